Context: an optimization exercise on an open-source flow, tuned for a short achievable clock period and few clock cycles. The choices shown serve that exercise and are no tape-out recipe.
In this exercise RTL edits were held to simulation tests only and were not proved equivalent to the original.
Runs are listed by start time; runs that overlapped did not see each other's results, and the first one shown may already differ from the original design.
The series may have gaps, and a smaller design here may also do less where the tests do not look.
No activity file was given, so power comes from the tool's default toggle rates.

==> design/flow/constraint.sdc <==
create_clock -name core_clock -period 8.5 [get_ports {clk}]
set_input_delay 1.7000 -clock core_clock [delete_from_list [all_inputs] [get_ports {clk}]]
set_output_delay 1.7000 -clock core_clock [all_outputs]
set_load 0.01 [all_outputs]
==> design/flow/run.sh <==
#!/bin/bash
# synth_recipe.tcl (not shown) runs the flow's synth.tcl, then flattens the netlist and writes it again
# the make line also repeats each setting of config.mk as NAME=value (left out here)
make -C /OpenROAD-flow-scripts/flow DESIGN_CONFIG=/design/flow/config.mk WORK_HOME=/design/flow/orfs CLKGATE_MAP_FILE= SYNTH_SCRIPT=/design/flow/synth_recipe.tcl finish
==> design/flow/design.v <==
`default_nettype none
package cpu_pkg;
	localparam logic [5:0] OP_ALU  = 6'd0;
	localparam logic [5:0] OP_LWI  = 6'd2;
	localparam logic [5:0] OP_SWI  = 6'd3;
	localparam logic [5:0] OP_BEQ  = 6'd4;
	localparam logic [5:0] OP_ADDI = 6'd8;
	localparam int NT = 8;
endpackage
`default_nettype wire
`default_nettype none
module pipeline_top (
	input  logic        clk,
	input  logic        rst_n,
	input  logic [31:0] instruction,
	output logic        im_read,
	output logic [9:0]  im_address,
	output logic        dm_read,
	output logic        dm_write,
	output logic [11:0] dm_address,
	output logic [31:0] dm_in,
	input  logic [31:0] dm_out,
	output logic        alu_overflow
);
	localparam bit FOLD = 1'b1;
	localparam int NT   = cpu_pkg::NT;
	localparam int TW   = $clog2(NT);
	logic [9:0]  pc_f;
	logic        fetch_on;
	logic        v_d;
	logic [31:0] ir;
	logic [9:0]  pc_d;
	logic [4:0]  s2;        
	logic [9:0]  pn_d;      
	logic [9:0]  pp_d;      
	logic        pok_d;     
	logic        lok;       
	logic        e_wr, e_wrnl, e_ld, e_st, e_cb, e_ov;
	logic [4:0]  e_dest;
	logic [31:0] e_a, e_b, e_sd;
	logic        e_fa, e_fbp, e_fbn, e_fsd;
	logic        e_sub, e_and, e_or, e_xor, e_ar;
	logic [9:0]  e_tgt;
	logic        m_wr, m_ld, m_st, m_ovf;
	logic [4:0]  m_dest;
	logic [31:0] m_res, m_resn, m_sd;
	logic [31:0] rf [32];
	logic [NT-1:0] t_v;
	logic [9:0]    t_key [NT];
	logic [9:0]    t_nx  [NT];
	logic [TW-1:0] t_ptr;
	logic [NT-1:0] t_hit;
	logic [9:0]    t_pred;
	logic [9:0]    pn_f;
	always_comb begin
		t_pred = '0;
		for (int i = 0; i < NT; i++) begin
			t_hit[i] = t_v[i] && (t_key[i] == pc_f);
			t_pred   = t_pred | ({10{t_hit[i]}} & t_nx[i]);
		end
		pn_f = (|t_hit) ? t_pred : pc_f + 10'd1;
	end
	assign im_address = pc_f;
	assign im_read    = fetch_on;
	logic [5:0]  op;
	logic [4:0]  rt, ra, rb;
	logic [31:0] imm;
	logic        d_alu, d_addi, d_lw, d_sw, d_beq, d_jmp, d_cbr, d_nop;
	logic        d_wr, d_use_a, d_use_b, d_imm, d_sub;
	assign op  = ir[31:26];
	assign rt  = ir[25:21];
	assign ra  = ir[20:16];
	assign rb  = ir[15:11];
	assign imm = {{16{ir[15]}}, ir[15:0]};
	logic [5:0]  f_op;
	logic [4:0]  f_sub;
	logic        f_alu, f_beq;
	logic [13:0] f_dec, d_dec;
	assign f_op  = instruction[31:26];
	assign f_sub = instruction[4:0];
	assign f_alu = (f_op == cpu_pkg::OP_ALU) && (f_sub <= 5'd4);
	assign f_beq = (f_op == cpu_pkg::OP_BEQ);
	assign f_dec = {
		f_alu,                                                    
		f_op == cpu_pkg::OP_ADDI,                                 
		f_op == cpu_pkg::OP_LWI,                                  
		f_op == cpu_pkg::OP_SWI,                                  
		f_beq,                                                    
		f_beq && (instruction[25:21] == instruction[20:16]),      
		f_beq && (instruction[25:21] != instruction[20:16]),      
		!(f_alu || f_beq || f_op == cpu_pkg::OP_ADDI ||
		  f_op == cpu_pkg::OP_LWI || f_op == cpu_pkg::OP_SWI),    
		f_alu && (f_sub == 5'd1),                                 
		f_alu && (f_sub <= 5'd1),                                 
		f_alu && (f_sub == 5'd2),                                 
		f_alu && (f_sub == 5'd3),                                 
		f_alu && (f_sub == 5'd4),                                 
		1'b0
	};
	assign d_alu   = d_dec[13];
	assign d_addi  = d_dec[12];
	assign d_lw    = d_dec[11];
	assign d_sw    = d_dec[10];
	assign d_beq   = d_dec[9];
	assign d_jmp   = d_dec[8];
	assign d_cbr   = d_dec[7];
	assign d_nop   = d_dec[6];
	assign d_sub   = d_dec[5];
	assign d_wr    = d_alu || d_addi || d_lw;
	assign d_use_a = d_alu || d_addi || d_lw || d_sw || d_cbr;
	assign d_use_b = d_alu || d_sw || d_cbr;
	assign d_imm   = d_addi || d_lw || d_sw;
	logic stall;
	assign stall = v_d && e_ld &&
		((d_use_a && ra == e_dest) || (d_use_b && s2 == e_dest));
	logic [31:0] m_val;
	assign m_val = m_ld ? dm_out : m_res;
	logic [31:0] a_val, b_val;
	logic        fa, fb;
	assign a_val = (m_wr && m_dest == ra) ? m_val : rf[ra];
	assign b_val = (m_wr && m_dest == s2) ? m_val : rf[s2];
	assign fa = e_wrnl && e_dest == ra;
	assign fb = e_wrnl && e_dest == s2;
	logic [9:0] jtgt;    
	logic [31:0] A, Bx, sum, res;
	logic        ovf, e_redir;
	assign A   = e_fa ? m_res : e_a;
	assign Bx  = e_fbp ? m_res : (e_fbn ? m_resn : e_b);
	logic [32:0] pg_g [7];
	logic [32:0] pg_p [7];
	assign pg_g[0] = {A & Bx, e_sub};
	assign pg_p[0] = {A ^ Bx, 1'b0};
	for (genvar l = 0; l < 6; l++) begin : g_pfx
		for (genvar i = 0; i < 33; i++) begin : g_bit
			if (i >= (1 << l)) begin : g_op
				assign pg_g[l+1][i] = pg_g[l][i] | (pg_p[l][i] & pg_g[l][i - (1 << l)]);
				assign pg_p[l+1][i] = pg_p[l][i] & pg_p[l][i - (1 << l)];
			end else begin : g_pass
				assign pg_g[l+1][i] = pg_g[l][i];
				assign pg_p[l+1][i] = pg_p[l][i];
			end
		end
	end
	assign sum = pg_p[0][32:1] ^ pg_g[6][31:0];
	assign res = ({32{e_ar}} & sum) | ({32{e_and}} & (A & Bx)) |
		({32{e_or}} & (A | Bx)) | ({32{e_xor}} & (A ^ Bx));
	assign ovf = e_ov && (A[31] == Bx[31]) && (sum[31] != A[31]);
	logic eq_ab, eq_mb, eq_am;
	assign eq_ab = (e_a == e_b);
	assign eq_mb = (m_res == e_b);
	assign eq_am = (e_a == m_res);
	assign e_redir = e_cb && (e_fa ? (e_fbp || eq_mb) : (e_fbp ? eq_am : eq_ab));
	logic       d_redir;
	logic [9:0] d_tgt;
	if (FOLD) begin : g_fold
		assign d_redir = v_d && !e_redir && d_jmp && (pn_d != jtgt);
		assign d_tgt   = jtgt;
	end else begin : g_nofold
		assign d_redir = v_d && !e_redir && !stall &&
			(d_jmp ? (pn_d != jtgt) : (pn_d != pc_d + 10'd1));
		assign d_tgt   = d_jmp ? jtgt : pc_d + 10'd1;
	end
	logic          d_ok, l_fold, l_jmp, l_en;
	logic [9:0]    l_key, l_nx;
	logic [NT-1:0] l_hit;
	assign d_ok   = v_d && !stall;
	assign l_fold = FOLD && d_ok && pok_d && (d_jmp || d_nop);
	assign l_jmp  = d_ok && d_jmp && !l_fold;
	assign l_en   = l_fold || l_jmp;
	assign l_key  = l_fold ? pp_d : pc_d;
	assign l_nx   = d_jmp ? jtgt : pn_d;
	always_comb begin
		for (int i = 0; i < NT; i++) l_hit[i] = t_v[i] && (t_key[i] == l_key);
	end
	always_ff @(posedge clk or negedge rst_n) begin
		if (!rst_n) begin
			t_v   <= '0;
			t_ptr <= '0;
			for (int i = 0; i < NT; i++) begin
				t_key[i] <= '0;
				t_nx[i]  <= '0;
			end
		end else if (l_en) begin
			if (|l_hit) begin
				for (int i = 0; i < NT; i++) if (l_hit[i]) t_nx[i] <= l_nx;
			end else begin
				t_v[t_ptr]   <= 1'b1;
				t_key[t_ptr] <= l_key;
				t_nx[t_ptr]  <= l_nx;
				t_ptr        <= t_ptr + 1'b1;
			end
		end
	end
	always_ff @(posedge clk or negedge rst_n) begin
		if (!rst_n) begin
			pc_f     <= '0;
			fetch_on <= 1'b0;
			v_d      <= 1'b0;
			lok      <= 1'b0;
			ir       <= '0;
			d_dec    <= '0;
			jtgt     <= '0;
			s2       <= '0;
			pc_d     <= '0;
			pn_d     <= '0;
			pp_d     <= '0;
			pok_d    <= 1'b0;
		end else begin
			fetch_on <= 1'b1;
			if (e_redir) begin
				pc_f <= e_tgt;
				v_d  <= 1'b0;
				lok  <= 1'b0;
			end else if (d_redir) begin
				pc_f <= d_tgt;
				v_d  <= 1'b0;
				lok  <= 1'b0;
			end else if (!stall) begin
				pc_f  <= pn_f;
				v_d   <= 1'b1;
				ir    <= instruction;
				d_dec <= f_dec;
				jtgt  <= pc_f + instruction[9:0];
				s2    <= (instruction[31:26] == cpu_pkg::OP_ALU) ? instruction[15:11] : instruction[25:21];
				pc_d  <= pc_f;
				pn_d  <= pn_f;
				pp_d  <= pc_d;
				pok_d <= v_d ? !d_jmp : lok;
			end
		end
	end
	logic e_go;
	assign e_go = v_d && !stall && !e_redir && (d_alu || d_addi || d_lw || d_sw || d_cbr);
	always_ff @(posedge clk or negedge rst_n) begin
		if (!rst_n) begin
			e_wr   <= 1'b0;
			e_wrnl <= 1'b0;
			e_ld   <= 1'b0;
			e_st   <= 1'b0;
			e_cb   <= 1'b0;
			e_ov   <= 1'b0;
		end else begin
			e_wr   <= e_go && d_wr;
			e_wrnl <= e_go && (d_alu || d_addi);
			e_ld   <= e_go && d_lw;
			e_st   <= e_go && d_sw;
			e_cb   <= e_go && d_cbr;
			e_ov   <= e_go && (d_imm || d_dec[4]);
		end
	end
	always_ff @(posedge clk) begin
		e_dest <= rt;
		e_a    <= a_val;
		e_b    <= d_imm ? imm : (b_val ^ {32{d_sub}});
		e_sd   <= b_val;
		e_fa   <= fa;
		e_fbp  <= fb && !d_imm && !d_sub;
		e_fbn  <= fb && !d_imm && d_sub;
		e_fsd  <= fb;
		e_sub  <= d_sub;
		e_ar   <= d_imm || d_dec[4];
		e_and  <= d_dec[3];
		e_or   <= d_dec[2];
		e_xor  <= d_dec[1];
		e_tgt  <= jtgt;
	end
	always_ff @(posedge clk or negedge rst_n) begin
		if (!rst_n) begin
			m_wr  <= 1'b0;
			m_ld  <= 1'b0;
			m_st  <= 1'b0;
			m_ovf <= 1'b0;
		end else begin
			m_wr  <= e_wr;
			m_ld  <= e_ld;
			m_st  <= e_st;
			m_ovf <= ovf;
		end
	end
	always_ff @(posedge clk) begin
		m_dest <= e_dest;
		m_res  <= res;
		m_resn <= ~res;
	end
	logic [11:0] m_addr;
	always_ff @(posedge clk) begin
		if (e_ld || e_st) m_addr <= res[11:0];
		if (e_st) m_sd <= e_fsd ? m_res : e_sd;
	end
	assign dm_read      = m_ld;
	assign dm_write     = m_st;
	assign dm_address   = m_addr;
	assign dm_in        = m_sd;
	assign alu_overflow = m_ovf;
	always_ff @(posedge clk or negedge rst_n) begin
		if (!rst_n) begin
			for (int i = 0; i < 32; i++) rf[i] <= '0;
		end else if (m_wr) begin
			rf[m_dest] <= m_val;
		end
	end
endmodule
`default_nettype wire
==> design/flow/config.mk <==
export PLATFORM = sky130hd
export DESIGN_NAME = pipeline_top
export DESIGN_NICKNAME = pipeline_top
export VERILOG_FILES = /design/flow/design.v
export SDC_FILE = /design/flow/constraint.sdc
export NUM_CORES = 4
export LEC_CHECK = 0
export CAP_MARGIN = 20
export CORE_MARGIN = 2
export CORE_UTILIZATION = 40
export SETUP_SLACK_MARGIN = 5
export SLEW_MARGIN = 20
==> impl_metrics.ini, run 1 <==
[setup_path]
start_kind = flip-flop
r2r_cells = 17
crit_path_end_kind = flip-flop
crit_end = t_nx[2][1]$_DFFE_PN0P_
worstPathArrival_ns = 5.02
critPathKind = reg2reg
regToRegSetupSlack_ns = 4.19
crit_start = d_dec[7]$_DFFE_PN0P_
reg2reg_from = d_dec[7]$_DFFE_PN0P_
crit_required_ns = 9.20
timing.rr.end = t_nx[2][1]$_DFFE_PN0P_
crit_fanout = 5

[clocking]
cts_buffers = 165
insertion_delay_ns = 0.86
cts_sinks = 1534
clk_pin_slew_ns = 0.06
clockBufferDepth = 3
ctsHtreeMaxLevel = 4
cts_tree = done
clockRootBuffer = clkbuf_16

[yosys]
synth_edf_count = 44
syn_area_sq_um = 74200
synth_flop_cell = dfrtp_1
yosys.cell_types.count = 78
syn_inst = 7547
ys_seq_elements = 1534
synth_seq_area_share = 0.508
synth_area_leaders = dfrtp_1, a21oi_1, dfxtp_1
yosysWarnings = 6
synthArstFlopShare = 0.848
syn_nets = 7698
post-synth-top-area-cell = dfrtp_1
netlist.area_leader.share = 0.439
syn_area_per_cell_sq_um = 9.83

[global_routing]
grt_max_degree = 171
grt.overflow.total = 0
grt_use_total = 0.367
grt_pass1_vias = 65690
grt_pass1_wl_um = 494000
antenna_found_initial = 19

[placed_design]
place_inst = 9695
numPortBuffers = 123
place.gp.congestion = 0.961
dp_hpwl_um = 197000
dp_slack_ns = 3.24
place_area_sq_um = 79200

[timing]
slew_violations = 0
tightest_slew_ns = 1.28
hold_violations = 0
finalSetupViolCount = 0
clock-skew-final_ns = 0.0572
rsz0062_at_grt = yes
relSlewSlack = 0.143
whs_ns = 0.365
timing.fmax_mhz = 232
tns_ns = 0
final.min_clock_period_ns = 4.31
worst_slack_ns = 4.19
period_share = 0.507

[floorplanning]
chipHeight_um = 435
start_util = 0.401
core_area_sq_um = 185000
ios = 124
fp.dieArea_sq_um = 189000
dieWidth_um = 435
rows = 158

[route]
remaining_drc_errors = 0
wirelength_um = 357000
vias_per_cell = 6.77
drt-initial-drc-count = 12738
ant_nets = 0
routedWlPerCell_um = 34.6
vias = 69767
drt-pass1-iter-count = 11

[final_layout]
nets = 7816
most-common-layout-cells = dfrtp_1, a21oi_1, nor2_1, nand2_1, o21ai_0
drive_gt1_frac = 0.178
fillers = 16711
syn2layout_area_growth_pct = 20.9
fin_util = 0.485
final_common_cell = dfrtp_1
final_cells = 10306
fin_area_sq_um = 89700

[power_and_ir_drop]
p_leak_nw = 35.4
total_power_mw = 23.7
p_per_area_nw_per_um2 = 264
irDropWorstVdd_v = 0.000256

[run_status]
status = timing/DRC/antenna clean

[hold_path]
hp-class = reg2reg

[run]
maxCapViolations = 0
-- worst min path at each step --
stage	start	slack [ns]	cells past startpoint	endpoint
6_report	e_wr$_DFF_PN0_	0.37	0	m_wr$_DFF_PN0_
2_1_floorplan	e_wr$_DFF_PN0_	0.33	0	m_wr$_DFF_PN0_
3_5_place_dp	ir[24]$_DFFE_PN0P_	0.36	0	e_dest[3]$_DFF_P_
5_1_grt	d_dec[3]$_DFFE_PN0P_	0.39	0	e_and$_DFF_P_
3_3_place_gp	ir[24]$_DFFE_PN0P_	0.35	0	e_dest[3]$_DFF_P_
4_1_cts	d_dec[3]$_DFFE_PN0P_	0.37	0	e_and$_DFF_P_
-- registers in the layout (all words and copies together), names as in the netlist, 5 cells and up --
register  count
d_dec        12
e_a          32
e_b          32
e_dest        5
e_sd         32
e_tgt        10
ir           26
jtgt         10
m_addr       12
m_dest        5
m_res        32
m_resn       32
m_sd         32
pc_d         10
pc_f         10
pn_d         10
pp_d         10
rf         1024
s2            5
t_key        80
t_nx         80
t_v           8
-- cells in the mapped netlist (10+ instances only) --
cell	count
a21o_1	34
ha_1	83
edfxtp_1	44
o211ai_1	15
dfxtp_1	189
nand3_1	130
mux2_4	20
nand4_1	176
nor2_1	783
o21ai_0	511
a22o_1	318
nor3_1	28
a22oi_1	365
mux2_2	228
o21bai_1	13
xnor2_1	240
buf_1	65
buf_6	11
o32a_1	58
a221oi_1	324
mux2i_1	142
inv_1	125
xor2_1	82
o21a_1	33
mux2_1	10
a2bb2oi_1	13
nand2b_1	18
nand2_1	606
nor4_1	24
or4_1	10
a21oi_1	845
dfrtp_1	1301
clkbuf_1	567
-- report_power, final --
| part | internal [mW] | switching [mW] | total, mW | leakage [nW] |
|---|---|---|---|---|
| registers | 8.27 | 1.04 | 9.31 | 14.6 |
| logic | 3.23 | 3.55 | 6.78 | 18.1 |
| clock network | 4.33 | 3.25 | 7.58 | 2.78 |
-- cells by family (layout without fill, tap and decap cells) --
| family | after synthesis | count (layout) | share of synthesized area |
|---|---|---|---|
| multiplexers | 404 | 404 | 0.0601 |
| XOR/XNOR | 323 | 323 | 0.0382 |
| flip-flops | 1534 | 1534 | 0.508 |
| adder cells (fa/ha/maj) | 85 | 85 | 0.0145 |
| other | 1 | 18 | 0.0000505 |
| AO/OA/AOI/OAI | 2577 | 2581 | 0.230 |
| AND/OR/NAND/NOR | 1849 | 1850 | 0.109 |
| buffers and inverters | 774 | 1031 | 0.0406 |
-- final cells by class --
type / count / area, sq um / area share
timing repair buffer: 595 / 6330 / 0.0706
multi-input combinational: 5244 / 36400 / 0.406
tap: 2480 / 3100 / 0.0346
antenna: 17 / 42.5 / 0.000474
sequential: 1534 / 37700 / 0.420
clock buffer: 239 / 4810 / 0.0536
inverter: 125 / 469 / 0.00523
clock inverter: 72 / 837 / 0.00933
-- worst max-delay path, stage by stage, from the launching register on --
cell and delay [ns]:
dfrtp_1 0.38, or3_4 0.42, o311ai_4 0.26, o22ai_4 0.15, a21oi_4 0.20, buf_12 0.16
buf_12 0.10, mux2i_4 0.29, xnor2_2 0.12, or4_4 0.56, nor4_4 0.24, buf_4 0.17
nand4_1 0.21, nand2_8 0.18, buf_6 0.11, o32ai_4 0.12, clkbuf_16 0.21, mux2_4 0.30
-- routing by layer --
layer | wire, um | GRT usage | share of wire
met2 | 143000 | 0.509 | 0.40
met3 | 52200 | 0.156 | 0.15
met4 | 33100 | 0.263 | 0.093
met1 | 128000 | 0.454 | 0.36
met5 | 342 | 0.0113 | 0.00096
-- timing repair --
action,4_1_cts,5_1_grt
hold buffers,0,0
gates resized for setup,229,194
pin swaps,100,74
cloned,15,5
endpoints found under the hold margin,0,0
setup endpoints to repair,416,324
setup buffers,182,73
Testbench counts, summed over its fixed seeds: cycles 112,154.
==> inputs of run 2 (changes only) <==
==> design/flow/design.v (replaced) <==
`default_nettype none
package cpu_pkg;
	localparam logic [5:0] OP_ALU  = 6'd0;
	localparam logic [5:0] OP_LWI  = 6'd2;
	localparam logic [5:0] OP_SWI  = 6'd3;
	localparam logic [5:0] OP_BEQ  = 6'd4;
	localparam logic [5:0] OP_ADDI = 6'd8;
	localparam int NT = 8;
	localparam int NC = 16;
	localparam int CW = $clog2(NC);
	localparam int DECW = 17;
	typedef logic [16:0] dec_t;
	localparam int D_ALU  = 16;   
	localparam int D_ADDI = 15;
	localparam int D_LW   = 14;
	localparam int D_SW   = 13;
	localparam int D_CBR  = 12;   
	localparam int D_JMP  = 11;   
	localparam int D_NOP  = 10;
	localparam int D_SUB  = 9;
	localparam int D_AR   = 8;    
	localparam int D_AND  = 7;
	localparam int D_OR   = 6;
	localparam int D_XOR  = 5;
	function automatic dec_t decode(input logic [31:0] w);
		dec_t d;
		logic [5:0] op;
		logic [4:0] sf;
		logic       alu;
		op     = w[31:26];
		sf     = w[4:0];
		alu    = (op == OP_ALU) && (sf <= 5'd4);
		d[D_ALU]  = alu;
		d[D_ADDI] = (op == OP_ADDI);
		d[D_LW]   = (op == OP_LWI);
		d[D_SW]   = (op == OP_SWI);
		d[D_CBR]  = (op == OP_BEQ) && (w[25:21] != w[20:16]);
		d[D_JMP]  = (op == OP_BEQ) && (w[25:21] == w[20:16]);
		d[D_NOP]  = !(alu || op == OP_ADDI || op == OP_LWI || op == OP_SWI || op == OP_BEQ);
		d[D_SUB]  = alu && (sf == 5'd1);
		d[D_AR]   = (alu && (sf <= 5'd1)) || op == OP_ADDI || op == OP_LWI || op == OP_SWI;
		d[D_AND] = alu && (sf == 5'd2);
		d[D_OR]  = alu && (sf == 5'd3);
		d[D_XOR] = alu && (sf == 5'd4);
		d[4:0]   = (op == OP_ALU) ? w[15:11] : w[25:21];
		decode = d;
	endfunction
	function automatic logic issues(input dec_t d);
		issues = d[D_ALU] || d[D_ADDI] || d[D_LW] || d[D_SW] || d[D_CBR];
	endfunction
	function automatic logic writes(input dec_t d);
		writes = d[D_ALU] || d[D_ADDI] || d[D_LW];
	endfunction
	function automatic logic uses_a(input dec_t d);
		uses_a = d[D_ALU] || d[D_ADDI] || d[D_LW] || d[D_SW] || d[D_CBR];
	endfunction
	function automatic logic uses_b(input dec_t d);
		uses_b = d[D_ALU] || d[D_SW] || d[D_CBR];
	endfunction
	function automatic logic has_imm(input dec_t d);
		has_imm = d[D_ADDI] || d[D_LW] || d[D_SW];
	endfunction
	function automatic logic pairable(input logic [31:0] wx, input dec_t x,
		input logic [31:0] wy, input dec_t y);
		logic dep;
		dep = writes(x) &&
			((uses_a(y) && wy[20:16] == wx[25:21]) || (uses_b(y) && y[4:0] == wx[25:21]));
		pairable = issues(x) && issues(y) && !dep &&
			!((x[D_LW] || x[D_SW]) && (y[D_LW] || y[D_SW]));
	endfunction
endpackage
`default_nettype wire
`default_nettype none
module pipeline_top (
	input  logic        clk,
	input  logic        rst_n,
	input  logic [31:0] instruction,
	output logic        im_read,
	output logic [9:0]  im_address,
	output logic        dm_read,
	output logic        dm_write,
	output logic [11:0] dm_address,
	output logic [31:0] dm_in,
	input  logic [31:0] dm_out,
	output logic        alu_overflow
);
	localparam int NT = cpu_pkg::NT;
	localparam int TW = $clog2(NT);
	localparam int NC = cpu_pkg::NC;
	localparam int CW = cpu_pkg::CW;
	logic [9:0]  pc_f;
	logic        fetch_on;
	logic           v_d;       
	logic           pr_d;      
	logic [31:0]    w0, w1;
	cpu_pkg::dec_t  d0, d1;
	logic [9:0]     pc0, pc1;
	logic [9:0]     pn_d;      
	logic [9:0]     jt_d;      
	logic [9:0]     pp_d;      
	logic           pok_d;     
	logic           ppr_d;     
	logic           psg_d;     
	logic [31:0]    pw_d;      
	cpu_pkg::dec_t  pdec_d;
	logic [9:0]     ppc_d;     
	logic [1:0]        e_wr, e_wrnl, e_ld, e_st, e_cb, e_ov;
	logic [1:0]        e_sub, e_and, e_or, e_xor, e_ar;
	logic [1:0][4:0]   e_dest;
	logic [1:0][31:0]  e_a, e_b, e_sd;
	logic [1:0]        e_fa1s, e_fa1l, e_fa0s, e_fa0l, e_fan;
	logic [1:0]        e_fb1s, e_fb1l, e_fb0s, e_fb0l, e_fbn;
	logic [1:0]        e_fs0, e_fs1;
	logic [1:0]        e_qa1, e_qa0, e_qb1, e_qb0, e_qbn;
	logic [1:0][9:0]   e_tgt;
	logic [1:0]        m_wr, m_ld;
	logic              m_rd, m_st, m_ovf;
	logic [1:0][4:0]   m_dest;
	logic [31:0]       m_we0, m_we1;    
	logic [1:0][31:0]  m_sum, m_lg, m_res;
	logic [1:0]        m_isar;
	logic [11:0] m_addr;
	logic [31:0] m_sd;
	logic [2:0]  ovf_pend;
	logic [31:0] rf [32];
	logic [NT-1:0] t_v;
	logic [9:0]    t_key [NT];
	logic [9:0]    t_nx  [NT];
	logic [TW-1:0] t_ptr;
	logic [NC-1:0]  c_v;
	logic [9-CW:0]  c_tag [NC];
	logic [31:0]    c_w1 [NC];
	cpu_pkg::dec_t  c_d1 [NC];
	logic [9:0]     c_pc1 [NC];
	logic [9:0]     c_nx [NC];
	logic [NT-1:0] t_hit;
	logic [9:0]    t_pred;
	logic [9:0]    pn_f;
	logic [CW-1:0] ci;
	logic          c_hit;
	always_comb begin
		t_pred = '0;
		for (int i = 0; i < NT; i++) begin
			t_hit[i] = t_v[i] && (t_key[i] == pc_f);
			t_pred   = t_pred | ({10{t_hit[i]}} & t_nx[i]);
		end
		pn_f = (|t_hit) ? t_pred : pc_f + 10'd1;
	end
	assign ci    = pc_f[CW-1:0];
	assign c_hit = c_v[ci] && (c_tag[ci] == pc_f[9:CW]);
	cpu_pkg::dec_t f_dec;
	assign f_dec = cpu_pkg::decode(instruction);
	assign im_address = pc_f;
	assign im_read    = fetch_on;
	logic [4:0] ra0, ra1, s20, s21, rt0, rt1;
	assign ra0 = w0[20:16];
	assign ra1 = w1[20:16];
	assign rt0 = w0[25:21];
	assign rt1 = w1[25:21];
	assign s20 = d0[4:0];
	assign s21 = d1[4:0];
	logic is0, is1;
	assign is0 = v_d && cpu_pkg::issues(d0);
	assign is1 = v_d && pr_d;
	function automatic logic ld_hit(input logic [4:0] r);
		ld_hit = (e_ld[0] && e_dest[0] == r) || (e_ld[1] && e_dest[1] == r);
	endfunction
	logic haz0, haz1, stall;
	assign haz0 = (cpu_pkg::uses_a(d0) && ld_hit(ra0)) || (cpu_pkg::uses_b(d0) && ld_hit(s20));
	assign haz1 = (cpu_pkg::uses_a(d1) && ld_hit(ra1)) || (cpu_pkg::uses_b(d1) && ld_hit(s21));
	assign stall = (is0 && (haz0 || pend_next != 3'd0)) ||
		(is1 && (haz1 || (d0[cpu_pkg::D_AR] && d1[cpu_pkg::D_SW] && e_ov[0] && e_ov[1])));
	logic [1:0][31:0] m_val;
	assign m_res[0] = m_isar[0] ? m_sum[0] : m_lg[0];
	assign m_res[1] = m_isar[1] ? m_sum[1] : m_lg[1];
	assign m_val[0] = m_ld[0] ? dm_out : m_res[0];
	assign m_val[1] = m_ld[1] ? dm_out : m_res[1];
	function automatic logic [31:0] rd_val(input logic [4:0] r);
		if (m_wr[1] && m_dest[1] == r)      rd_val = m_val[1];
		else if (m_wr[0] && m_dest[0] == r) rd_val = m_val[0];
		else                                rd_val = rf[r];
	endfunction
	function automatic logic fw1(input logic [4:0] r);
		fw1 = e_wrnl[1] && e_dest[1] == r;
	endfunction
	function automatic logic fw0(input logic [4:0] r);
		fw0 = e_wrnl[0] && e_dest[0] == r && !(e_wr[1] && e_dest[1] == r);
	endfunction
	logic [31:0] a_v0, b_v0, a_v1, b_v1;
	assign a_v0 = rd_val(ra0);
	assign b_v0 = rd_val(s20);
	assign a_v1 = rd_val(ra1);
	assign b_v1 = rd_val(s21);
	logic [1:0][31:0] A, Bx, sum, res, SD;
	logic [1:0]       ovr, eq;
	logic             eq_m10;
	assign eq_m10 = (m_res[0] == m_res[1]);
	for (genvar k = 0; k < 2; k++) begin : g_ex
		assign A[k]  = ({32{e_fa1s[k]}} & m_sum[1]) | ({32{e_fa1l[k]}} & m_lg[1]) |
			({32{e_fa0s[k]}} & m_sum[0]) | ({32{e_fa0l[k]}} & m_lg[0]) |
			({32{e_fan[k]}} & e_a[k]);
		assign Bx[k] = (({32{e_fb1s[k]}} & m_sum[1]) | ({32{e_fb1l[k]}} & m_lg[1]) |
			({32{e_fb0s[k]}} & m_sum[0]) | ({32{e_fb0l[k]}} & m_lg[0]) |
			({32{e_fbn[k]}} & e_b[k])) ^ {32{e_sub[k]}};
		assign SD[k] = e_fs1[k] ? m_res[1] : (e_fs0[k] ? m_res[0] : e_sd[k]);
		logic [32:0] pg_g [7];
		logic [32:0] pg_p [7];
		assign pg_g[0] = {A[k] & Bx[k], e_sub[k]};
		assign pg_p[0] = {A[k] ^ Bx[k], 1'b0};
		for (genvar l = 0; l < 6; l++) begin : g_pfx
			for (genvar i = 0; i < 33; i++) begin : g_bit
				if (i >= (1 << l)) begin : g_op
					assign pg_g[l+1][i] = pg_g[l][i] | (pg_p[l][i] & pg_g[l][i - (1 << l)]);
					assign pg_p[l+1][i] = pg_p[l][i] & pg_p[l][i - (1 << l)];
				end else begin : g_pass
					assign pg_g[l+1][i] = pg_g[l][i];
					assign pg_p[l+1][i] = pg_p[l][i];
				end
			end
		end
		assign sum[k] = pg_p[0][32:1] ^ pg_g[6][31:0];
		assign res[k] = ({32{e_and[k]}} & (A[k] & Bx[k])) |
			({32{e_or[k]}} & (A[k] | Bx[k])) | ({32{e_xor[k]}} & (A[k] ^ Bx[k]));
		assign ovr[k] = e_ov[k] && (A[k][31] == Bx[k][31]) && (sum[k][31] != A[k][31]);
		logic na;
		assign na    = !e_qa1[k] && !e_qa0[k];
		assign eq[k] = (e_qa1[k] && e_qb1[k]) || (e_qa0[k] && e_qb0[k]) ||
			(((e_qa1[k] && e_qb0[k]) || (e_qa0[k] && e_qb1[k])) && eq_m10) ||
			(e_qa1[k] && e_qbn[k] && (m_res[1] == e_b[k])) ||
			(e_qa0[k] && e_qbn[k] && (m_res[0] == e_b[k])) ||
			(na && e_qb1[k] && (e_a[k] == m_res[1])) ||
			(na && e_qb0[k] && (e_a[k] == m_res[0])) ||
			(na && e_qbn[k] && (e_a[k] == e_b[k]));
	end
	logic r0, r1, e_redir;
	logic [9:0] e_tg;
	assign r0      = e_cb[0] && eq[0];
	assign r1      = e_cb[1] && eq[1] && !r0;
	assign e_redir = r0 || r1;
	assign e_tg    = r0 ? e_tgt[0] : e_tgt[1];
	logic d_redir;
	assign d_redir = v_d && !pr_d && d0[cpu_pkg::D_JMP] && (pn_d != jt_d) && !e_redir;
	logic          fold_x, l_fold, l_jmp, l_en;
	logic [9:0]    l_key, l_nx;
	logic [NT-1:0] l_hit;
	assign fold_x = v_d && !pr_d && (d0[cpu_pkg::D_JMP] || d0[cpu_pkg::D_NOP]);
	assign l_fold = fold_x && pok_d;
	assign l_jmp  = v_d && !pr_d && d0[cpu_pkg::D_JMP] && !l_fold;
	assign l_en   = l_fold || l_jmp;
	assign l_key  = l_fold ? pp_d : pc0;
	assign l_nx   = d0[cpu_pkg::D_JMP] ? jt_d : pn_d;
	logic       lq_en;
	logic [9:0] lq_key, lq_nx;
	always_ff @(posedge clk or negedge rst_n) begin
		if (!rst_n) begin
			lq_en  <= 1'b0;
			lq_key <= '0;
			lq_nx  <= '0;
		end else begin
			lq_en  <= l_en;
			lq_key <= l_key;
			lq_nx  <= l_nx;
		end
	end
	always_comb begin
		for (int i = 0; i < NT; i++) l_hit[i] = t_v[i] && (t_key[i] == lq_key);
	end
	always_ff @(posedge clk or negedge rst_n) begin
		if (!rst_n) begin
			t_v   <= '0;
			t_ptr <= '0;
			for (int i = 0; i < NT; i++) begin
				t_key[i] <= '0;
				t_nx[i]  <= '0;
			end
		end else if (lq_en) begin
			if (|l_hit) begin
				for (int i = 0; i < NT; i++) if (l_hit[i]) t_nx[i] <= lq_nx;
			end else begin
				t_v[t_ptr]   <= 1'b1;
				t_key[t_ptr] <= lq_key;
				t_nx[t_ptr]  <= lq_nx;
				t_ptr        <= t_ptr + 1'b1;
			end
		end
	end
	logic          c_fill, c_relink;
	assign c_fill   = v_d && !pr_d && psg_d && pok_d &&
		cpu_pkg::pairable(pw_d, pdec_d, w0, d0);
	assign c_relink = l_fold && ppr_d;
	logic          q_fill, q_relink;
	logic [9:0]    q_pc, q_pc1, q_nx;
	logic [31:0]   q_w1;
	cpu_pkg::dec_t q_d1;
	always_ff @(posedge clk or negedge rst_n) begin
		if (!rst_n) begin
			q_fill   <= 1'b0;
			q_relink <= 1'b0;
		end else begin
			q_fill   <= c_fill;
			q_relink <= c_relink && !c_fill;
		end
	end
	always_ff @(posedge clk) begin
		q_pc  <= ppc_d;
		q_w1  <= w0;
		q_d1  <= d0;
		q_pc1 <= pc0;
		q_nx  <= c_fill ? pn_d : l_nx;
	end
	always_ff @(posedge clk or negedge rst_n) begin
		if (!rst_n) begin
			c_v <= '0;
		end else if (q_fill) begin
			c_v[q_pc[CW-1:0]] <= 1'b1;
		end
	end
	always_ff @(posedge clk) begin
		if (q_fill) begin
			c_tag[q_pc[CW-1:0]] <= q_pc[9:CW];
			c_w1[q_pc[CW-1:0]]  <= q_w1;
			c_d1[q_pc[CW-1:0]]  <= q_d1;
			c_pc1[q_pc[CW-1:0]] <= q_pc1;
			c_nx[q_pc[CW-1:0]]  <= q_nx;
		end else if (q_relink && c_tag[q_pc[CW-1:0]] == q_pc[9:CW]) begin
			c_nx[q_pc[CW-1:0]]  <= q_nx;
		end
	end
	logic [9:0] last_pc;
	assign last_pc = pr_d ? pc1 : pc0;
	always_ff @(posedge clk or negedge rst_n) begin
		if (!rst_n) begin
			pc_f     <= '0;
			fetch_on <= 1'b0;
			v_d      <= 1'b0;
			pok_d    <= 1'b0;
			ppr_d    <= 1'b0;
			psg_d    <= 1'b0;
		end else begin
			fetch_on <= 1'b1;
			if (e_redir) begin
				pc_f  <= e_tg;
				v_d   <= 1'b0;
				pok_d <= 1'b0;
				ppr_d <= 1'b0;
				psg_d <= 1'b0;
			end else if (d_redir) begin
				pc_f  <= jt_d;
				v_d   <= 1'b0;
				pok_d <= 1'b0;
				ppr_d <= 1'b0;
				psg_d <= 1'b0;
			end else if (!stall) begin
				pc_f  <= c_hit ? c_nx[ci] : pn_f;
				v_d   <= 1'b1;
				pok_d <= v_d && !(!pr_d && d0[cpu_pkg::D_JMP]);
				ppr_d <= v_d && pr_d;
				psg_d <= v_d && !pr_d && cpu_pkg::issues(d0);
			end
		end
	end
	always_ff @(posedge clk or negedge rst_n) begin
		if (!rst_n) begin
			pr_d     <= 1'b0;
			w0       <= '0;
			w1       <= '0;
			d0       <= '0;
			d1       <= '0;
			pc0      <= '0;
			pc1      <= '0;
			pn_d     <= '0;
			jt_d     <= '0;
			pp_d     <= '0;
			pw_d     <= '0;
			pdec_d   <= '0;
			ppc_d    <= '0;
		end else if (!stall) begin
			pc0    <= pc_f;
			jt_d   <= pc_f + instruction[9:0];
			pp_d   <= last_pc;
			pw_d   <= w0;
			pdec_d <= d0;
			ppc_d  <= pc0;
			w0     <= instruction;
			d0     <= f_dec;
			w1     <= c_w1[ci];
			d1     <= c_d1[ci];
			pc1    <= c_pc1[ci];
			pr_d   <= c_hit;
			pn_d   <= c_hit ? c_nx[ci] : pn_f;
		end
	end
	logic [1:0]                go;
	logic [1:0][31:0]          w;
	logic [1:0][16:0] dd;
	logic [1:0][31:0]          av, bv;
	logic [1:0][9:0]           pcs;
	assign go[0]  = is0 && !stall && !e_redir;
	assign go[1]  = is1 && !stall && !e_redir;
	assign w[0]   = w0;
	assign w[1]   = w1;
	assign dd[0]  = d0;
	assign dd[1]  = d1;
	assign av[0]  = a_v0;
	assign av[1]  = a_v1;
	assign bv[0]  = b_v0;
	assign bv[1]  = b_v1;
	assign pcs[0] = pc0;
	assign pcs[1] = pc1;
	always_ff @(posedge clk or negedge rst_n) begin
		if (!rst_n) begin
			e_wr   <= '0;
			e_wrnl <= '0;
			e_ld   <= '0;
			e_st   <= '0;
			e_cb   <= '0;
			e_ov   <= '0;
		end else begin
			for (int k = 0; k < 2; k++) begin
				e_wr[k]   <= go[k] && cpu_pkg::writes(dd[k]);
				e_wrnl[k] <= go[k] && (dd[k][cpu_pkg::D_ALU] || dd[k][cpu_pkg::D_ADDI]);
				e_ld[k]   <= go[k] && dd[k][cpu_pkg::D_LW];
				e_st[k]   <= go[k] && dd[k][cpu_pkg::D_SW];
				e_cb[k]   <= go[k] && dd[k][cpu_pkg::D_CBR];
				e_ov[k]   <= go[k] && dd[k][cpu_pkg::D_AR];
			end
		end
	end
	always_ff @(posedge clk) begin
		for (int k = 0; k < 2; k++) begin
			e_dest[k] <= w[k][25:21];
			e_a[k]    <= av[k];
			e_b[k]    <= cpu_pkg::has_imm(dd[k]) ? {{16{w[k][15]}}, w[k][15:0]} : bv[k];
			e_sd[k]   <= bv[k];
			e_fa1s[k]  <= fw1(w[k][20:16]) && e_ar[1];
			e_fa1l[k]  <= fw1(w[k][20:16]) && !e_ar[1];
			e_fa0s[k]  <= fw0(w[k][20:16]) && e_ar[0];
			e_fa0l[k]  <= fw0(w[k][20:16]) && !e_ar[0];
			e_fan[k]   <= !fw1(w[k][20:16]) && !fw0(w[k][20:16]);
			e_fb1s[k]  <= fw1(dd[k][4:0]) && !cpu_pkg::has_imm(dd[k]) && e_ar[1];
			e_fb1l[k]  <= fw1(dd[k][4:0]) && !cpu_pkg::has_imm(dd[k]) && !e_ar[1];
			e_fb0s[k]  <= fw0(dd[k][4:0]) && !cpu_pkg::has_imm(dd[k]) && e_ar[0];
			e_fb0l[k]  <= fw0(dd[k][4:0]) && !cpu_pkg::has_imm(dd[k]) && !e_ar[0];
			e_fbn[k]   <= cpu_pkg::has_imm(dd[k]) || (!fw1(dd[k][4:0]) && !fw0(dd[k][4:0]));
			e_fs1[k]   <= fw1(dd[k][4:0]);
			e_fs0[k]   <= fw0(dd[k][4:0]);
			e_qa1[k]   <= fw1(w[k][20:16]);
			e_qa0[k]   <= fw0(w[k][20:16]);
			e_qb1[k]   <= fw1(dd[k][4:0]);
			e_qb0[k]   <= fw0(dd[k][4:0]);
			e_qbn[k]   <= !fw1(dd[k][4:0]) && !fw0(dd[k][4:0]);
			e_sub[k]  <= dd[k][cpu_pkg::D_SUB];
			e_ar[k]   <= dd[k][cpu_pkg::D_AR];
			e_and[k]  <= dd[k][cpu_pkg::D_AND];
			e_or[k]   <= dd[k][cpu_pkg::D_OR];
			e_xor[k]  <= dd[k][cpu_pkg::D_XOR];
			e_tgt[k]  <= pcs[k] + w[k][9:0];
		end
	end
	logic k1;
	assign k1 = !r0;
	logic [1:0] m_o;
	logic [2:0] pend_next;
	always_comb begin
		pend_next = ovf_pend + {2'b0, m_o[0]} + {2'b0, m_o[1]} - {2'b0, m_ovf};
	end
	always_ff @(posedge clk or negedge rst_n) begin
		if (!rst_n) begin
			m_wr     <= '0;
			m_we0    <= '0;
			m_we1    <= '0;
			m_ld     <= '0;
			m_rd     <= 1'b0;
			m_st     <= 1'b0;
			m_ovf    <= 1'b0;
			m_o      <= '0;
			ovf_pend <= '0;
		end else begin
			m_wr[0]  <= e_wr[0];
			m_wr[1]  <= e_wr[1] && k1;
			for (int i = 0; i < 32; i++) begin
				m_we1[i] <= e_wr[1] && k1 && e_dest[1] == 5'(i);
				m_we0[i] <= e_wr[0] && e_dest[0] == 5'(i) && !(e_wr[1] && k1 && e_dest[1] == 5'(i));
			end
			m_ld[0]  <= e_ld[0];
			m_ld[1]  <= e_ld[1] && k1;
			m_rd     <= e_ld[0] || (e_ld[1] && k1);
			m_st     <= e_st[0] || (e_st[1] && k1);
			m_o[0]   <= ovr[0];
			m_o[1]   <= ovr[1] && k1;
			m_ovf    <= (pend_next != 3'd0) || ovr[0] || (ovr[1] && k1);
			ovf_pend <= pend_next;
		end
	end
	always_ff @(posedge clk) begin
		m_dest <= e_dest;
		m_sum  <= sum;
		m_lg   <= res;
		m_isar <= e_ar;
	end
	always_ff @(posedge clk) begin
		if (e_ld[0] || e_st[0])      m_addr <= sum[0][11:0];
		else if (e_ld[1] || e_st[1]) m_addr <= sum[1][11:0];
		if (e_st[0])      m_sd <= SD[0];
		else if (e_st[1]) m_sd <= SD[1];
	end
	assign dm_read      = m_rd;
	assign dm_write     = m_st;
	assign dm_address   = m_addr;
	assign dm_in        = m_sd;
	assign alu_overflow = m_ovf;
	always_ff @(posedge clk or negedge rst_n) begin
		if (!rst_n) begin
			for (int i = 0; i < 32; i++) rf[i] <= '0;
		end else begin
			for (int i = 0; i < 32; i++) begin
				if (m_we1[i])      rf[i] <= m_val[1];
				else if (m_we0[i]) rf[i] <= m_val[0];
			end
		end
	end
endmodule
`default_nettype wire
==> design/flow/flow/run.sh (new file) <==
#!/bin/bash
# The standard layout (standard.sh: ORFS synthesis through finish),
# with two changes to how timing is repaired:
#  - MATCH_CELL_FOOTPRINT=0 lets the resizer swap a cell for a stronger one of
#    another footprint (sky130hd's platform default keeps the footprint);
#  - SETUP_SLACK_MARGIN=5.5 keeps repair working past the design's period.
# The design, clock period, constraints and synthesis are unchanged.
set -euo pipefail
cd "$(dirname "$0")/.."
bash standard.sh MATCH_CELL_FOOTPRINT=0 SETUP_SLACK_MARGIN=5.5 finish > standard_finish.log 2>&1
==> design/flow/standard.sh (new file) <==
#!/bin/bash
# synth_recipe.tcl (not shown) runs the flow's synth.tcl, then flattens the netlist and writes it again
# the make line also repeats each setting of config.mk as NAME=value (left out here)
make -C /OpenROAD-flow-scripts/flow DESIGN_CONFIG=/design/flow/config.mk WORK_HOME=/design/flow/orfs CLKGATE_MAP_FILE= SYNTH_SCRIPT=/design/flow/synth_recipe.tcl "${@:-finish}"
--- a/design/flow/config.mk
+++ b/design/flow/config.mk
@@ -8,5 +8,4 @@
 export CAP_MARGIN = 20
 export CORE_MARGIN = 2
 export CORE_UTILIZATION = 40
-export SETUP_SLACK_MARGIN = 5
 export SLEW_MARGIN = 20
removed: design/flow/run.sh
==> run 2 against run 1 <==
The flow now stops in global routing. Synthesized area is 120% higher. Synthesized cell count rose by 110%.
==> impl_metrics.ini, run 2 <==
[floorplanning]
chipHeight_um = 646
dieWidth_um = 646
rows = 235
ios = 124
start_util = 0.402

[run_status]
status = aborted with a tool error
toolErrorMsg = [ERROR GRT-0232] Routing congestion too high. Check the congestion heatmap in the GUI.
stop_stage = global routing

[yosys]
yosys.area_share.simple = 0.0973
yosysMostFrequentCell = nand2_1
synth_area_leaders = dfrtp_1, edfxtp_1, mux2i_1
yosysWarnings = 8
netlist.area_leader.share = 0.226
syn_area_per_cell_sq_um = 10.6
muxShareOfSynthArea = 0.141
yosys.cell_types.count = 82
synth_comb_area_leader = compound AO/OA/AOI/OAI gates
synth_fa_ha_area_frac = 0.0136
yosys-top-cells-count = nand2_1, dfrtp_1, a22oi_1
synthArstFlopShare = 0.486
post-synth-top-area-cell = dfrtp_1
syn_inst = 15606
syn_area_sq_um = 165000
syn_nets = 15848
synthXorXnorAreaFrac = 0.0421
synth_seq_area_share = 0.486
synth-compound-area-share = 0.182
synth_flop_cell = dfrtp_1
ys_seq_elements = 3071
synth_edf_count = 1116

[clocking]
cts_buffers = 341
cts_sinks = 3071
ctsHtreeMaxLevel = 5
clockBufferDepth = 4
clockRootBuffer = clkbuf_16

[global_routing]
grt.overflow.total = 1
grt_max_degree = 176
grt_use_total = 0.536

[placed_design]
numPortBuffers = 123
place.gp.congestion = 1.11
dp_hpwl_um = 593000
## run 2: how the worst min path moves through the flow
stage | from | to | slack (ns) | depth (start not counted)
3_5_place_dp | ppc_d[1]$_DFFE_PN0N_ | q_pc[1]$_DFF_P_ | 0.35 | 0
2_1_floorplan | e_dest[5]$_DFF_P_ | m_dest[5]$_DFF_P_ | 0.33 | 0
4_1_cts | d1[5]$_DFFE_PN0N_ | e_xor[1]$_DFF_P_ | 0.36 | 0
3_3_place_gp | d1[7]$_DFFE_PN0N_ | e_and[1]$_DFF_P_ | 0.35 | 0
## run 2: routing by layer
metal / track usage / overflow
met2: 0.655 / 0
met1: 0.586 / 1
met4: 0.440 / 0
met5: 0.264 / 0
met3: 0.396 / 0
## run 2: what timing repair did
action / CTS
cloned: 102
endpoints found under the setup margin: 1523
pin swaps: 490
resized for setup: 2049
hold buffers: 0
setup buffers: 815
## run 2: logic make-up after synthesis
kind of cell / after synthesis
AO/OA/AOI/OAI: 4415
AND/OR/NAND/NOR: 3697
flip-flops: 3071
multiplexers: 1808
buffers and inverters: 1645
XOR/XNOR: 793
adder cells (fa/ha/maj): 176
other: 1
## run 2: metrics by stage
stage	cell area, sq um	utilization	hold slack, ns	instances	setup WS [ns]
after floorplan	166000	-	0.329	15606	5.09
after global placement	174000	0.425	0.353	20268	3.11
after detailed placement	174000	0.426	0.351	20275	3.11
after CTS	204000	0.497	0.365	21821	4.73
## run 2: power groups by stage
stage / logic (mW) / registers [mW] / clock network, mW
2_1_floorplan: 13.1 / 20.5 / 0
3_3_place_gp: 20.0 / 23.5 / 0
3_5_place_dp: 20.1 / 23.5 / 0
4_1_cts: 24.2 / 23.1 / 15.4
Testbench counts for the RTL of run 2, summed over its fixed seeds: cycles 71,726.
==> inputs of run 3 (changes only) <==
--- a/design/flow/design.v
+++ b/design/flow/design.v
@@ -114,7 +114,7 @@
 	logic [1:0]        e_qa1, e_qa0, e_qb1, e_qb0, e_qbn;
 	logic [1:0][9:0]   e_tgt;
 	logic [1:0]        m_wr, m_ld;
-	logic              m_rd, m_st, m_ovf;
+	logic              m_ovf;
 	logic [1:0][4:0]   m_dest;
 	logic [31:0]       m_we0, m_we1;    
 	logic [1:0][31:0]  m_sum, m_lg, m_res;
@@ -150,7 +150,6 @@
 	assign c_hit = c_v[ci] && (c_tag[ci] == pc_f[9:CW]);
 	cpu_pkg::dec_t f_dec;
 	assign f_dec = cpu_pkg::decode(instruction);
-	assign im_address = pc_f;
 	assign im_read    = fetch_on;
 	logic [4:0] ra0, ra1, s20, s21, rt0, rt1;
 	assign ra0 = w0[20:16];
@@ -328,9 +327,19 @@
 	end
 	logic [9:0] last_pc;
 	assign last_pc = pr_d ? pc1 : pc0;
+	logic [9:0] pc_nx;
+	assign pc_nx = e_redir ? e_tg : (d_redir ? jt_d : (stall ? pc_f : (c_hit ? c_nx[ci] : pn_f)));
+	always_ff @(posedge clk or negedge rst_n) begin
+		if (!rst_n) pc_f <= '0;
+		else        pc_f <= pc_nx;
+	end
+	logic [9:0] im_q;
+	always_ff @(posedge clk) begin
+		im_q <= rst_n ? pc_nx : '0;
+	end
+	assign im_address = im_q;
 	always_ff @(posedge clk or negedge rst_n) begin
 		if (!rst_n) begin
-			pc_f     <= '0;
 			fetch_on <= 1'b0;
 			v_d      <= 1'b0;
 			pok_d    <= 1'b0;
@@ -339,19 +348,16 @@
 		end else begin
 			fetch_on <= 1'b1;
 			if (e_redir) begin
-				pc_f  <= e_tg;
 				v_d   <= 1'b0;
 				pok_d <= 1'b0;
 				ppr_d <= 1'b0;
 				psg_d <= 1'b0;
 			end else if (d_redir) begin
-				pc_f  <= jt_d;
 				v_d   <= 1'b0;
 				pok_d <= 1'b0;
 				ppr_d <= 1'b0;
 				psg_d <= 1'b0;
 			end else if (!stall) begin
-				pc_f  <= c_hit ? c_nx[ci] : pn_f;
 				v_d   <= 1'b1;
 				pok_d <= v_d && !(!pr_d && d0[cpu_pkg::D_JMP]);
 				ppr_d <= v_d && pr_d;
@@ -470,8 +476,6 @@
 			m_we0    <= '0;
 			m_we1    <= '0;
 			m_ld     <= '0;
-			m_rd     <= 1'b0;
-			m_st     <= 1'b0;
 			m_ovf    <= 1'b0;
 			m_o      <= '0;
 			ovf_pend <= '0;
@@ -484,8 +488,6 @@
 			end
 			m_ld[0]  <= e_ld[0];
 			m_ld[1]  <= e_ld[1] && k1;
-			m_rd     <= e_ld[0] || (e_ld[1] && k1);
-			m_st     <= e_st[0] || (e_st[1] && k1);
 			m_o[0]   <= ovr[0];
 			m_o[1]   <= ovr[1] && k1;
 			m_ovf    <= (pend_next != 3'd0) || ovr[0] || (ovr[1] && k1);
@@ -504,11 +506,17 @@
 		if (e_st[0])      m_sd <= SD[0];
 		else if (e_st[1]) m_sd <= SD[1];
 	end
-	assign dm_read      = m_rd;
-	assign dm_write     = m_st;
+	logic rd_q, st_q, ovf_q;
+	always_ff @(posedge clk) begin
+		rd_q  <= rst_n && (e_ld[0] || (e_ld[1] && k1));
+		st_q  <= rst_n && (e_st[0] || (e_st[1] && k1));
+		ovf_q <= rst_n && ((pend_next != 3'd0) || ovr[0] || (ovr[1] && k1));
+	end
+	assign dm_read      = rd_q;
+	assign dm_write     = st_q;
 	assign dm_address   = m_addr;
 	assign dm_in        = m_sd;
-	assign alu_overflow = m_ovf;
+	assign alu_overflow = ovf_q;
 	always_ff @(posedge clk or negedge rst_n) begin
 		if (!rst_n) begin
 			for (int i = 0; i < 32; i++) rf[i] <= '0;
--- a/design/flow/config.mk
+++ b/design/flow/config.mk
@@ -7,5 +7,5 @@
 export LEC_CHECK = 0
 export CAP_MARGIN = 20
 export CORE_MARGIN = 2
-export CORE_UTILIZATION = 40
+export CORE_UTILIZATION = 35
 export SLEW_MARGIN = 20
==> run 3 against run 2 <==
The run again fails in global routing. Synthesized area hardly changed. Synthesized cell count decreased by 3.0%.
==> impl_metrics.ini, run 3 <==
[yosys]
ys_seq_elements = 3082
yosys-top-cells-count = nand2_1, dfrtp_1, o21ai_0
synth_seq_area_share = 0.487
synth_edf_count = 1116
syn_area_per_cell_sq_um = 10.9
syn_nets = 15387
synthArstFlopShare = 0.483
netlist.area_leader.share = 0.226
synth_area_leaders = dfrtp_1, edfxtp_1, mux2i_1
syn_inst = 15145
post-synth-top-area-cell = dfrtp_1
yosysMostFrequentCell = nand2_1
syn_area_sq_um = 165000
yosys.cell_types.count = 88
synth_flop_cell = dfrtp_1
yosysWarnings = 8

[global_routing]
grt.overflow.total = 1
grt_max_degree = 172
grt_use_total = 0.494

[floorplanning]
chipHeight_um = 690
start_util = 0.351
dieWidth_um = 690
rows = 252
ios = 124

[placed_design]
place_inst = 20593
dp_hpwl_um = 578000
place.gp.congestion = 1.14
numPortBuffers = 123

[clocking]
ctsHtreeMaxLevel = 5
clockBufferDepth = 4
cts_buffers = 338
cts_hold_buf = 0
clockRootBuffer = clkbuf_16
cts_sinks = 3082

[run_status]
status = aborted with a tool error
toolErrorMsg = [ERROR GRT-0232] Routing congestion too high. Check the congestion heatmap in the GUI.
stop_stage = global routing
run 3: how the worst max path moves through the flow:
stage                      startpoint                end  slack [ns]
detailed placement  m_isar[0]$_DFF_P_  e_ld[0]$_DFF_PN0_        2.80
CTS                 e_fb1s[0]$_DFF_P_  m_sum[26]$_DFF_P_        4.67
floorplan           e_fb1s[1]$_DFF_P_  m_sum[59]$_DFF_P_        5.16
global placement    m_isar[0]$_DFF_P_  e_ov[0]$_DFF_PN0_        2.76
run 3: kinds of logic after synthesis:
logic type	synth area share
mux	0.145
compound gates	0.189
xor+xnor	0.0423
buf+inv	0.0384
fa+ha+maj	0.0136
other cells	0.0000227
flops	0.487
simple gates	0.0848
run 3: power by group through the flow:
stage | logic, mW | clock network (mW) | registers, mW
floorplan | 12.1 | 0 | 20.0
global placement | 18.2 | 0 | 22.7
detailed placement | 18.3 | 0 | 22.7
CTS | 23.3 | 15.5 | 22.3
run 3: metal layers:
layer	GRT usage	overflow
met1	0.526	0
met4	0.396	0
met5	0.292	0
met3	0.392	0
met2	0.599	1
run 3: timing repair:
action / CTS
pin swaps: 674
cloned: 140
setup buffers: 1019
setup endpoints to repair: 1885
gates resized for setup: 2724
endpoints found under the hold margin: 0
run 3: through the flow:
| stage | utilization | power, mW | hold WS, ns | setup slack, ns | area [sq um] |
|---|---|---|---|---|---|
| floorplan | - | 32.1 | 0.329 | 5.16 | 166000 |
| global placement | 0.373 | 40.9 | 0.346 | 2.76 | 175000 |
| detailed placement | 0.373 | 41.0 | 0.351 | 2.80 | 175000 |
| CTS | 0.448 | 61.1 | 0.353 | 4.67 | 211000 |
Testbench counts for the RTL of run 3, summed over its fixed seeds: cycles 71,726.
==> inputs of run 4 (changes only) <==
==> design/flow/design.v (replaced) <==
`default_nettype none
package cpu_pkg;
	localparam logic [5:0] OP_ALU  = 6'd0;
	localparam logic [5:0] OP_LWI  = 6'd2;
	localparam logic [5:0] OP_SWI  = 6'd3;
	localparam logic [5:0] OP_BEQ  = 6'd4;
	localparam logic [5:0] OP_ADDI = 6'd8;
	localparam int NT = 8;
endpackage
`default_nettype wire
`default_nettype none
module pipeline_top (
	input  logic        clk,
	input  logic        rst_n,
	input  logic [31:0] instruction,
	output logic        im_read,
	output logic [9:0]  im_address,
	output logic        dm_read,
	output logic        dm_write,
	output logic [11:0] dm_address,
	output logic [31:0] dm_in,
	input  logic [31:0] dm_out,
	output logic        alu_overflow
);
	localparam bit FOLD = 1'b1;
	localparam int NT   = cpu_pkg::NT;
	localparam int TW   = $clog2(NT);
	logic [9:0]  pc_f;
	logic        fetch_on;
	logic        v_d;
	logic [31:0] ir;
	logic [9:0]  pc_d;
	logic [4:0]  s2;        
	logic [9:0]  pn_d;      
	logic [9:0]  pp_d;      
	logic        pok_d;     
	logic        lok;       
	logic        e_wr, e_wrnl, e_ld, e_st, e_cb, e_ov;
	logic [4:0]  e_dest;
	logic [31:0] e_a, e_b, e_sd;
	logic        e_fa, e_fbp, e_fbn, e_fsd;
	logic        e_sub, e_and, e_or, e_xor, e_ar;
	logic [9:0]  e_tgt;
	logic        m_wr, m_ld, m_st, m_ovf;
	logic [4:0]  m_dest;
	logic [31:0] m_res, m_resn, m_sd;
	logic [31:0] rf [32];
	logic [NT-1:0] t_v;
	logic [9:0]    t_key [NT];
	logic [9:0]    t_nx  [NT];
	logic [TW-1:0] t_ptr;
	logic [NT-1:0] t_hit;
	logic [9:0]    t_pred;
	logic [9:0]    pn_f;
	always_comb begin
		t_pred = '0;
		for (int i = 0; i < NT; i++) begin
			t_hit[i] = t_v[i] && (t_key[i] == pc_f);
			t_pred   = t_pred | ({10{t_hit[i]}} & t_nx[i]);
		end
		pn_f = (|t_hit) ? t_pred : pc_f + 10'd1;
	end
	assign im_address = pc_f;
	assign im_read    = fetch_on;
	logic [5:0]  op;
	logic [4:0]  rt, ra, rb;
	logic [31:0] imm;
	logic        d_alu, d_addi, d_lw, d_sw, d_beq, d_jmp, d_cbr, d_nop;
	logic        d_wr, d_use_a, d_use_b, d_imm, d_sub;
	assign op  = ir[31:26];
	assign rt  = ir[25:21];
	assign ra  = ir[20:16];
	assign rb  = ir[15:11];
	assign imm = {{16{ir[15]}}, ir[15:0]};
	logic [5:0]  f_op;
	logic [4:0]  f_sub;
	logic        f_alu, f_beq;
	logic [13:0] f_dec, d_dec;
	assign f_op  = instruction[31:26];
	assign f_sub = instruction[4:0];
	assign f_alu = (f_op == cpu_pkg::OP_ALU) && (f_sub <= 5'd4);
	assign f_beq = (f_op == cpu_pkg::OP_BEQ);
	assign f_dec = {
		f_alu,                                                    
		f_op == cpu_pkg::OP_ADDI,                                 
		f_op == cpu_pkg::OP_LWI,                                  
		f_op == cpu_pkg::OP_SWI,                                  
		f_beq,                                                    
		f_beq && (instruction[25:21] == instruction[20:16]),      
		f_beq && (instruction[25:21] != instruction[20:16]),      
		!(f_alu || f_beq || f_op == cpu_pkg::OP_ADDI ||
		  f_op == cpu_pkg::OP_LWI || f_op == cpu_pkg::OP_SWI),    
		f_alu && (f_sub == 5'd1),                                 
		f_alu && (f_sub <= 5'd1),                                 
		f_alu && (f_sub == 5'd2),                                 
		f_alu && (f_sub == 5'd3),                                 
		f_alu && (f_sub == 5'd4),                                 
		1'b0
	};
	assign d_alu   = d_dec[13];
	assign d_addi  = d_dec[12];
	assign d_lw    = d_dec[11];
	assign d_sw    = d_dec[10];
	assign d_beq   = d_dec[9];
	assign d_jmp   = d_dec[8];
	assign d_cbr   = d_dec[7];
	assign d_nop   = d_dec[6];
	assign d_sub   = d_dec[5];
	assign d_wr    = d_alu || d_addi || d_lw;
	assign d_use_a = d_alu || d_addi || d_lw || d_sw || d_cbr;
	assign d_use_b = d_alu || d_sw || d_cbr;
	assign d_imm   = d_addi || d_lw || d_sw;
	logic stall;
	assign stall = v_d && e_ld &&
		((d_use_a && ra == e_dest) || (d_use_b && s2 == e_dest));
	logic [31:0] m_val;
	assign m_val = m_ld ? dm_out : m_res;
	logic [31:0] a_val, b_val;
	logic        fa, fb;
	assign a_val = (m_wr && m_dest == ra) ? m_val : rf[ra];
	assign b_val = (m_wr && m_dest == s2) ? m_val : rf[s2];
	assign fa = e_wrnl && e_dest == ra;
	assign fb = e_wrnl && e_dest == s2;
	logic [9:0] jtgt;    
	logic [31:0] A, Bx, sum, res;
	logic        ovf, e_redir;
	assign A   = e_fa ? m_res : e_a;
	assign Bx  = e_fbp ? m_res : (e_fbn ? m_resn : e_b);
	logic [32:0] pg_g [7];
	logic [32:0] pg_p [7];
	assign pg_g[0] = {A & Bx, e_sub};
	assign pg_p[0] = {A ^ Bx, 1'b0};
	for (genvar l = 0; l < 6; l++) begin : g_pfx
		for (genvar i = 0; i < 33; i++) begin : g_bit
			if (i >= (1 << l)) begin : g_op
				assign pg_g[l+1][i] = pg_g[l][i] | (pg_p[l][i] & pg_g[l][i - (1 << l)]);
				assign pg_p[l+1][i] = pg_p[l][i] & pg_p[l][i - (1 << l)];
			end else begin : g_pass
				assign pg_g[l+1][i] = pg_g[l][i];
				assign pg_p[l+1][i] = pg_p[l][i];
			end
		end
	end
	assign sum = pg_p[0][32:1] ^ pg_g[6][31:0];
	assign res = ({32{e_ar}} & sum) | ({32{e_and}} & (A & Bx)) |
		({32{e_or}} & (A | Bx)) | ({32{e_xor}} & (A ^ Bx));
	assign ovf = e_ov && (A[31] == Bx[31]) && (sum[31] != A[31]);
	logic eq_ab, eq_mb, eq_am;
	assign eq_ab = (e_a == e_b);
	assign eq_mb = (m_res == e_b);
	assign eq_am = (e_a == m_res);
	assign e_redir = e_cb && (e_fa ? (e_fbp || eq_mb) : (e_fbp ? eq_am : eq_ab));
	logic       d_redir;
	logic [9:0] d_tgt;
	if (FOLD) begin : g_fold
		assign d_redir = v_d && !e_redir && d_jmp && (pn_d != jtgt);
		assign d_tgt   = jtgt;
	end else begin : g_nofold
		assign d_redir = v_d && !e_redir && !stall &&
			(d_jmp ? (pn_d != jtgt) : (pn_d != pc_d + 10'd1));
		assign d_tgt   = d_jmp ? jtgt : pc_d + 10'd1;
	end
	logic          d_ok, l_fold, l_jmp, l_en;
	logic [9:0]    l_key, l_nx;
	logic [NT-1:0] l_hit;
	assign d_ok   = v_d;
	assign l_fold = FOLD && d_ok && pok_d && (d_jmp || d_nop);
	assign l_jmp  = d_ok && d_jmp && !l_fold;
	assign l_en   = l_fold || l_jmp;
	assign l_key  = l_fold ? pp_d : pc_d;
	assign l_nx   = d_jmp ? jtgt : pn_d;
	logic       lq_en;
	logic [9:0] lq_key, lq_nx;
	always_ff @(posedge clk or negedge rst_n) begin
		if (!rst_n) begin
			lq_en  <= 1'b0;
			lq_key <= '0;
			lq_nx  <= '0;
		end else begin
			lq_en  <= l_en;
			lq_key <= l_key;
			lq_nx  <= l_nx;
		end
	end
	always_comb begin
		for (int i = 0; i < NT; i++) l_hit[i] = t_v[i] && (t_key[i] == lq_key);
	end
	always_ff @(posedge clk or negedge rst_n) begin
		if (!rst_n) begin
			t_v   <= '0;
			t_ptr <= '0;
			for (int i = 0; i < NT; i++) begin
				t_key[i] <= '0;
				t_nx[i]  <= '0;
			end
		end else if (lq_en) begin
			if (|l_hit) begin
				for (int i = 0; i < NT; i++) if (l_hit[i]) t_nx[i] <= lq_nx;
			end else begin
				t_v[t_ptr]   <= 1'b1;
				t_key[t_ptr] <= lq_key;
				t_nx[t_ptr]  <= lq_nx;
				t_ptr        <= t_ptr + 1'b1;
			end
		end
	end
	always_ff @(posedge clk or negedge rst_n) begin
		if (!rst_n) begin
			pc_f     <= '0;
			fetch_on <= 1'b0;
			v_d      <= 1'b0;
			lok      <= 1'b0;
		end else begin
			fetch_on <= 1'b1;
			if (e_redir) begin
				pc_f <= e_tgt;
				v_d  <= 1'b0;
				lok  <= 1'b0;
			end else if (d_redir) begin
				pc_f <= d_tgt;
				v_d  <= 1'b0;
				lok  <= 1'b0;
			end else if (!stall) begin
				pc_f  <= pn_f;
				v_d   <= 1'b1;
			end
		end
	end
	always_ff @(posedge clk or negedge rst_n) begin
		if (!rst_n) begin
			ir       <= '0;
			d_dec    <= '0;
			jtgt     <= '0;
			s2       <= '0;
			pc_d     <= '0;
			pn_d     <= '0;
			pp_d     <= '0;
			pok_d    <= 1'b0;
		end else if (!stall) begin
			ir    <= instruction;
			d_dec <= f_dec;
			jtgt  <= pc_f + instruction[9:0];
			s2    <= (instruction[31:26] == cpu_pkg::OP_ALU) ? instruction[15:11] : instruction[25:21];
			pc_d  <= pc_f;
			pn_d  <= pn_f;
			pp_d  <= pc_d;
			pok_d <= v_d ? !d_jmp : lok;
		end
	end
	logic e_go;
	assign e_go = v_d && !stall && !e_redir && (d_alu || d_addi || d_lw || d_sw || d_cbr);
	always_ff @(posedge clk or negedge rst_n) begin
		if (!rst_n) begin
			e_wr   <= 1'b0;
			e_wrnl <= 1'b0;
			e_ld   <= 1'b0;
			e_st   <= 1'b0;
			e_cb   <= 1'b0;
			e_ov   <= 1'b0;
		end else begin
			e_wr   <= e_go && d_wr;
			e_wrnl <= e_go && (d_alu || d_addi);
			e_ld   <= e_go && d_lw;
			e_st   <= e_go && d_sw;
			e_cb   <= e_go && d_cbr;
			e_ov   <= e_go && (d_imm || d_dec[4]);
		end
	end
	always_ff @(posedge clk) begin
		e_dest <= rt;
		e_a    <= a_val;
		e_b    <= d_imm ? imm : (b_val ^ {32{d_sub}});
		e_sd   <= b_val;
		e_fa   <= fa;
		e_fbp  <= fb && !d_imm && !d_sub;
		e_fbn  <= fb && !d_imm && d_sub;
		e_fsd  <= fb;
		e_sub  <= d_sub;
		e_ar   <= d_imm || d_dec[4];
		e_and  <= d_dec[3];
		e_or   <= d_dec[2];
		e_xor  <= d_dec[1];
		e_tgt  <= jtgt;
	end
	always_ff @(posedge clk or negedge rst_n) begin
		if (!rst_n) begin
			m_wr  <= 1'b0;
			m_ld  <= 1'b0;
			m_st  <= 1'b0;
			m_ovf <= 1'b0;
		end else begin
			m_wr  <= e_wr;
			m_ld  <= e_ld;
			m_st  <= e_st;
			m_ovf <= ovf;
		end
	end
	always_ff @(posedge clk) begin
		m_dest <= e_dest;
		m_res  <= res;
		m_resn <= ~res;
	end
	logic [11:0] m_addr;
	always_ff @(posedge clk) begin
		if (e_ld || e_st) m_addr <= res[11:0];
		if (e_st) m_sd <= e_fsd ? m_res : e_sd;
	end
	assign dm_read      = m_ld;
	assign dm_write     = m_st;
	assign dm_address   = m_addr;
	assign dm_in        = m_sd;
	assign alu_overflow = m_ovf;
	always_ff @(posedge clk or negedge rst_n) begin
		if (!rst_n) begin
			for (int i = 0; i < 32; i++) rf[i] <= '0;
		end else if (m_wr) begin
			rf[m_dest] <= m_val;
		end
	end
endmodule
`default_nettype wire
==> design/flow/run.sh (new file) <==
#!/bin/bash
# synth_recipe.tcl (not shown) runs the flow's synth.tcl, then flattens the netlist and writes it again
# the make line also repeats each setting of config.mk as NAME=value (left out here)
make -C /OpenROAD-flow-scripts/flow DESIGN_CONFIG=/design/flow/config.mk WORK_HOME=/design/flow/orfs CLKGATE_MAP_FILE= SYNTH_SCRIPT=/design/flow/synth_recipe.tcl finish
--- a/design/flow/config.mk
+++ b/design/flow/config.mk
@@ -7,5 +7,6 @@
 export LEC_CHECK = 0
 export CAP_MARGIN = 20
 export CORE_MARGIN = 2
-export CORE_UTILIZATION = 35
+export CORE_UTILIZATION = 40
+export SETUP_SLACK_MARGIN = 5
 export SLEW_MARGIN = 20
removed: design/flow/flow/run.sh
removed: design/flow/standard.sh
==> run 4 against run 3 <==
Now clean on timing, DRC and antenna. Synthesized cell count fell by 48%. Synthesized area fell by 55%.
==> impl_metrics.ini, run 4 <==
[run_status]
status = timing/DRC/antenna clean

[power_and_ir_drop]
pwr-share-comb = 0.250
power.clock.fraction = 0.335
p_switching_mw = 7.45
irDropWorstVdd_v = 0.000256
total_power_mw = 22.5
p_leak_nw = 34.9
p_per_area_nw_per_um2 = 260
p_int_mw = 15.1
power_frac_seq = 0.415
swShare = 0.331

[clocking]
cts_sinks = 1555
ctsHtreeMaxLevel = 4
cts_tree = done
clockRootBuffer = clkbuf_16
cts_buffers = 165
clk_pin_slew_ns = 0.06
insertion_delay_ns = 0.84
clockBufferDepth = 3

[floorplanning]
chipHeight_um = 436
fp.dieArea_sq_um = 190000
start_util = 0.403
ios = 124
rows = 158
dieWidth_um = 436
core_area_sq_um = 186000

[route]
wirelength_um = 356000
vias = 69986
ant_nets = 0
drt-initial-drc-count = 13026
drt-pass1-iter-count = 14
remaining_drc_errors = 0
routedWlPerCell_um = 34.3
vias_per_cell = 6.73

[yosys]
synth_seq_area_share = 0.511
post-synth-top-area-cell = dfrtp_1
ys_seq_elements = 1555
synthArstFlopShare = 0.850
synth_edf_count = 44
yosysMostFrequentCell = dfrtp_1
syn_inst = 7806
yosysWarnings = 6
synth-compound-area-share = 0.223
yosys.area_share.simple = 0.125
synth_flop_cell = dfrtp_1
yosys.cell_types.count = 87
syn_area_per_cell_sq_um = 9.58
syn_area_sq_um = 74800
synth_area_leaders = dfrtp_1, a22oi_1, a21oi_1
syn_nets = 7957
netlist.area_leader.share = 0.442
muxShareOfSynthArea = 0.0457
synth_comb_area_leader = compound AO/OA/AOI/OAI gates
yosys-top-cells-count = dfrtp_1, nand2_1, nor2_1
synthXorXnorAreaFrac = 0.0389
synth_fa_ha_area_frac = 0.0144

[final_layout]
nets = 7923
final_common_cell = dfrtp_1
drive_gt1_frac = 0.139
regMostFlops = rf
most-common-layout-cells = dfrtp_1, nand2_1, a21oi_1, nor2_1, a22oi_1
syn2layout_area_growth_pct = 16.2
reg_top3 = rf: 1024 flops, t_key: 80 flops, t_nx: 80 flops
largest_register_ffs = 1024
fin_area_sq_um = 86900
final_cells = 10395

[timing]
tns_ns = 0
tightest_slew_ns = 1.30
clock-skew-final_ns = 0.0452
rsz0062_at_grt = yes
final.min_clock_period_ns = 3.63
period_share = 0.427
slew_violations = 0
hold_violations = 0
relSlewSlack = 0.133
timing.fmax_mhz = 275
finalSetupViolCount = 0

[setup_path]
worstPathArrival_ns = 4.32
start_kind = flip-flop
crit_required_ns = 9.19
crit_path_end_kind = flip-flop
crit_fanout = 22
critPathKind = reg2reg

[run]
maxCapViolations = 0

[hold_path]
hp-class = reg2reg

[placed_design]
place_area_sq_um = 79000
place_inst = 9936
numPortBuffers = 123
place.gp.congestion = 0.980
dp_hpwl_um = 200000

[global_routing]
grt_pass1_wl_um = 495000
antenna_found_initial = 18
grt.overflow.total = 0
grt_use_total = 0.361
grt_max_degree = 191
grt_pass1_vias = 65522
==> run 4: cell count changes after synthesis, moves of 484 or more <==
cell      before  now
a221oi_1     658  169
a22o_1       649  165
clkbuf_1    1107  445
edfxtp_1    1116   44
mux2i_1     1143   92
nand2_1     1700  926
o21ai_0     1311  519
==> run 4: repair_timing <==
action,in CTS,in global routing
cloned,6,3
setup buffers,53,76
resized for setup,127,98
endpoints found under the setup margin,297,254
pin swaps,35,42
hold buffers,0,0
==> run 4: power by group through the flow <==
stage          logic (mW)  clock network, mW  registers, mW
2_1_floorplan        3.84                  0           9.00
3_3_place_gp         5.12                  0           9.43
3_5_place_dp         5.23                  0           9.46
4_1_cts              5.33               7.58           9.33
5_1_grt              6.04               7.89           9.43
6_report             5.63               7.56           9.35
==> run 4: path summary, 6_finish.rpt <==
kind / from / end / slack [ns] / cells after the start
max in group asynchronous: rst_n / lq_key[8]$_DFF_PN0_ / 5.63 / 4
setup reg to reg: s2[1]$_DFFE_PN0N_ / e_b[12]$_DFF_P_ / 4.87 / 12
hold / removal: d_dec[2]$_DFFE_PN0N_ / e_or$_DFF_P_ / 0.37 / 0
hold reg to reg: d_dec[2]$_DFFE_PN0N_ / e_or$_DFF_P_ / 0.37 / 0
setup / recovery: s2[1]$_DFFE_PN0N_ / e_b[12]$_DFF_P_ / 4.87 / 12
min in group asynchronous: rst_n / rf[7][24]$_DFFE_PN0P_ / 0.87 / 1
==> run 4: worst max-delay path, cell delays in order, from the launching register on <==
cell     delay [ns]
dfrtp_2        0.48
buf_4          0.18
nand3_4        0.13
nor2_4         0.65
buf_6          0.52
a22oi_1        0.19
nand4_1        0.14
nor3_1         0.08
a21oi_2        0.61
nand2_1        0.15
o21ai_2        0.10
xnor2_1        0.13
o21ai_0        0.09
==> run 4: kinds of logic after synthesis <==
group	after synthesis
xor gates and xnor gates	332
and+or+nand+nor	2191
other	1
AOI/OAI and AO/OA	2567
DFF	1555
muxes	314
adders and majority gates	85
buffers and inverters	761
==> run 4: cell type report <==
type	count	area, sq um
diodes	9	22.5
inverters	107	404
fillers	17257	98800
clock buffers	232	4800
multi-input cells	5495	35000
clock inverters	69	818
flip-flops and latches	1555	38200
repair buffers	448	4480
well taps	2480	3100
==> run 4: per-layer routing <==
| metal | vias up | part of all wire | track usage |
|---|---|---|---|
| li1 | 28005 | - | - |
| met1 | 33854 | 0.37 | 0.464 |
| met2 | 6143 | 0.39 | 0.498 |
| met3 | 1966 | 0.15 | 0.154 |
| met4 | 18 | 0.089 | 0.228 |
| met5 | - | 0.00041 | 0.00227 |
==> run 4: per-stage QoR <==
stage | utilization | setup WS (ns) | hold WS [ns]
floorplan | - | 5.02 | 0.331
global placement | 0.425 | 4.06 | 0.353
detailed placement | 0.425 | 4.24 | 0.354
CTS | 0.461 | 4.65 | 0.371
global route | 0.468 | 4.89 | 0.388
finish | 0.468 | 4.87 | 0.369
Testbench counts for the RTL of run 4, summed over its fixed seeds: cycles 112,154.

==> separate check: timing with driven ports <==
In the flow no input, the clock included, has a driving cell. The finished layouts below were timed again as built, in two steps.
Step 1 (the two cells are an assumption about what drives the block):
set clk [get_ports {clk}]
set_driving_cell -lib_cell sky130_fd_sc_hd__clkbuf_16 $clk
set_driving_cell -lib_cell sky130_fd_sc_hd__buf_2 [delete_from_list [all_inputs] $clk]
Step 2 times the ports against the registers' clock, not the clock port: input delays grow and output delays shrink by t, the midpoint of the rising clock arrivals with the driver on.
a / b / c = ideal / step 1 / step 2; a / b = the first two.
run | t (ns) | setup WS [ns] | worst setup path at the end | worst register clock-pin slew, ns
run 1 | 0.906 | 4.186 / 4.186 / 4.186 | register to register | 0.07 / 0.07
run 4 | 0.897 | 4.866 / 4.866 / 4.279 | input to register | 0.07 / 0.07
After both steps every run listed still meets setup and hold. The setup slack of run 4, which loses most, moves by 0.000 ns with the drivers and by -0.587 ns with both steps.
